This is an optimization exercise on Yosys and OpenROAD, whose aim is a short achievable clock period and few clock cycles, not a production implementation.
Where RTL was checked, it was by simulation tests only, not by an equivalence proof against the original.
Runs are listed by start time; runs that overlapped did not see each other's results, and the first one shown may already differ from the original design.
Not every run is shown, and edits may drop behaviour that the tests do not exercise.
Function not checked in run 2: the RTL went through the layout flow alone.
Power figures rest on the tool's default switching activity, not on a simulated workload.

<file path="config.mk">
export PLATFORM = sky130hd
export DESIGN_NAME = fiber_bank
export DESIGN_NICKNAME = fiber_bank
export VERILOG_FILES = /design/flow/design.v
export SDC_FILE = /design/flow/constraint.sdc
export NUM_CORES = 4
export LEC_CHECK = 0
export CAP_MARGIN = 40
export CORE_MARGIN = 2
export CORE_UTILIZATION = 40
export SLEW_MARGIN = 30
</file>
<file path="constraint.sdc">
create_clock -name core_clock -period 12.0 [get_ports {i_clk}]
set_input_delay 2.4000 -clock core_clock [delete_from_list [all_inputs] [get_ports {i_clk}]]
set_output_delay 2.4000 -clock core_clock [all_outputs]
set_load 0.01 [all_outputs]
</file>
<file path="design.v">
`default_nettype none
package fiber_bank_geom_pkg;
    localparam int ADDR_W = 16;
    localparam int DATA_W = 16;
    localparam int SETS  = 16;
    localparam int WAYS  = 4;
    localparam int SET_W = $clog2(SETS);
    localparam int TAG_W = ADDR_W - SET_W;
    localparam int WAY_W = $clog2(WAYS);
    localparam int RRPV_W      = 2;
    localparam int RRPV_MAX    = 3;
    localparam int RRPV_INSERT = 2;
    typedef logic [WAYS-1:0] way_mask_t;
endpackage
`default_nettype wire
`default_nettype none
package fiber_bank_proto_pkg;
    typedef enum logic [1:0] {
        OP_FETCH   = 2'd0,
        OP_WRITE   = 2'd1,
        OP_CONSUME = 2'd2
    } req_op_t;
    typedef enum logic [2:0] {
        ST_IDLE      = 3'd0,
        ST_LOOKUP    = 3'd1,
        ST_WRITEBACK = 3'd2,
        ST_FILL      = 3'd3,
        ST_RESPOND   = 3'd4
    } bank_state_t;
endpackage
`default_nettype wire
`timescale 1ns/1ps
`default_nettype none
import fiber_bank_geom_pkg::*;
module srrip_victim (
    input  wire fiber_bank_geom_pkg::way_mask_t i_valid,
    input  wire [fiber_bank_geom_pkg::WAYS-1:0][fiber_bank_geom_pkg::RRPV_W-1:0] i_rrpv,
    output fiber_bank_geom_pkg::way_mask_t o_victim_way,
    output logic [fiber_bank_geom_pkg::RRPV_W-1:0] o_age_amount
);
    logic [RRPV_W-1:0] max_rrpv;
    fiber_bank_geom_pkg::way_mask_t         first_invalid;
    fiber_bank_geom_pkg::way_mask_t         first_max;
    logic              all_valid;
    always_comb begin
        max_rrpv = '0;
        for (int w = 0; w < WAYS; w++) begin
            if (i_rrpv[w] > max_rrpv) begin
                max_rrpv = i_rrpv[w];
            end
        end
    end
    always_comb begin
        first_invalid = '0;
        first_max     = '0;
        for (int w = WAYS - 1; w >= 0; w--) begin
            if (!i_valid[w]) begin
                first_invalid    = '0;
                first_invalid[w] = 1'b1;
            end
            if (i_rrpv[w] == max_rrpv) begin
                first_max    = '0;
                first_max[w] = 1'b1;
            end
        end
    end
    assign all_valid = &i_valid;
    assign o_victim_way = all_valid ? first_max : first_invalid;
    assign o_age_amount = all_valid ? RRPV_W'(RRPV_MAX) - max_rrpv : '0;
endmodule
`default_nettype wire
`timescale 1ns/1ps
`default_nettype none
import fiber_bank_geom_pkg::*;
module tag_store (
    input  wire                                     i_clk,
    input  wire                                     i_reset,
    input  wire [fiber_bank_geom_pkg::SET_W-1:0]    i_set,
    input  wire [fiber_bank_geom_pkg::TAG_W-1:0]    i_tag,
    input  wire                                     i_install,
    input  wire fiber_bank_geom_pkg::way_mask_t     i_install_way,
    input  wire                                     i_install_dirty,
    input  wire                                     i_touch,
    input  wire                                     i_touch_dirty,
    input  wire                                     i_invalidate,
    input  wire                                     i_age,
    output logic                                    o_hit,
    output fiber_bank_geom_pkg::way_mask_t          o_hit_way,
    output fiber_bank_geom_pkg::way_mask_t          o_victim_way,
    output logic                                    o_victim_dirty,
    output logic [fiber_bank_geom_pkg::TAG_W-1:0]   o_victim_tag
);
    logic [TAG_W-1:0]            tag_q   [SETS][WAYS];
    fiber_bank_geom_pkg::way_mask_t                   valid_q [SETS];
    fiber_bank_geom_pkg::way_mask_t                   dirty_q [SETS];
    logic [WAYS-1:0][RRPV_W-1:0] rrpv_q  [SETS];
    logic [RRPV_W-1:0]           age_amount;
    always_comb begin
        o_hit_way    = '0;
        o_victim_tag = '0;
        for (int w = 0; w < WAYS; w++) begin
            o_hit_way[w] = valid_q[i_set][w] && (tag_q[i_set][w] == i_tag);
            if (o_victim_way[w]) begin
                o_victim_tag = tag_q[i_set][w];
            end
        end
    end
    assign o_hit          = |o_hit_way;
    assign o_victim_dirty = |(dirty_q[i_set] & o_victim_way);
    srrip_victim u_victim (
        .i_valid      (valid_q[i_set]),
        .i_rrpv       (rrpv_q[i_set]),
        .o_victim_way (o_victim_way),
        .o_age_amount (age_amount)
    );
    always_ff @(posedge i_clk) begin
        if (i_reset) begin
            for (int s = 0; s < SETS; s++) begin
                valid_q[s] <= '0;
                dirty_q[s] <= '0;
                rrpv_q[s]  <= '0;
            end
        end else begin
            for (int w = 0; w < WAYS; w++) begin
                if (i_install && i_install_way[w]) begin
                    valid_q[i_set][w] <= 1'b1;
                    dirty_q[i_set][w] <= i_install_dirty;
                    rrpv_q[i_set][w]  <= RRPV_W'(RRPV_INSERT);
                end else if (i_touch && o_hit_way[w]) begin
                    rrpv_q[i_set][w] <= '0;
                    if (i_touch_dirty) begin
                        dirty_q[i_set][w] <= 1'b1;
                    end
                end else if (i_invalidate && o_hit_way[w]) begin
                    valid_q[i_set][w] <= 1'b0;
                    dirty_q[i_set][w] <= 1'b0;
                end else if (i_age) begin
                    rrpv_q[i_set][w] <= rrpv_q[i_set][w] + age_amount;
                end
            end
        end
    end
    always_ff @(posedge i_clk) begin
        for (int w = 0; w < WAYS; w++) begin
            if (i_install && i_install_way[w]) begin
                tag_q[i_set][w] <= i_tag;
            end
        end
    end
endmodule
`default_nettype wire
`timescale 1ns/1ps
`default_nettype none
import fiber_bank_geom_pkg::*;
module data_store (
    input  wire                                     i_clk,
    input  wire [fiber_bank_geom_pkg::SET_W-1:0]    i_set,
    input  wire                                     i_write,
    input  wire fiber_bank_geom_pkg::way_mask_t     i_write_way,
    input  wire [fiber_bank_geom_pkg::DATA_W-1:0]   i_write_data,
    input  wire fiber_bank_geom_pkg::way_mask_t     i_read_way,
    output logic [fiber_bank_geom_pkg::DATA_W-1:0]  o_read_data
);
    logic [DATA_W-1:0] mem_q [SETS][WAYS];
    logic [WAY_W-1:0]  read_idx;
    always_comb begin
        read_idx = '0;
        for (int w = 0; w < WAYS; w++) begin
            if (i_read_way[w]) begin
                read_idx = WAY_W'(w);
            end
        end
    end
    assign o_read_data = mem_q[i_set][read_idx];
    always_ff @(posedge i_clk) begin
        if (i_write) begin
            for (int w = 0; w < WAYS; w++) begin
                if (i_write_way[w]) begin
                    mem_q[i_set][w] <= i_write_data;
                end
            end
        end
    end
endmodule
`default_nettype wire
`timescale 1ns/1ps
`default_nettype none
import fiber_bank_geom_pkg::*;
import fiber_bank_proto_pkg::*;
module bank_controller (
    input  wire                                     i_clk,
    input  wire                                     i_reset,
    input  wire                                     i_req_valid,
    input  wire fiber_bank_proto_pkg::req_op_t      i_req_op,
    input  wire [fiber_bank_geom_pkg::ADDR_W-1:0]   i_req_addr,
    input  wire [fiber_bank_geom_pkg::DATA_W-1:0]   i_req_data,
    input  wire                                     i_pe_ready,
    input  wire                                     i_dram_wr_ready,
    input  wire                                     i_dram_rd_valid,
    input  wire [fiber_bank_geom_pkg::DATA_W-1:0]   i_dram_rd_data,
    input  wire                                     i_hit,
    input  wire fiber_bank_geom_pkg::way_mask_t     i_hit_way,
    input  wire fiber_bank_geom_pkg::way_mask_t     i_victim_way,
    input  wire                                     i_victim_dirty,
    input  wire [fiber_bank_geom_pkg::TAG_W-1:0]    i_victim_tag,
    input  wire [fiber_bank_geom_pkg::DATA_W-1:0]   i_read_data,
    output logic                                    o_req_ready,
    output logic                                    o_pe_valid,
    output logic [fiber_bank_geom_pkg::DATA_W-1:0]  o_pe_data,
    output logic                                    o_dram_wr_valid,
    output logic [fiber_bank_geom_pkg::DATA_W-1:0]  o_dram_wr_data,
    output logic [fiber_bank_geom_pkg::ADDR_W-1:0]  o_dram_addr,
    output logic                                    o_dram_rd_ready,
    output logic [fiber_bank_geom_pkg::SET_W-1:0]   o_set,
    output logic [fiber_bank_geom_pkg::TAG_W-1:0]   o_tag,
    output logic                                    o_install,
    output fiber_bank_geom_pkg::way_mask_t          o_install_way,
    output logic                                    o_install_dirty,
    output logic                                    o_touch,
    output logic                                    o_touch_dirty,
    output logic                                    o_invalidate,
    output logic                                    o_age,
    output logic                                    o_data_write,
    output fiber_bank_geom_pkg::way_mask_t          o_data_way,
    output logic [fiber_bank_geom_pkg::DATA_W-1:0]  o_data_wdata,
    output fiber_bank_geom_pkg::way_mask_t          o_read_way
);
    fiber_bank_proto_pkg::bank_state_t       state_q;
    fiber_bank_proto_pkg::bank_state_t       state_d;
    fiber_bank_proto_pkg::req_op_t           op_q;
    logic [ADDR_W-1:0] addr_q;
    logic [DATA_W-1:0] data_q;
    fiber_bank_geom_pkg::way_mask_t         victim_q;
    logic [TAG_W-1:0]  victim_tag_q;
    logic [DATA_W-1:0] resp_q;
    fiber_bank_geom_pkg::way_mask_t         way_sel;
    always_comb begin
        state_d      = state_q;
        o_install    = 1'b0;
        o_touch      = 1'b0;
        o_invalidate = 1'b0;
        o_age        = 1'b0;
        o_data_write = 1'b0;
        case (state_q)
            ST_IDLE: begin
                if (i_req_valid) begin
                    state_d = ST_LOOKUP;
                end
            end
            ST_LOOKUP: begin
                if (i_hit) begin
                    o_touch      = (op_q != OP_CONSUME);
                    o_data_write = (op_q == OP_WRITE);
                    state_d      = (op_q == OP_WRITE) ? ST_IDLE : ST_RESPOND;
                end else if (op_q == OP_CONSUME) begin
                    state_d = ST_FILL;
                end else begin
                    o_age = 1'b1;
                    if (i_victim_dirty) begin
                        state_d = ST_WRITEBACK;
                    end else if (op_q == OP_FETCH) begin
                        state_d = ST_FILL;
                    end else begin
                        o_install    = 1'b1;
                        o_data_write = 1'b1;
                        state_d      = ST_IDLE;
                    end
                end
            end
            ST_WRITEBACK: begin
                if (i_dram_wr_ready) begin
                    if (op_q == OP_WRITE) begin
                        o_install    = 1'b1;
                        o_data_write = 1'b1;
                        state_d      = ST_IDLE;
                    end else begin
                        state_d = ST_FILL;
                    end
                end
            end
            ST_FILL: begin
                if (i_dram_rd_valid) begin
                    o_install    = (op_q == OP_FETCH);
                    o_data_write = (op_q == OP_FETCH);
                    state_d      = ST_RESPOND;
                end
            end
            ST_RESPOND: begin
                if (i_pe_ready) begin
                    o_invalidate = (op_q == OP_CONSUME);
                    state_d      = ST_IDLE;
                end
            end
            default: state_d = ST_IDLE;
        endcase
    end
    always_ff @(posedge i_clk) begin
        if (i_reset) begin
            state_q <= ST_IDLE;
        end else begin
            state_q <= state_d;
        end
    end
    always_ff @(posedge i_clk) begin
        if (o_req_ready && i_req_valid) begin
            op_q   <= i_req_op;
            addr_q <= i_req_addr;
            data_q <= i_req_data;
        end
        if (state_q == ST_LOOKUP) begin
            victim_q     <= i_victim_way;
            victim_tag_q <= i_victim_tag;
            resp_q       <= i_read_data;
        end
        if (o_dram_rd_ready && i_dram_rd_valid) begin
            resp_q <= i_dram_rd_data;
        end
    end
    assign way_sel = (state_q == ST_LOOKUP) ? (i_hit ? i_hit_way : i_victim_way) : victim_q;
    assign o_set           = addr_q[SET_W-1:0];
    assign o_tag           = addr_q[ADDR_W-1:SET_W];
    assign o_install_way   = way_sel;
    assign o_install_dirty = (op_q == OP_WRITE);
    assign o_touch_dirty   = (op_q == OP_WRITE);
    assign o_data_way      = way_sel;
    assign o_read_way      = way_sel;
    assign o_data_wdata    = (state_q == ST_FILL) ? i_dram_rd_data : data_q;
    assign o_req_ready     = (state_q == ST_IDLE);
    assign o_pe_valid      = (state_q == ST_RESPOND);
    assign o_pe_data       = resp_q;
    assign o_dram_wr_valid = (state_q == ST_WRITEBACK);
    assign o_dram_wr_data  = i_read_data;
    assign o_dram_rd_ready = (state_q == ST_FILL);
    assign o_dram_addr = (state_q == ST_WRITEBACK) ? {victim_tag_q, o_set} : addr_q;
endmodule
`default_nettype wire
`timescale 1ns/1ps
`default_nettype none
import fiber_bank_geom_pkg::*;
module fiber_bank (
    input  wire                                     i_clk,
    input  wire                                     i_reset,
    input  wire                                     i_req_valid,
    input  wire fiber_bank_proto_pkg::req_op_t      i_req_op,
    input  wire [fiber_bank_geom_pkg::ADDR_W-1:0]   i_req_addr,
    input  wire [fiber_bank_geom_pkg::DATA_W-1:0]   i_req_data,
    output wire                                     o_req_ready,
    output wire                                     o_pe_valid,
    output wire [fiber_bank_geom_pkg::DATA_W-1:0]   o_pe_data,
    input  wire                                     i_pe_ready,
    output wire                                     o_dram_wr_valid,
    output wire [fiber_bank_geom_pkg::ADDR_W-1:0]   o_dram_addr,
    output wire [fiber_bank_geom_pkg::DATA_W-1:0]   o_dram_wr_data,
    input  wire                                     i_dram_wr_ready,
    output wire                                     o_dram_rd_ready,
    input  wire                                     i_dram_rd_valid,
    input  wire [fiber_bank_geom_pkg::DATA_W-1:0]   i_dram_rd_data
);
    wire [SET_W-1:0]  set;
    wire [TAG_W-1:0]  tag;
    wire              install;
    fiber_bank_geom_pkg::way_mask_t        install_way;
    wire              install_dirty;
    wire              touch;
    wire              touch_dirty;
    wire              invalidate;
    wire              age;
    wire              data_write;
    fiber_bank_geom_pkg::way_mask_t        data_way;
    wire [DATA_W-1:0] data_wdata;
    fiber_bank_geom_pkg::way_mask_t        read_way;
    wire              hit;
    fiber_bank_geom_pkg::way_mask_t        hit_way;
    fiber_bank_geom_pkg::way_mask_t        victim_way;
    wire              victim_dirty;
    wire [TAG_W-1:0]  victim_tag;
    wire [DATA_W-1:0] read_data;
    bank_controller u_ctrl (
        .i_clk           (i_clk),
        .i_reset         (i_reset),
        .i_req_valid     (i_req_valid),
        .i_req_op        (i_req_op),
        .i_req_addr      (i_req_addr),
        .i_req_data      (i_req_data),
        .i_pe_ready      (i_pe_ready),
        .i_dram_wr_ready (i_dram_wr_ready),
        .i_dram_rd_valid (i_dram_rd_valid),
        .i_dram_rd_data  (i_dram_rd_data),
        .i_hit           (hit),
        .i_hit_way       (hit_way),
        .i_victim_way    (victim_way),
        .i_victim_dirty  (victim_dirty),
        .i_victim_tag    (victim_tag),
        .i_read_data     (read_data),
        .o_req_ready     (o_req_ready),
        .o_pe_valid      (o_pe_valid),
        .o_pe_data       (o_pe_data),
        .o_dram_wr_valid (o_dram_wr_valid),
        .o_dram_wr_data  (o_dram_wr_data),
        .o_dram_addr     (o_dram_addr),
        .o_dram_rd_ready (o_dram_rd_ready),
        .o_set           (set),
        .o_tag           (tag),
        .o_install       (install),
        .o_install_way   (install_way),
        .o_install_dirty (install_dirty),
        .o_touch         (touch),
        .o_touch_dirty   (touch_dirty),
        .o_invalidate    (invalidate),
        .o_age           (age),
        .o_data_write    (data_write),
        .o_data_way      (data_way),
        .o_data_wdata    (data_wdata),
        .o_read_way      (read_way)
    );
    tag_store u_tags (
        .i_clk           (i_clk),
        .i_reset         (i_reset),
        .i_set           (set),
        .i_tag           (tag),
        .i_install       (install),
        .i_install_way   (install_way),
        .i_install_dirty (install_dirty),
        .i_touch         (touch),
        .i_touch_dirty   (touch_dirty),
        .i_invalidate    (invalidate),
        .i_age           (age),
        .o_hit           (hit),
        .o_hit_way       (hit_way),
        .o_victim_way    (victim_way),
        .o_victim_dirty  (victim_dirty),
        .o_victim_tag    (victim_tag)
    );
    data_store u_data (
        .i_clk        (i_clk),
        .i_set        (set),
        .i_write      (data_write),
        .i_write_way  (data_way),
        .i_write_data (data_wdata),
        .i_read_way   (read_way),
        .o_read_data  (read_data)
    );
endmodule
`default_nettype wire
</file>
<file path="run.sh">
#!/bin/bash
# synth_recipe.tcl (not shown) runs the flow's synth.tcl, then flattens the netlist and writes it again
# the make line also repeats each setting of config.mk as NAME=value (left out here)
make -C /OpenROAD-flow-scripts/flow DESIGN_CONFIG=/design/flow/config.mk WORK_HOME=/design/flow/orfs CLKGATE_MAP_FILE= SYNTH_SCRIPT=/design/flow/synth_recipe.tcl finish
</file>
==> results of run 1 <==
## logic make-up (layout without fill, tap and decap cells)
group / count (synthesis) / in the layout
flip-flops: 2121 / 2121
AO/OA/AOI/OAI: 1373 / 1374
AND/OR/NAND/NOR: 1116 / 1116
buffers and inverters: 507 / 897
multiplexers: 414 / 414
XOR/XNOR: 61 / 61
adder cells (fa/ha/maj): 12 / 12
other: 0 / 2
## power groups by stage
stage                     Clock, W  Combinational (W)  Sequential [W]
after floorplan                  0            0.00331         0.00886
after global placement           0            0.00532         0.00885
after detailed placement         0            0.00537         0.00886
after CTS                  0.00651            0.00545         0.00870
after global routing       0.00681            0.00592         0.00870
final                      0.00645            0.00562         0.00869
## final cells by class
cell class,count,area share (%)
tap,2854,3.57
inverter,66,0.249
antenna,2,0.00500
timing repair buffer,447,4.03
clock buffer,271,5.63
multi-input combinational,2977,22.0
clock inverter,113,0.971
sequential,2121,63.6
## through the flow
stage / area [um2] / setup WS [ps]
detailed placement: 93000 / 497
finish: 100000 / 360
global route: 100000 / 49.1
floorplan: 87700 / 2650
CTS: 99800 / 132
global placement: 92800 / 496
## metal layers
layer	GRT usage, %	share of wire, %
met1	32.5	41
met2	36.7	47
met3	4.29	9.2
met4	7.50	3.2
met5	0	0.0079
## Yosys cell counts (all sizes together) (7+ instances only)
cell	count	area (um2)
a41oi	15	176
o221ai	7	61.3
a211oi	99	743
mux2	46	518
a31oi	42	263
a22oi	134	1010
nand4	8	50.1
nand2b	13	81.3
a221oi	92	831
o21ai	377	1890
ha	12	150
mux2i	159	1600
clkbuf	238	895
a32oi	19	174
a221o	32	320
mux4	209	4710
o2bb2ai	21	184
a21boi	20	154
a21oi	275	1400
a22o	19	166
o2111a	16	180
a311oi	18	195
inv	63	236
xor2	12	105
edfxtp	2114	63500
and2	10	62.6
nand2	315	1180
buf	203	1260
nor2b	22	138
and3	45	282
nor4	12	90.1
o32a	30	300
o22ai	27	169
o211ai	7	57.6
nor2	485	1820
or4	19	143
o21a	19	143
xnor2	49	429
nand3	147	736
a21o	56	420
nor3	15	80.1
dfxtp	7	140
## sequential cells by signal, indices dropped and copies added (netlist names), named ones only
signal               flops
u_ctrl.resp_q           16
u_data.mem_q          1024
u_tags.rrpv_q          128
u_tags.dirty_q          64
u_ctrl.op_q              2
u_ctrl.addr_q           16
u_ctrl.data_q           16
u_tags.valid_q          64
u_tags.tag_q           768
u_ctrl.state_q           3
u_ctrl.victim_q          4
u_ctrl.victim_tag_q     12
## path summary, 6_finish.rpt
kind / startpoint / to / slack, ps / depth (start not counted)
worst max-delay path: register / o_dram_wr_data[14] / 360 / 30
worst min-delay path: u_ctrl.addr_q[5] / u_tags.tag_q[36][1] / 730 / 1
worst max register to register: register / u_tags.rrpv_q[15][1] / 2700 / 29
worst min register to register: u_ctrl.addr_q[5] / u_tags.tag_q[36][1] / 730 / 1
## repair_timing
action	CTS	global route
gates cloned	2	1
pin swaps	1	3
setup endpoints to repair	16	16
resized for setup	7	15
hold endpoints to repair	0	0
setup buffers	2	13
==> notes.md, run 1 <==
initial antenna violation count=7; WP buf/inv=5; warnings from Yosys=4; worst setup path class=register to primary output; post-placement cell count=8438; Post-synth top flop=edfxtp_1; 1st-iter DRT viols=~7500; Pwr Total=slightly above 0.02 W; Core ar.=between 0.2 and 0.25 mm2; Synth Register Bits=2121; Final Skew=about 45 ps; max incr delay on CP=~610 ps; Fin Hold WS=just over 700 ps; Avg Cell Area, Syn=15.6 um2; clock tree sinks=around 2100; Critical Path RT=between 9000 and 10000 ps; HPWL after DPL=approximately 160 mm; startpoint types=register; Nets=5892; post-synthesis xor/xnor area fraction=0.609%; router iterations before antenna repair=8; Syn Inst Count=5604; ys async rst share=0%; DR vias/cell=just over 6; initial core utilization=40.3%; die footprint=approximately 0.22 mm2; Slew @ Worst Pin=954 ps; Worst-path clk slew=about 70 ps; Comb pwr share=27.1%; fin. max-slew vios=0; RSZ-0062 raised after global routing=false; # IOs=roughly 110; most common cell after layout, fill and taps aside=edfxtp_1; remaining global-route overflow=0; sequential share of power=between 40% and 50%; DRT antenna net count=0; area grow syn2layout=14.1%; Multi-input gate area=roughly 0.022 mm2; Worst Hold Class=register to register; DR DRC count=0; first-pass GRT wire length=377 mm; Filler cells=~19000; Die Y=472 um; Root Driver=clkbuf_16; share of cells above drive strength 1=between 15 and 20%; Die Width=472 um; number of global-route vias before repair=just over 50000; sequential area share after synthesis=72.5%; fmax=around 86 MHz; largest family of logic cells by synthesized area=compound AO/OA/AOI/OAI gates; pin count of the biggest net entering global routing=163; Post-synth EDFFs=about 2100; register area=0.0636 mm2; slew margin rel.=36.2%; Hold Buf Count CTS=0; area share of and/or/nand/nor cells after synthesis=5.54%; Total GRT Usage=about 23%; crit path max fanout=117; max-cap viol count=0; total CTS buffers=around 210; via count=around 54000; Total Wirelength=between 200 and 300 mm; compound-gate portion of the synthesized area=between 10% and 20%; fin crit share=a little over nine tenths; switching share of total power=approximately a third; Internal=~0.014 W; Worst Path Arrival=roughly 9200 ps; critical path's top delay family=compound AO/OA/AOI/OAI gates; Setup Total Neg Slack=0 ps; placer's final routability congestion estimate=roughly 0.9; Final setup violation count=0; pwr dens=~210 mW/mm2; row count=roughly 170; VDD IR-drop max=around 0.24 mV; slowest library cell on the worst path=clkdlybuf4s50_1; Clk pwr share=31.1%; H-tree depth=4; Clock Path Buffers=3; Final Hold Violating Endpoints=0; Top cell by count, worst path=ha_1; adder-cell share of the synthesized area=less than 1%; per-cell routed wire length=~30 um; Worst-Skew Late Latency=between 800 and 900 ps; Netlist cell types=between 90 and 100; non-filler cells, final=8851; post-synthesis mux area share=approximately 7.8%; outcome=finished clean; Port Buf Inserts=107; min Tclk post-route=roughly 12000 ps; post-synthesis cell area=about 0.088 mm2; CP Capture Type=primary output; commonest non-fill, non-tap cells in the layout=edfxtp_1 (2114), nor2_1 (460), o21ai_0 (327), nand2_1 (306), buf_4 (296); fin util=46.0%; sw power=0.00674 W; Syn Nets=between 5000 and 6000; TritonCTS clock tree=done; Leakage=32.3 nW
Testbench counts, summed over its fixed seeds: cycles 46,997.
==> inputs of run 2 (changes only) <==
==> design.v (replaced) <==
`default_nettype none
package fiber_bank_geom_pkg;
    localparam int ADDR_W = 16;
    localparam int DATA_W = 16;
    localparam int SETS  = 16;
    localparam int WAYS  = 4;
    localparam int SET_W = $clog2(SETS);
    localparam int TAG_W = ADDR_W - SET_W;
    localparam int WAY_W = $clog2(WAYS);
    localparam int RRPV_W      = 2;
    localparam int RRPV_MAX    = 3;
    localparam int RRPV_INSERT = 2;
    typedef logic [WAYS-1:0] way_mask_t;
endpackage
`default_nettype wire
`default_nettype none
package fiber_bank_proto_pkg;
    typedef enum logic [1:0] {
        OP_FETCH   = 2'd0,
        OP_WRITE   = 2'd1,
        OP_CONSUME = 2'd2
    } req_op_t;
    typedef enum logic [2:0] {
        ST_IDLE      = 3'd0,
        ST_LOOKUP    = 3'd1,
        ST_WRITEBACK = 3'd2,
        ST_FILL      = 3'd3,
        ST_RESPOND   = 3'd4
    } bank_state_t;
endpackage
`default_nettype wire
`timescale 1ns/1ps
`default_nettype none
import fiber_bank_geom_pkg::*;
module srrip_victim (
    input  wire fiber_bank_geom_pkg::way_mask_t i_valid,
    input  wire [fiber_bank_geom_pkg::WAYS-1:0][fiber_bank_geom_pkg::RRPV_W-1:0] i_rrpv,
    output fiber_bank_geom_pkg::way_mask_t o_victim_way,
    output logic [fiber_bank_geom_pkg::RRPV_W-1:0] o_age_amount
);
    fiber_bank_geom_pkg::way_mask_t m3, m2, m1, cand, first_cand, first_invalid;
    logic any3, any2, any1, all_valid;
    always_comb begin
        for (int w = 0; w < WAYS; w++) begin
            m3[w] = (i_rrpv[w] == 2'd3);
            m2[w] = (i_rrpv[w] == 2'd2);
            m1[w] = (i_rrpv[w] == 2'd1);
        end
    end
    assign any3 = |m3;
    assign any2 = |m2;
    assign any1 = |m1;
    assign all_valid = &i_valid;
    assign cand = any3 ? m3 : any2 ? m2 : any1 ? m1 : '1;
    always_comb begin
        for (int w = 0; w < WAYS; w++) begin
            first_cand[w]    = cand[w];
            first_invalid[w] = !i_valid[w];
            for (int u = 0; u < w; u++) begin
                first_cand[w]    = first_cand[w] && !cand[u];
                first_invalid[w] = first_invalid[w] && i_valid[u];
            end
        end
    end
    assign o_victim_way = all_valid ? first_cand : first_invalid;
    assign o_age_amount = !all_valid ? 2'd0 : any3 ? 2'd0 : any2 ? 2'd1 : any1 ? 2'd2 : 2'd3;
endmodule
`default_nettype wire
`timescale 1ns/1ps
`default_nettype none
import fiber_bank_geom_pkg::*;
module fiber_bank (
    input  wire                                     i_clk,
    input  wire                                     i_reset,
    input  wire                                     i_req_valid,
    input  wire fiber_bank_proto_pkg::req_op_t      i_req_op,
    input  wire [fiber_bank_geom_pkg::ADDR_W-1:0]   i_req_addr,
    input  wire [fiber_bank_geom_pkg::DATA_W-1:0]   i_req_data,
    output wire                                     o_req_ready,
    output wire                                     o_pe_valid,
    output wire [fiber_bank_geom_pkg::DATA_W-1:0]   o_pe_data,
    input  wire                                     i_pe_ready,
    output wire                                     o_dram_wr_valid,
    output wire [fiber_bank_geom_pkg::ADDR_W-1:0]   o_dram_addr,
    output wire [fiber_bank_geom_pkg::DATA_W-1:0]   o_dram_wr_data,
    input  wire                                     i_dram_wr_ready,
    output wire                                     o_dram_rd_ready,
    input  wire                                     i_dram_rd_valid,
    input  wire [fiber_bank_geom_pkg::DATA_W-1:0]   i_dram_rd_data
);
    localparam int NL    = SETS * WAYS;
    localparam int OPQ   = 16;               
    localparam int OPQ_W = $clog2(OPQ);
    localparam int RSQ   = 32;               
    localparam int RSQ_W = $clog2(RSQ);
    localparam int RID_W = 5;                
    localparam logic [1:0] OP_FETCH   = 2'd0;
    localparam logic [1:0] OP_WRITE   = 2'd1;
    logic [NL-1:0]                 ln_v;
    logic [NL-1:0]                 ln_d;
    logic [NL-1:0]                 ln_p;      
    logic [NL-1:0][RRPV_W-1:0]     ln_rr;
    logic [NL-1:0][TAG_W-1:0]      ln_tag;
    logic [NL-1:0][RID_W-1:0]      ln_rid;
    logic [NL-1:0][DATA_W-1:0]     ln_data;
    logic                          w_v;
    logic [SETS-1:0]               w_soh;
    logic [WAYS-1:0]               w_lv, w_ld, w_lp;
    logic [WAYS-1:0][RRPV_W-1:0]   w_rr;
    logic [WAYS-1:0]               w_iway;    
    logic [TAG_W-1:0]              w_itag;
    logic [RID_W-1:0]              w_irid;
    logic              fill_v;
    logic [DATA_W-1:0] fill_d;
    logic [RID_W-1:0]  fill_rid;
    logic [RID_W-1:0]  rid_ctr;
    logic [NL-1:0]     ln_fm;
    always_comb begin
        for (int i = 0; i < NL; i++) ln_fm[i] = fill_v && (ln_rid[i] == fill_rid);
    end
    logic              rdy_q;
    logic              sk_v;
    logic [1:0]        sk_op;
    logic [ADDR_W-1:0] sk_addr;
    logic [DATA_W-1:0] sk_data;
    logic              l_v;
    logic [1:0]        l_op;
    logic [ADDR_W-1:0] l_addr;
    logic [DATA_W-1:0] l_data;
    logic [SETS-1:0]   l_soh;
    logic [SETS-1:0]   l_sel;      
    logic              l_selw;     
    logic              l_can_q;    
    wire acc    = i_req_valid && rdy_q;
    wire l_go   = l_v && l_can_q;
    wire l_free = !l_v || l_can_q;
    assign o_req_ready = rdy_q;
    always_ff @(posedge i_clk) begin
        if (i_reset) begin
            rdy_q <= 1'b1;
            sk_v  <= 1'b0;
            l_v   <= 1'b0;
        end else begin
            if (l_free) begin
                l_v   <= sk_v || acc;
                sk_v  <= sk_v && acc;
                rdy_q <= !(sk_v && acc);
            end else begin
                sk_v  <= sk_v || acc;
                rdy_q <= !(sk_v || acc);
            end
        end
    end
    wire [SET_W-1:0] n_set  = sk_v ? sk_addr[SET_W-1:0] : i_req_addr[SET_W-1:0];
    wire             n_selw = l_v && (n_set == l_addr[SET_W-1:0]);
    always_ff @(posedge i_clk) begin
        if (l_free) begin
            l_selw <= n_selw;
            for (int s = 0; s < SETS; s++) begin
                l_soh[s] <= (n_set == SET_W'(s));
                l_sel[s] <= (n_set == SET_W'(s)) && !n_selw;
            end
            if (sk_v) begin
                l_op   <= sk_op;
                l_addr <= sk_addr;
                l_data <= sk_data;
            end else begin
                l_op   <= i_req_op;
                l_addr <= i_req_addr;
                l_data <= i_req_data;
            end
        end else begin
            l_selw <= 1'b0;
            l_sel  <= l_soh;
        end
        if (!sk_v) begin
            sk_op   <= i_req_op;
            sk_addr <= i_req_addr;
            sk_data <= i_req_data;
        end
    end
    wire [TAG_W-1:0] l_tag = l_addr[ADDR_W-1:SET_W];
    wire [SET_W-1:0] l_set = l_addr[SET_W-1:0];
    logic [WAYS-1:0]               c_v, c_d, c_p0;
    logic [WAYS-1:0][RRPV_W-1:0]   c_rr;
    always_comb begin
        for (int w = 0; w < WAYS; w++) begin
            c_v[w]  = l_selw & w_lv[w];
            c_d[w]  = l_selw & w_ld[w];
            c_p0[w] = l_selw & w_lp[w];
            c_rr[w] = {RRPV_W{l_selw}} & w_rr[w];
            for (int s = 0; s < SETS; s++) begin
                c_v[w]  = c_v[w]  | (l_sel[s] & ln_v[s*WAYS+w]);
                c_d[w]  = c_d[w]  | (l_sel[s] & ln_d[s*WAYS+w]);
                c_p0[w] = c_p0[w] | (l_sel[s] & ln_p[s*WAYS+w]);
                c_rr[w] = c_rr[w] | ({RRPV_W{l_sel[s]}} & ln_rr[s*WAYS+w]);
            end
        end
    end
    logic [WAYS-1:0]               ibw;
    logic [NL-1:0]                 ln_match;
    logic [WAYS-1:0]               a_match;
    logic [WAYS-1:0][TAG_W-1:0]    a_tag, c_tag;
    logic [WAYS-1:0][RID_W-1:0]    a_rid, c_rid;
    wire                           w_match = (w_itag == l_tag);
    always_comb begin
        for (int i = 0; i < NL; i++) ln_match[i] = (ln_tag[i] == l_tag);
        for (int w = 0; w < WAYS; w++) begin
            ibw[w]     = l_selw & w_iway[w];
            a_match[w] = 1'b0;
            a_tag[w]   = '0;
            a_rid[w]   = '0;
            for (int s = 0; s < SETS; s++) begin
                a_match[w] = a_match[w] | (l_soh[s] & ln_match[s*WAYS+w]);
                a_tag[w]   = a_tag[w]   | ({TAG_W{l_soh[s]}} & ln_tag[s*WAYS+w]);
                a_rid[w]   = a_rid[w]   | ({RID_W{l_soh[s]}} & ln_rid[s*WAYS+w]);
            end
            c_tag[w] = ibw[w] ? w_itag : a_tag[w];
            c_rid[w] = ibw[w] ? w_irid : a_rid[w];
        end
    end
    logic [WAYS-1:0]   c_p;
    logic [WAYS-1:0]   hit_w;
    always_comb begin
        for (int w = 0; w < WAYS; w++) begin
            c_p[w]   = c_p0[w] && !(fill_v && c_rid[w] == fill_rid);
            hit_w[w] = c_v[w] && (ibw[w] ? w_match : a_match[w]);
        end
    end
    wire hit = |hit_w;
    logic [WAYS-1:0]   vic_w;
    logic [RRPV_W-1:0] age_amt;
    srrip_victim u_victim (
        .i_valid      (c_v),
        .i_rrpv       (c_rr),
        .o_victim_way (vic_w),
        .o_age_amount (age_amt)
    );
    wire is_fetch   = (l_op == OP_FETCH);
    wire is_write   = (l_op == OP_WRITE);
    wire is_consume = !is_fetch && !is_write;
    wire alloc = !hit && !is_consume;                    
    wire [WAYS-1:0] inst_w  = alloc ? vic_w : '0;
    wire [WAYS-1:0] touch_w = !is_consume ? hit_w : '0;
    wire [WAYS-1:0] inval_w = is_consume ? hit_w : '0;
    logic              vic_dirty;
    logic [TAG_W-1:0]  vic_tag;
    logic              hit_p;
    logic [RID_W-1:0]  hit_rid;
    always_comb begin
        vic_dirty = 1'b0; vic_tag = '0; hit_p = 1'b0; hit_rid = '0;
        for (int w = 0; w < WAYS; w++) begin
            vic_dirty = vic_dirty | (vic_w[w] & c_v[w] & c_d[w]);
            vic_tag   = vic_tag   | ({TAG_W{vic_w[w]}} & c_tag[w]);
            hit_p     = hit_p     | (hit_w[w] & c_p[w]);
            hit_rid   = hit_rid   | ({RID_W{hit_w[w]}} & c_rid[w]);
        end
    end
    wire wb_need = alloc && vic_dirty;
    wire rd_need = !hit && !is_write;                    
    wire op_push = l_go && (wb_need || rd_need);
    wire rs_push = l_go && !is_write;
    always_ff @(posedge i_clk) begin
        if (i_reset) begin
            w_v <= 1'b0;
        end else begin
            w_v <= l_go;
        end
        w_soh  <= l_soh;
        w_iway <= l_go ? inst_w : '0;
        w_itag <= l_tag;
        w_irid <= rid_ctr;
        for (int w = 0; w < WAYS; w++) begin
            w_lv[w] <= inst_w[w] || (c_v[w] && !inval_w[w]);
            w_ld[w] <= inst_w[w] ? is_write : ((c_d[w] || (touch_w[w] && is_write)) && !inval_w[w]);
            w_lp[w] <= inst_w[w] ? is_fetch : (c_p[w] && !inval_w[w] && !(touch_w[w] && is_write));
            w_rr[w] <= inst_w[w] ? RRPV_W'(RRPV_INSERT) : touch_w[w] ? '0
                     : alloc ? c_rr[w] + age_amt : c_rr[w];
        end
    end
    always_ff @(posedge i_clk) begin
        for (int s = 0; s < SETS; s++) begin
            for (int w = 0; w < WAYS; w++) begin
                if (i_reset) begin
                    ln_v[s*WAYS+w]  <= 1'b0;
                    ln_d[s*WAYS+w]  <= 1'b0;
                    ln_p[s*WAYS+w]  <= 1'b0;
                    ln_rr[s*WAYS+w] <= '0;
                end else if (w_v && w_soh[s]) begin
                    ln_v[s*WAYS+w]  <= w_lv[w];
                    ln_d[s*WAYS+w]  <= w_ld[w];
                    ln_p[s*WAYS+w]  <= w_lp[w] && (w_iway[w] || !ln_fm[s*WAYS+w]);
                    ln_rr[s*WAYS+w] <= w_rr[w];
                end else if (ln_fm[s*WAYS+w]) begin
                    ln_p[s*WAYS+w]  <= 1'b0;
                end
            end
        end
    end
    always_ff @(posedge i_clk) begin
        for (int s = 0; s < SETS; s++) begin
            for (int w = 0; w < WAYS; w++) begin
                if (w_v && w_soh[s] && w_iway[w]) begin
                    ln_tag[s*WAYS+w] <= w_itag;
                    ln_rid[s*WAYS+w] <= w_irid;
                end
            end
        end
    end
    logic              q_v;
    logic              q_rs, q_op, q_dwe;
    logic [SETS-1:0]   q_soh;
    logic [WAYS-1:0]   q_dway;
    logic              q_rs_p;
    logic [RID_W-1:0]  q_rs_rid;
    logic              q_hw, q_hr;
    logic [TAG_W-1:0]  q_vtag;
    logic [ADDR_W-1:0] q_addr;
    logic [DATA_W-1:0] q_data;
    always_ff @(posedge i_clk) begin
        if (i_reset) begin
            q_rs  <= 1'b0;
            q_op  <= 1'b0;
            q_dwe <= 1'b0;
        end else begin
            q_rs  <= rs_push;
            q_op  <= op_push;
            q_dwe <= l_go && is_write;
        end
        q_soh    <= l_soh;
        q_dway   <= hit ? hit_w : vic_w;
        q_rs_p   <= hit ? hit_p : 1'b1;
        q_rs_rid <= hit ? hit_rid : rid_ctr;
        q_hw     <= wb_need;
        q_hr     <= rd_need;
        q_vtag   <= vic_tag;
        q_addr   <= l_addr;
        q_data   <= l_data;
    end
    logic [DATA_W-1:0] q_word;
    always_comb begin
        q_word = '0;
        for (int s = 0; s < SETS; s++) begin
            for (int w = 0; w < WAYS; w++) begin
                q_word = q_word | ({DATA_W{q_soh[s] & q_dway[w]}} & ln_data[s*WAYS+w]);
            end
        end
    end
    always_ff @(posedge i_clk) begin
        for (int s = 0; s < SETS; s++) begin
            for (int w = 0; w < WAYS; w++) begin
                if (q_dwe && q_soh[s] && q_dway[w]) begin
                    ln_data[s*WAYS+w] <= q_data;
                end else if (ln_fm[s*WAYS+w] && ((w_v && w_soh[s]) ? (w_lp[w] && !w_iway[w])
                                                                   : ln_p[s*WAYS+w])) begin
                    ln_data[s*WAYS+w] <= fill_d;
                end
            end
        end
    end
    logic [RSQ-1:0]              rq_p;
    logic [RSQ-1:0][RID_W-1:0]   rq_rid;
    logic [RSQ-1:0][DATA_W-1:0]  rq_d;
    logic [RSQ_W-1:0]            rq_wp, rq_rp;
    logic [RSQ_W:0]              rq_cnt;
    logic                        pe_v_q;
    logic [DATA_W-1:0]           pe_d_q;
    wire               q_fm    = fill_v && q_rs_p && (q_rs_rid == fill_rid);
    wire               rq_hp   = rq_p[rq_rp];
    wire               rq_hrdy = (rq_cnt != '0) && (!rq_hp || (fill_v && rq_rid[rq_rp] == fill_rid));
    wire [DATA_W-1:0]  rq_hd   = rq_hp ? fill_d : rq_d[rq_rp];
    wire               pe_take = !pe_v_q || i_pe_ready;
    wire               rs_pop  = pe_take && rq_hrdy;
    wire [RSQ_W:0]     rq_cnt_a = rq_cnt + (RSQ_W+1)'(q_rs);
    wire               rq_room_n = rs_push ? (rq_cnt_a < (RSQ_W+1)'(RSQ - 1))
                                           : (rq_cnt_a < (RSQ_W+1)'(RSQ));
    wire               rq_full = (rq_cnt == (RSQ_W+1)'(RSQ));
    assign o_pe_valid = pe_v_q;
    assign o_pe_data  = pe_d_q;
    always_ff @(posedge i_clk) begin
        if (i_reset) begin
            rq_wp  <= '0;
            rq_rp  <= '0;
            rq_cnt <= '0;
            pe_v_q <= 1'b0;
        end else begin
            rq_cnt <= rq_cnt_a - (RSQ_W+1)'(rs_pop);
            if (q_rs)    rq_wp <= rq_wp + 1'b1;
            if (rs_pop)  rq_rp <= rq_rp + 1'b1;
            if (pe_take) pe_v_q <= rq_hrdy;
        end
        if (pe_take) pe_d_q <= rq_hd;
        for (int i = 0; i < RSQ; i++) begin
            if (!rq_full && rq_wp == RSQ_W'(i)) begin
                rq_p[i]   <= q_rs_p && !q_fm;
                rq_rid[i] <= q_rs_rid;
                rq_d[i]   <= q_fm ? fill_d : q_word;
            end else if (fill_v && rq_p[i] && rq_rid[i] == fill_rid) begin
                rq_p[i] <= 1'b0;
                rq_d[i] <= fill_d;
            end
        end
    end
    logic [OPQ-1:0]              oq_hw, oq_hr;
    logic [OPQ-1:0][TAG_W-1:0]   oq_wt;
    logic [OPQ-1:0][ADDR_W-1:0]  oq_ra;
    logic [OPQ-1:0][DATA_W-1:0]  oq_wd;
    logic [OPQ_W-1:0]            oq_wp, oq_rp;
    logic [OPQ_W:0]              oq_cnt;
    logic                        wdone_q;
    logic                        wr_v_q, rd_r_q;
    logic [ADDR_W-1:0]           dram_a_q;
    logic [DATA_W-1:0]           dram_wd_q;
    wire bus_free = (!wr_v_q && !rd_r_q) || (wr_v_q && i_dram_wr_ready)
                    || (rd_r_q && i_dram_rd_valid);
    wire oq_hv    = (oq_cnt != '0);
    wire do_w     = oq_hv && oq_hw[oq_rp] && !wdone_q;
    wire op_pop   = bus_free && oq_hv && !(do_w && oq_hr[oq_rp]);
    wire [OPQ_W:0] oq_cnt_a = oq_cnt + (OPQ_W+1)'(q_op);
    wire           oq_room_n = op_push ? (oq_cnt_a < (OPQ_W+1)'(OPQ - 1))
                                       : (oq_cnt_a < (OPQ_W+1)'(OPQ));
    wire           oq_full = (oq_cnt == (OPQ_W+1)'(OPQ));
    assign o_dram_wr_valid = wr_v_q;
    assign o_dram_rd_ready = rd_r_q;
    assign o_dram_addr     = dram_a_q;
    assign o_dram_wr_data  = dram_wd_q;
    always_ff @(posedge i_clk) begin
        if (i_reset) begin
            oq_wp    <= '0;
            oq_rp    <= '0;
            oq_cnt   <= '0;
            wdone_q  <= 1'b0;
            wr_v_q   <= 1'b0;
            rd_r_q   <= 1'b0;
            fill_v   <= 1'b0;
            fill_rid <= '0;
            rid_ctr  <= '0;
            l_can_q  <= 1'b1;
        end else begin
            oq_cnt <= oq_cnt_a - (OPQ_W+1)'(op_pop);
            if (q_op)    oq_wp <= oq_wp + 1'b1;
            if (op_pop)  oq_rp <= oq_rp + 1'b1;
            if (bus_free) begin
                wr_v_q  <= do_w;
                rd_r_q  <= oq_hv && !do_w;
                wdone_q <= do_w && oq_hr[oq_rp];
            end
            fill_v <= rd_r_q && i_dram_rd_valid;
            if (fill_v) fill_rid <= fill_rid + 1'b1;
            if (l_go && rd_need) rid_ctr <= rid_ctr + 1'b1;
            l_can_q <= oq_room_n && rq_room_n;
        end
        if (bus_free) begin
            dram_a_q  <= do_w ? {oq_wt[oq_rp], oq_ra[oq_rp][SET_W-1:0]} : oq_ra[oq_rp];
            dram_wd_q <= oq_wd[oq_rp];
        end
        fill_d <= i_dram_rd_data;
        for (int i = 0; i < OPQ; i++) begin
            if (!oq_full && oq_wp == OPQ_W'(i)) begin
                oq_hw[i] <= q_hw;
                oq_hr[i] <= q_hr;
                oq_wt[i] <= q_vtag;
                oq_wd[i] <= q_word;
                oq_ra[i] <= q_addr;
            end
        end
    end
endmodule
`default_nettype wire
--- a/config.mk
+++ b/config.mk
@@ -5,7 +5,7 @@
 export SDC_FILE = /design/flow/constraint.sdc
 export NUM_CORES = 4
 export LEC_CHECK = 0
-export CAP_MARGIN = 40
+export CAP_MARGIN = 50
 export CORE_MARGIN = 2
 export CORE_UTILIZATION = 40
-export SLEW_MARGIN = 30
+export SLEW_MARGIN = 60
==> run 2 against run 1 <==
  * Still clean
  * Register-to-register slack improved by 4300 ps
  * Die area increased by 120%
  * Clock skew grew 73 ps
  * Final cell count grew 130%
  * Sequential power is 94% higher
  * Critical path type is now register to register
  * Largest cell class unchanged
==> notes.md, run 2 <==
DRT antenna net count=0; max layer used=met5; fmax=between 200 and 250 MHz; Setup WS post-layout=between 7000 and 8000 ps; Syn Inst Count=roughly 14000; Die Width=about 700 um; startpoint types=register; number of global-route vias before repair=124000; CP Capture Type=register; # IOs=about 110; Die Y=693 um; max reg flops=around 1000; Worst Path Arrival=a little under 6000 ps; outcome=finished clean; max incr delay on CP=between 1000 and 1500 ps; Post-synth EDFFs=about 3700; placer's final routability congestion estimate=between 0.9 and 1; via count=approximately 130k; Hold Buf Count CTS=0; Comb pwr share=16.3%; RR Endpoint=rq_d[388]; RSZ-0062 raised after global routing=false; Total GRT Usage=just over 30%; slew margin rel.=between 50% and 60%; synth top area cells=edfxtp_1 (58%), mux2_2 (6.5%), dfxtp_1 (5.7%); slowest library cell on the worst path=or4_2; most numerous cell in the Yosys netlist=edfxtp_1; met2 routed WL=between 300 and 400 mm; Internal=approximately 0.027 W; worst path cell trace=and2_1 > buf_4 > a22o_1 > a221oi_1 > nand4_1 > or4_2 > mux2i_4 > buf_4 > buf_4 > buf_4 > o21ai_0; min Tclk post-route=approximately 5000 ps; Synth Register Bits=between 4000 and 5000; total CTS buffers=445; Syn Nets=between 10000 and 15000; Slew @ Worst Pin=a little over 700 ps; VDD IR-drop max=0.147 mV; RR Startpoint=q_dway[0]; Largest regs=ln_data: 1024 flops, ln_tag: 768 flops, rq_d: 512 flops; Netlist cell types=approximately 80; share of cells above drive strength 1=between 20% and 30%; DR vias/cell=between 6 and 7; warnings from Yosys=2; fin crit share=between 40% and 50%; Core ar.=0.474 mm2; post-synthesis cell area=roughly 0.19 mm2; Worst-path clk slew=approximately 60 ps; pwr dens=170 mW/mm2; Port Buf Inserts=approximately 110; switching share of total power=~28%; area grow syn2layout=15.2%; Avg Cell Area, Syn=about 14 um2; Worst R2R Path Depth=11; clock tree sinks=4190; Leakage=roughly 70 nW; met1 wire length=~280 mm; Most flops, register=ln_data; hold path start=l_data[10]; Worst Hold Class=register to register; sequential area share after synthesis=~63%; commonest non-fill, non-tap cells in the layout=edfxtp_1 (3650), nand2_1 (1201), mux2_2 (1089), xnor2_1 (892), o21ai_0 (618); hold endpoint=q_data[10]; remaining global-route overflow=0; Clock Path Buffers=4; Final Hold Violating Endpoints=0; Total Wirelength=roughly 750 mm; Clk pwr share=38.2%; setup bufs post-CTS=0; Setup Total Neg Slack=0 ps; H-tree depth=5; worst setup path class=register to register; per-cell routed wire length=roughly 37 um; Root Driver=clkbuf_16; Place WS=approximately 6700 ps; max-cap viol count=0; sequential share of power=a little under half; ys async rst share=0%; Worst-Skew Late Latency=~1100 ps; Nets=approximately 14000; HPWL after DPL=approximately 470 mm; die footprint=between 0.4 and 0.5 mm2; R2R setup slack=between 7000 and 8000 ps; Final setup violation count=0; initial core utilization=40.1%; post-CTS resize count=0; DR DRC count=0; Yosys top cell by area=edfxtp_1; Yosys top cell area share=between 50 and 60%; router iterations before antenna repair=8; hold path cells=0; pin count of the biggest net entering global routing=85; fin. max-slew vios=0; Final Skew=118 ps; TritonCTS clock tree=done; initial antenna violation count=slightly below 50; 1st-iter DRT viols=22800; row count=253; Filler cells=41200; sw power=approximately 0.010 W; first-pass GRT wire length=slightly above 1000 mm; Pwr Total=~0.037 W; Synth top cells by count=edfxtp_1 (3650), nand2_1 (1263), mux2_2 (1089), clkbuf_1 (1006), xnor2_1 (894); Top cell by count, worst path=buf_4; Post-synth top flop=edfxtp_1; metal3 WL=around 100 mm; crit path max fanout=17; Fin Hold WS=329 ps; most common cell after layout, fill and taps aside=edfxtp_1; Critical Path RT=between 10000 and 15000 ps
-- run 2: changes by cell type in the layout (fill, tap and decap cells not counted), sizes merged, moves of 392 or more --
cell    delta
buf      +392
a22o     +420
mux2    +1043
edfxtp  +1536
xnor2    +845
dfxtp    +533
xor2     +424
nand2    +948
-- run 2: logic make-up after synthesis --
family                   Yosys count  share of synthesized area, %
flip-flops                      4190                          63.4
AO/OA/AOI/OAI                   2603                          9.48
AND/OR/NAND/NOR                 2563                          6.31
multiplexers                    1608                          11.7
buffers and inverters           1363                          2.86
XOR/XNOR                        1330                          6.13
adder cells (fa/ha/maj)           26                         0.171
-- run 2: area by class of cell --
type	count	area [um2]	share of cell area, %
clock buffer	569	12000	5.49
sequential	4190	121000	55.1
tap	6247	7820	3.57
multi-input combinational	8130	66300	30.3
clock inverter	273	2760	1.26
antenna	26	65.1	0.0297
inverter	66	249	0.114
timing repair buffer	853	9010	4.12
-- run 2: how the worst max path moves through the flow --
stage / startpoint / cells after the start / endpoint / slack [ps]
after floorplan: i_dram_rd_valid / 10 / oq_cnt[4] / 6860
after global routing: l_addr[4] / 13 / w_ld[3] / 7110
final: q_dway[0] / 11 / rq_d[388] / 7010
after global placement: q_soh[3] / 8 / rq_d[356] / 6630
after CTS: l_addr[7] / 13 / w_ld[3] / 7000
after detailed placement: i_dram_rd_valid / 12 / oq_cnt[4] / 6660
-- run 2: stage by stage --
stage / instances / area (um2) / util [%]
final: 20400 / 219000 / 46.2
after global routing: 20300 / 219000 / 46.2
after CTS: 20300 / 218000 / 46.0
after detailed placement: 19400 / 203000 / 42.9
after global placement: 19200 / 199000 / 42.0
after floorplan: 13700 / 190000 / -
-- run 2: metal layers --
metal | GRT usage (%) | vias up
met1 | 40.8 | 67200
met4 | 15.8 | 26
li1 | - | 52700
met2 | 44.0 | 10600
met3 | 9.34 | 2352
met5 | 0.130 | -
-- run 2: critical path, delay by kind of cell, from the launching register on --
kind	cells	cell delay, ps
buf+inv	4	960
simple gates	3	1890
flops	1	480
mux	1	330
compound gates	3	960
-- run 2: power groups by stage --
stage / clock, W / sequential (W) / combinational [W]
after floorplan: 0 / 0.0171 / 0.00322
after global placement: 0 / 0.0174 / 0.00535
after detailed placement: 0 / 0.0172 / 0.00586
after CTS: 0.0142 / 0.0169 / 0.00588
after global routing: 0.0148 / 0.0170 / 0.00628
final: 0.0142 / 0.0169 / 0.00607
==> inputs of run 3 (changes only) <==
--- a/design.v
+++ b/design.v
@@ -114,15 +114,22 @@
     logic [DATA_W-1:0] fill_d;
     logic [RID_W-1:0]  fill_rid;
     logic [RID_W-1:0]  rid_ctr;
-    logic [NL-1:0]     ln_fm;
+    logic [NL-1:0]     ln_fm, ln_pf;
     always_comb begin
-        for (int i = 0; i < NL; i++) ln_fm[i] = fill_v && (ln_rid[i] == fill_rid);
+        for (int i = 0; i < NL; i++) begin
+            ln_fm[i] = fill_v && (ln_rid[i] == fill_rid);
+            ln_pf[i] = ln_p[i] && !ln_fm[i];
+        end
     end
     logic              rdy_q;
     logic              sk_v;
     logic [1:0]        sk_op;
     logic [ADDR_W-1:0] sk_addr;
     logic [DATA_W-1:0] sk_data;
+    logic              p_v;
+    logic [1:0]        p_op;
+    logic [ADDR_W-1:0] p_addr;
+    logic [DATA_W-1:0] p_data;
     logic              l_v;
     logic [1:0]        l_op;
     logic [ADDR_W-1:0] l_addr;
@@ -131,18 +138,23 @@
     logic [SETS-1:0]   l_sel;      
     logic              l_selw;     
     logic              l_can_q;    
+    logic [NL-1:0]     l_m;        
+    logic              l_wm;       
     wire acc    = i_req_valid && rdy_q;
     wire l_go   = l_v && l_can_q;
     wire l_free = !l_v || l_can_q;
+    wire p_free = !p_v || l_free;
     assign o_req_ready = rdy_q;
     always_ff @(posedge i_clk) begin
         if (i_reset) begin
             rdy_q <= 1'b1;
             sk_v  <= 1'b0;
+            p_v   <= 1'b0;
             l_v   <= 1'b0;
         end else begin
-            if (l_free) begin
-                l_v   <= sk_v || acc;
+            if (l_free) l_v <= p_v;
+            if (p_free) begin
+                p_v   <= sk_v || acc;
                 sk_v  <= sk_v && acc;
                 rdy_q <= !(sk_v && acc);
             end else begin
@@ -151,27 +163,17 @@
             end
         end
     end
-    wire [SET_W-1:0] n_set  = sk_v ? sk_addr[SET_W-1:0] : i_req_addr[SET_W-1:0];
-    wire             n_selw = l_v && (n_set == l_addr[SET_W-1:0]);
     always_ff @(posedge i_clk) begin
-        if (l_free) begin
-            l_selw <= n_selw;
-            for (int s = 0; s < SETS; s++) begin
-                l_soh[s] <= (n_set == SET_W'(s));
-                l_sel[s] <= (n_set == SET_W'(s)) && !n_selw;
-            end
+        if (p_free) begin
             if (sk_v) begin
-                l_op   <= sk_op;
-                l_addr <= sk_addr;
-                l_data <= sk_data;
+                p_op   <= sk_op;
+                p_addr <= sk_addr;
+                p_data <= sk_data;
             end else begin
-                l_op   <= i_req_op;
-                l_addr <= i_req_addr;
-                l_data <= i_req_data;
+                p_op   <= i_req_op;
+                p_addr <= i_req_addr;
+                p_data <= i_req_data;
             end
-        end else begin
-            l_selw <= 1'b0;
-            l_sel  <= l_soh;
         end
         if (!sk_v) begin
             sk_op   <= i_req_op;
@@ -179,52 +181,61 @@
             sk_data <= i_req_data;
         end
     end
+    wire [SET_W-1:0] p_set  = p_addr[SET_W-1:0];
+    wire             n_selw = l_v && (p_set == l_addr[SET_W-1:0]);
+    wire [TAG_W-1:0] n_tag = l_free ? p_addr[ADDR_W-1:SET_W] : l_addr[ADDR_W-1:SET_W];
+    always_ff @(posedge i_clk) begin
+        for (int s = 0; s < SETS; s++) begin
+            for (int w = 0; w < WAYS; w++) begin
+                l_m[s*WAYS+w] <= (((w_v && w_soh[s] && w_iway[w]) ? w_itag : ln_tag[s*WAYS+w]) == n_tag);
+            end
+        end
+        l_wm <= (l_addr[ADDR_W-1:SET_W] == n_tag);
+    end
+    always_ff @(posedge i_clk) begin
+        if (l_free) begin
+            l_selw <= n_selw;
+            for (int s = 0; s < SETS; s++) begin
+                l_soh[s] <= (p_set == SET_W'(s));
+                l_sel[s] <= (p_set == SET_W'(s)) && !n_selw;
+            end
+            l_op   <= p_op;
+            l_addr <= p_addr;
+            l_data <= p_data;
+        end else begin
+            l_selw <= 1'b0;
+            l_sel  <= l_soh;
+        end
+    end
     wire [TAG_W-1:0] l_tag = l_addr[ADDR_W-1:SET_W];
     wire [SET_W-1:0] l_set = l_addr[SET_W-1:0];
-    logic [WAYS-1:0]               c_v, c_d, c_p0;
+    logic [WAYS-1:0]               w_fmw, w_pf;
+    logic [WAYS-1:0]               c_v, c_d, c_p;
     logic [WAYS-1:0][RRPV_W-1:0]   c_rr;
     always_comb begin
         for (int w = 0; w < WAYS; w++) begin
+            w_fmw[w] = 1'b0;
+            for (int s = 0; s < SETS; s++) w_fmw[w] = w_fmw[w] | (w_soh[s] & ln_fm[s*WAYS+w]);
+            w_pf[w] = w_lp[w] && (w_iway[w] || !w_fmw[w]);
             c_v[w]  = l_selw & w_lv[w];
             c_d[w]  = l_selw & w_ld[w];
-            c_p0[w] = l_selw & w_lp[w];
+            c_p[w]  = l_selw & w_pf[w];
             c_rr[w] = {RRPV_W{l_selw}} & w_rr[w];
             for (int s = 0; s < SETS; s++) begin
                 c_v[w]  = c_v[w]  | (l_sel[s] & ln_v[s*WAYS+w]);
                 c_d[w]  = c_d[w]  | (l_sel[s] & ln_d[s*WAYS+w]);
-                c_p0[w] = c_p0[w] | (l_sel[s] & ln_p[s*WAYS+w]);
+                c_p[w]  = c_p[w]  | (l_sel[s] & ln_pf[s*WAYS+w]);
                 c_rr[w] = c_rr[w] | ({RRPV_W{l_sel[s]}} & ln_rr[s*WAYS+w]);
             end
         end
     end
-    logic [WAYS-1:0]               ibw;
-    logic [NL-1:0]                 ln_match;
-    logic [WAYS-1:0]               a_match;
-    logic [WAYS-1:0][TAG_W-1:0]    a_tag, c_tag;
-    logic [WAYS-1:0][RID_W-1:0]    a_rid, c_rid;
-    wire                           w_match = (w_itag == l_tag);
+    logic [WAYS-1:0]   ibw, a_match, hit_w;
     always_comb begin
-        for (int i = 0; i < NL; i++) ln_match[i] = (ln_tag[i] == l_tag);
         for (int w = 0; w < WAYS; w++) begin
             ibw[w]     = l_selw & w_iway[w];
             a_match[w] = 1'b0;
-            a_tag[w]   = '0;
-            a_rid[w]   = '0;
-            for (int s = 0; s < SETS; s++) begin
-                a_match[w] = a_match[w] | (l_soh[s] & ln_match[s*WAYS+w]);
-                a_tag[w]   = a_tag[w]   | ({TAG_W{l_soh[s]}} & ln_tag[s*WAYS+w]);
-                a_rid[w]   = a_rid[w]   | ({RID_W{l_soh[s]}} & ln_rid[s*WAYS+w]);
-            end
-            c_tag[w] = ibw[w] ? w_itag : a_tag[w];
-            c_rid[w] = ibw[w] ? w_irid : a_rid[w];
-        end
-    end
-    logic [WAYS-1:0]   c_p;
-    logic [WAYS-1:0]   hit_w;
-    always_comb begin
-        for (int w = 0; w < WAYS; w++) begin
-            c_p[w]   = c_p0[w] && !(fill_v && c_rid[w] == fill_rid);
-            hit_w[w] = c_v[w] && (ibw[w] ? w_match : a_match[w]);
+            for (int s = 0; s < SETS; s++) a_match[w] = a_match[w] | (l_soh[s] & l_m[s*WAYS+w]);
+            hit_w[w]   = c_v[w] && (ibw[w] ? l_wm : a_match[w]);
         end
     end
     wire hit = |hit_w;
@@ -244,16 +255,12 @@
     wire [WAYS-1:0] touch_w = !is_consume ? hit_w : '0;
     wire [WAYS-1:0] inval_w = is_consume ? hit_w : '0;
     logic              vic_dirty;
-    logic [TAG_W-1:0]  vic_tag;
     logic              hit_p;
-    logic [RID_W-1:0]  hit_rid;
     always_comb begin
-        vic_dirty = 1'b0; vic_tag = '0; hit_p = 1'b0; hit_rid = '0;
+        vic_dirty = 1'b0; hit_p = 1'b0;
         for (int w = 0; w < WAYS; w++) begin
             vic_dirty = vic_dirty | (vic_w[w] & c_v[w] & c_d[w]);
-            vic_tag   = vic_tag   | ({TAG_W{vic_w[w]}} & c_tag[w]);
             hit_p     = hit_p     | (hit_w[w] & c_p[w]);
-            hit_rid   = hit_rid   | ({RID_W{hit_w[w]}} & c_rid[w]);
         end
     end
     wire wb_need = alloc && vic_dirty;
@@ -289,7 +296,7 @@
                 end else if (w_v && w_soh[s]) begin
                     ln_v[s*WAYS+w]  <= w_lv[w];
                     ln_d[s*WAYS+w]  <= w_ld[w];
-                    ln_p[s*WAYS+w]  <= w_lp[w] && (w_iway[w] || !ln_fm[s*WAYS+w]);
+                    ln_p[s*WAYS+w]  <= w_pf[w];
                     ln_rr[s*WAYS+w] <= w_rr[w];
                 end else if (ln_fm[s*WAYS+w]) begin
                     ln_p[s*WAYS+w]  <= 1'b0;
@@ -309,12 +316,11 @@
     end
     logic              q_v;
     logic              q_rs, q_op, q_dwe;
-    logic [SETS-1:0]   q_soh;
-    logic [WAYS-1:0]   q_dway;
+    logic [NL-1:0]     q_lsel;     
     logic              q_rs_p;
-    logic [RID_W-1:0]  q_rs_rid;
+    logic              q_hit;
+    logic [RID_W-1:0]  q_nrid;
     logic              q_hw, q_hr;
-    logic [TAG_W-1:0]  q_vtag;
     logic [ADDR_W-1:0] q_addr;
     logic [DATA_W-1:0] q_data;
     always_ff @(posedge i_clk) begin
@@ -327,29 +333,37 @@
             q_op  <= op_push;
             q_dwe <= l_go && is_write;
         end
-        q_soh    <= l_soh;
-        q_dway   <= hit ? hit_w : vic_w;
+        for (int s = 0; s < SETS; s++) begin
+            for (int w = 0; w < WAYS; w++) begin
+                q_lsel[s*WAYS+w] <= l_soh[s] && (hit ? hit_w[w] : vic_w[w]);
+            end
+        end
         q_rs_p   <= hit ? hit_p : 1'b1;
-        q_rs_rid <= hit ? hit_rid : rid_ctr;
+        q_hit    <= hit;
+        q_nrid   <= rid_ctr;
         q_hw     <= wb_need;
         q_hr     <= rd_need;
-        q_vtag   <= vic_tag;
         q_addr   <= l_addr;
         q_data   <= l_data;
     end
     logic [DATA_W-1:0] q_word;
+    logic [TAG_W-1:0]  q_vtag;
+    logic [RID_W-1:0]  q_hrid;
     always_comb begin
         q_word = '0;
-        for (int s = 0; s < SETS; s++) begin
-            for (int w = 0; w < WAYS; w++) begin
-                q_word = q_word | ({DATA_W{q_soh[s] & q_dway[w]}} & ln_data[s*WAYS+w]);
-            end
+        q_vtag = '0;
+        q_hrid = '0;
+        for (int i = 0; i < NL; i++) begin
+            q_word = q_word | ({DATA_W{q_lsel[i]}} & ln_data[i]);
+            q_vtag = q_vtag | ({TAG_W{q_lsel[i]}}  & ln_tag[i]);
+            q_hrid = q_hrid | ({RID_W{q_lsel[i]}}  & ln_rid[i]);
         end
     end
+    wire [RID_W-1:0] q_rs_rid = q_hit ? q_hrid : q_nrid;
     always_ff @(posedge i_clk) begin
         for (int s = 0; s < SETS; s++) begin
             for (int w = 0; w < WAYS; w++) begin
-                if (q_dwe && q_soh[s] && q_dway[w]) begin
+                if (q_dwe && q_lsel[s*WAYS+w]) begin
                     ln_data[s*WAYS+w] <= q_data;
                 end else if (ln_fm[s*WAYS+w] && ((w_v && w_soh[s]) ? (w_lp[w] && !w_iway[w])
                                                                    : ln_p[s*WAYS+w])) begin
@@ -361,14 +375,27 @@
     logic [RSQ-1:0]              rq_p;
     logic [RSQ-1:0][RID_W-1:0]   rq_rid;
     logic [RSQ-1:0][DATA_W-1:0]  rq_d;
-    logic [RSQ_W-1:0]            rq_wp, rq_rp;
+    logic [RSQ_W-1:0]            rq_wp;
+    logic [RSQ-1:0]              rq_rph;    
     logic [RSQ_W:0]              rq_cnt;
     logic                        pe_v_q;
     logic [DATA_W-1:0]           pe_d_q;
+    logic [DATA_W-1:0]           pe_d_h;    
     wire               q_fm    = fill_v && q_rs_p && (q_rs_rid == fill_rid);
-    wire               rq_hp   = rq_p[rq_rp];
-    wire               rq_hrdy = (rq_cnt != '0) && (!rq_hp || (fill_v && rq_rid[rq_rp] == fill_rid));
-    wire [DATA_W-1:0]  rq_hd   = rq_hp ? fill_d : rq_d[rq_rp];
+    logic              rq_hp, rq_hok;
+    logic [DATA_W-1:0] rq_hd0;
+    always_comb begin
+        rq_hp  = 1'b0;
+        rq_hok = 1'b0;
+        rq_hd0 = '0;
+        for (int i = 0; i < RSQ; i++) begin
+            rq_hp  = rq_hp  | (rq_rph[i] & rq_p[i]);
+            rq_hok = rq_hok | (rq_rph[i] & (!rq_p[i] || (fill_v && rq_rid[i] == fill_rid)));
+            rq_hd0 = rq_hd0 | ({DATA_W{rq_rph[i]}} & rq_d[i]);
+        end
+    end
+    wire               rq_hrdy = (rq_cnt != '0) && rq_hok;
+    wire [DATA_W-1:0]  rq_hd   = rq_hp ? fill_d : rq_hd0;
     wire               pe_take = !pe_v_q || i_pe_ready;
     wire               rs_pop  = pe_take && rq_hrdy;
     wire [RSQ_W:0]     rq_cnt_a = rq_cnt + (RSQ_W+1)'(q_rs);
@@ -380,16 +407,17 @@
     always_ff @(posedge i_clk) begin
         if (i_reset) begin
             rq_wp  <= '0;
-            rq_rp  <= '0;
+            rq_rph <= RSQ'(1);
             rq_cnt <= '0;
             pe_v_q <= 1'b0;
         end else begin
-            rq_cnt <= rq_cnt_a - (RSQ_W+1)'(rs_pop);
-            if (q_rs)    rq_wp <= rq_wp + 1'b1;
-            if (rs_pop)  rq_rp <= rq_rp + 1'b1;
-            if (pe_take) pe_v_q <= rq_hrdy;
+            rq_cnt <= rs_pop ? rq_cnt_a - 1'b1 : rq_cnt_a;
+            if (q_rs)   rq_wp  <= rq_wp + 1'b1;
+            if (rs_pop) rq_rph <= {rq_rph[RSQ-2:0], rq_rph[RSQ-1]};
+            pe_v_q <= rq_hrdy || (pe_v_q && !i_pe_ready);
         end
-        if (pe_take) pe_d_q <= rq_hd;
+        pe_d_q <= pe_take ? rq_hd : pe_d_h;
+        if (pe_take) pe_d_h <= rq_hd;
         for (int i = 0; i < RSQ; i++) begin
             if (!rq_full && rq_wp == RSQ_W'(i)) begin
                 rq_p[i]   <= q_rs_p && !q_fm;
@@ -405,21 +433,37 @@
     logic [OPQ-1:0][TAG_W-1:0]   oq_wt;
     logic [OPQ-1:0][ADDR_W-1:0]  oq_ra;
     logic [OPQ-1:0][DATA_W-1:0]  oq_wd;
-    logic [OPQ_W-1:0]            oq_wp, oq_rp;
+    logic [OPQ_W-1:0]            oq_wp;
+    logic [OPQ-1:0]              oq_rph;    
     logic [OPQ_W:0]              oq_cnt;
     logic                        wdone_q;
     logic                        wr_v_q, rd_r_q;
-    logic [ADDR_W-1:0]           dram_a_q;
-    logic [DATA_W-1:0]           dram_wd_q;
+    logic [ADDR_W-1:0]           dram_a_q, dram_a_h;     
+    logic [DATA_W-1:0]           dram_wd_q, dram_wd_h;   
+    logic              h_hw, h_hr;
+    logic [TAG_W-1:0]  h_wt;
+    logic [ADDR_W-1:0] h_ra;
+    logic [DATA_W-1:0] h_wd;
+    always_comb begin
+        h_hw = 1'b0; h_hr = 1'b0; h_wt = '0; h_ra = '0; h_wd = '0;
+        for (int i = 0; i < OPQ; i++) begin
+            h_hw = h_hw | (oq_rph[i] & oq_hw[i]);
+            h_hr = h_hr | (oq_rph[i] & oq_hr[i]);
+            h_wt = h_wt | ({TAG_W{oq_rph[i]}}  & oq_wt[i]);
+            h_ra = h_ra | ({ADDR_W{oq_rph[i]}} & oq_ra[i]);
+            h_wd = h_wd | ({DATA_W{oq_rph[i]}} & oq_wd[i]);
+        end
+    end
     wire bus_free = (!wr_v_q && !rd_r_q) || (wr_v_q && i_dram_wr_ready)
                     || (rd_r_q && i_dram_rd_valid);
     wire oq_hv    = (oq_cnt != '0);
-    wire do_w     = oq_hv && oq_hw[oq_rp] && !wdone_q;
-    wire op_pop   = bus_free && oq_hv && !(do_w && oq_hr[oq_rp]);
+    wire do_w     = oq_hv && h_hw && !wdone_q;
+    wire op_pop   = bus_free && oq_hv && !(do_w && h_hr);
     wire [OPQ_W:0] oq_cnt_a = oq_cnt + (OPQ_W+1)'(q_op);
     wire           oq_room_n = op_push ? (oq_cnt_a < (OPQ_W+1)'(OPQ - 1))
                                        : (oq_cnt_a < (OPQ_W+1)'(OPQ));
     wire           oq_full = (oq_cnt == (OPQ_W+1)'(OPQ));
+    wire [ADDR_W-1:0] h_addr = do_w ? {h_wt, h_ra[SET_W-1:0]} : h_ra;
     assign o_dram_wr_valid = wr_v_q;
     assign o_dram_rd_ready = rd_r_q;
     assign o_dram_addr     = dram_a_q;
@@ -427,7 +471,7 @@
     always_ff @(posedge i_clk) begin
         if (i_reset) begin
             oq_wp    <= '0;
-            oq_rp    <= '0;
+            oq_rph   <= OPQ'(1);
             oq_cnt   <= '0;
             wdone_q  <= 1'b0;
             wr_v_q   <= 1'b0;
@@ -437,22 +481,22 @@
             rid_ctr  <= '0;
             l_can_q  <= 1'b1;
         end else begin
-            oq_cnt <= oq_cnt_a - (OPQ_W+1)'(op_pop);
-            if (q_op)    oq_wp <= oq_wp + 1'b1;
-            if (op_pop)  oq_rp <= oq_rp + 1'b1;
-            if (bus_free) begin
-                wr_v_q  <= do_w;
-                rd_r_q  <= oq_hv && !do_w;
-                wdone_q <= do_w && oq_hr[oq_rp];
-            end
+            oq_cnt <= op_pop ? oq_cnt_a - 1'b1 : oq_cnt_a;
+            if (q_op)   oq_wp  <= oq_wp + 1'b1;
+            if (op_pop) oq_rph <= {oq_rph[OPQ-2:0], oq_rph[OPQ-1]};
+            wr_v_q <= (bus_free && do_w) || (wr_v_q && !i_dram_wr_ready);
+            rd_r_q <= (bus_free && oq_hv && !do_w) || (rd_r_q && !i_dram_rd_valid);
+            if (bus_free) wdone_q <= do_w && h_hr;
             fill_v <= rd_r_q && i_dram_rd_valid;
             if (fill_v) fill_rid <= fill_rid + 1'b1;
             if (l_go && rd_need) rid_ctr <= rid_ctr + 1'b1;
             l_can_q <= oq_room_n && rq_room_n;
         end
+        dram_a_q  <= bus_free ? h_addr : dram_a_h;
+        dram_wd_q <= bus_free ? h_wd   : dram_wd_h;
         if (bus_free) begin
-            dram_a_q  <= do_w ? {oq_wt[oq_rp], oq_ra[oq_rp][SET_W-1:0]} : oq_ra[oq_rp];
-            dram_wd_q <= oq_wd[oq_rp];
+            dram_a_h  <= h_addr;
+            dram_wd_h <= h_wd;
         end
         fill_d <= i_dram_rd_data;
         for (int i = 0; i < OPQ; i++) begin
==> flow/run.sh (new file) <==
#!/bin/bash
set -euo pipefail
bash standard.sh \
    "BUFFER_PORTS_ARGS=-buffer_cell sky130_fd_sc_hd__buf_4" \
    SETUP_SLACK_MARGIN=8.0 \
    TNS_END_PERCENT=10 \
    finish > standard.log 2>&1
==> standard.sh (new file) <==
#!/bin/bash
# synth_recipe.tcl (not shown) runs the flow's synth.tcl, then flattens the netlist and writes it again
# the make line also repeats each setting of config.mk as NAME=value (left out here)
make -C /OpenROAD-flow-scripts/flow DESIGN_CONFIG=/design/flow/config.mk WORK_HOME=/design/flow/orfs CLKGATE_MAP_FILE= SYNTH_SCRIPT=/design/flow/synth_recipe.tcl "${@:-finish}"
removed: run.sh
==> run 3 against run 2 <==
  * Still clean on timing, DRC and antenna
  * Combinational power down 37%
  * Worst setup slack better by 690 ps
  * Synthesized cell count up 11%
  * Clock power about the same
  * First-iteration DRC count up 27%
  * Final cell count up 8.0%
==> notes.md, run 3 <==
post-synthesis cell area=0.191 mm2; startpoint types=register; worst setup path class=register to register; max-cap viol count=0; H-tree depth=5; TritonCTS clock tree=done; Worst Hold Class=register to register; Hold Buf Count CTS=0; worst path cell trace=a222oi_1 > nand4_1 > nor4_4 > a21oi_4 > buf_12 > xnor2_2 > nand4_1 > or3_4 > buf_12 > mux2i_4 > buf_6 > o21ai_0; Synth top cells by count=edfxtp_1 (2916), mux2_2 (1828), dfxtp_1 (1457), nand2_1 (1325), clkbuf_1 (1153); largest family of logic cells by synthesized area=compound AO/OA/AOI/OAI gates; Final setup violation count=0; synth top area cells=edfxtp_1 (46%), dfxtp_1 (15%), mux2_2 (11%); via count=around 150k; Final Hold Violating Endpoints=0; first-pass GRT wire length=1220 mm; Worst Path Arrival=approximately 5000 ps; Pwr Total=between 0.03 and 0.04 W; die footprint=roughly 0.48 mm2; Core ar.=0.478 mm2; area share of and/or/nand/nor cells after synthesis=around 6.8%; VDD IR-drop max=~0.15 mV; Largest regs=ln_data: 1024 flops, ln_tag: 768 flops, rq_d: 512 flops; Port Buf Inserts=roughly 110; Synth Register Bits=roughly 4400; Critical Path RT=between 10000 and 15000 ps; hold path start=l_data[4]; crit path max fanout=33; Yosys top cell by area=edfxtp_1; warnings from Yosys=2; Die Width=between 600 and 700 um; HPWL after DPL=593 mm; Most flops, register=ln_data; outcome=finished clean; commonest non-fill, non-tap cells in the layout=edfxtp_1 (2916), mux2_2 (1828), dfxtp_1 (1284), nand2_1 (1220), xnor2_1 (886); share of cells above drive strength 1=a little over a quarter; Root Driver=clkbuf_16; remaining global-route overflow=0; Die Y=around 700 um; Syn Inst Count=about 15000; Post-synth top flop=edfxtp_1; Worst-path clk slew=around 60 ps; metal3 WL=roughly 150 mm; post-synthesis xor/xnor area fraction=slightly below 6%; Final Skew=85.5 ps; fin. max-slew vios=0; slowest library cell on the worst path=edfxtp_1; pin count of the biggest net entering global routing=78; Nets=roughly 15000; max layer used=met5; ys async rst share=0%; number of global-route vias before repair=between 100k and 150k; Worst-Skew Late Latency=between 1000 and 1500 ps; post-placement cell count=approximately 21000; CP Capture Type=register; 1st-iter DRT viols=29000; Yosys top cell area share=between 40% and 50%; most common cell after layout, fill and taps aside=edfxtp_1; Slew @ Worst Pin=~770 ps; Netlist cell types=just over 70; Syn Nets=around 15000; RR Startpoint=ln_rid[52]; RSZ-0062 raised after global routing=true; post-synthesis mux area share=around 11%; DR DRC count=0; WP buf/inv=3; placer's final routability congestion estimate=~1.1; Avg Cell Area, Syn=between 10 and 15 um2; DRT antenna net count=0; CP startpoint=ln_rid[52]; compound-gate portion of the synthesized area=between 10% and 20%; most numerous cell in the Yosys netlist=edfxtp_1; area grow syn2layout=16.4%; Total GRT Usage=a little under two fifths; critical path's top delay family=simple AND/OR/NAND/NOR gates; router iterations before antenna repair=9; initial core utilization=between 40 and 50%; slew margin rel.=slightly below 50%; met2 routed WL=371 mm; row count=254; initial antenna violation count=between 80 and 90; max reg flops=1024; # IOs=108; met1 wire length=between 300 and 400 mm; max incr delay on CP=620 ps; non-filler cells, final=between 20000 and 25000; fmax=232 MHz; Clock Path Buffers=4; min Tclk post-route=between 4000 and 5000 ps; sequential area share after synthesis=a little over 60%; adder-cell share of the synthesized area=0.150%; Total Wirelength=approximately 930 mm; DR vias/cell=~6.7; Leakage=roughly 80 nW; total CTS buffers=approximately 460; clock tree sinks=around 4400; pwr dens=between 150 and 200 mW/mm2; per-cell routed wire length=between 40 and 50 um; Post-synth EDFFs=2916; fin crit share=a little over a third; Setup Total Neg Slack=0 ps
[run 3: routing by layer]
layer	up-vias	global-route usage, %
met1	74200	47.3
met2	13400	51.0
met3	3335	15.8
met5	-	0.180
li1	57000	-
met4	57	23.9
[run 3: path summary, 6_finish.rpt]
path | to | slack (ps) | cells after the start
setup reg to reg | rq_d[28] | 7700 | 12
hold reg to reg | q_data[4] | 340 | 0
setup / recovery | rq_d[28] | 7700 | 12
hold / removal | q_data[4] | 340 | 0
[run 3: report_power, final]
group	internal, W	switching [W]
clock	0.00812	0.00636
combinational	0.00124	0.00257
sequential	0.0164	0.000303
total	0.0258	0.00923
[run 3: repair_timing]
action                                  4_1_cts  5_1_grt
endpoints found under the setup margin      719      662
setup buffers                                29       56
gates resized for setup                     139      178
pin swaps                                    13       41
cloned                                        4        6
[run 3: kinds of logic (layout without fill, tap and decap cells)]
family	after synthesis	in the layout
compound gates	3081	3081
xor+xnor	1301	1301
fa+ha+maj	23	23
buf+inv	1657	1996
flops	4373	4373
mux	1908	1908
other cells	0	102
simple gates	2804	2804
[run 3: stage by stage]
| stage | hold WS, ps | utilization (%) | area [um2] | setup slack [ps] |
|---|---|---|---|---|
| 3_3_place_gp | 327 | 41.9 | 200000 | 6210 |
| 3_5_place_dp | 327 | 42.8 | 205000 | 7060 |
| 5_1_grt | 344 | 46.7 | 223000 | 7860 |
| 2_1_floorplan | 323 | - | 192000 | 7710 |
| 6_report | 336 | 46.7 | 223000 | 7700 |
| 4_1_cts | 337 | 46.2 | 221000 | 7820 |
[run 3: area by class of cell]
type | count | area [um2]
Fill cell | 42200 | 255000
Clock buffer | 610 | 12600
Tap cell | 6400 | 8010
Antenna cell | 102 | 255
Inverter | 173 | 649
Multi-Input combinational cell | 9117 | 71600
Timing Repair Buffer | 973 | 10400
Sequential cell | 4373 | 117000
Clock inverter | 240 | 2350
Testbench counts for the RTL of run 3, summed over its fixed seeds: cycles 13,806.
==> inputs of run 4 (changes only) <==
--- a/design.v
+++ b/design.v
@@ -114,10 +114,12 @@
     logic [DATA_W-1:0] fill_d;
     logic [RID_W-1:0]  fill_rid;
     logic [RID_W-1:0]  rid_ctr;
+    wire [RID_W-1:0]   fill_rid_n = fill_v ? fill_rid + 1'b1 : fill_rid;
+    logic [NL-1:0]     ln_rm;
     logic [NL-1:0]     ln_fm, ln_pf;
     always_comb begin
         for (int i = 0; i < NL; i++) begin
-            ln_fm[i] = fill_v && (ln_rid[i] == fill_rid);
+            ln_fm[i] = fill_v && ln_rm[i];
             ln_pf[i] = ln_p[i] && !ln_fm[i];
         end
     end
@@ -310,6 +312,9 @@
                 if (w_v && w_soh[s] && w_iway[w]) begin
                     ln_tag[s*WAYS+w] <= w_itag;
                     ln_rid[s*WAYS+w] <= w_irid;
+                    ln_rm[s*WAYS+w]  <= (w_irid == fill_rid_n);
+                end else begin
+                    ln_rm[s*WAYS+w]  <= (ln_rid[s*WAYS+w] == fill_rid_n);
                 end
             end
         end
@@ -360,6 +365,38 @@
         end
     end
     wire [RID_W-1:0] q_rs_rid = q_hit ? q_hrid : q_nrid;
+    logic q_hrm;
+    always_comb begin
+        q_hrm = 1'b0;
+        for (int i = 0; i < NL; i++) q_hrm = q_hrm | (q_lsel[i] & ln_rm[i]);
+    end
+    wire q_fm = fill_v && q_rs_p && q_hit && q_hrm;
+    logic              r_rs, r_op;
+    logic              r_p, r_rm;
+    logic [RID_W-1:0]  r_rid;
+    logic [DATA_W-1:0] r_d;
+    logic              r_hw, r_hr;
+    logic [TAG_W-1:0]  r_wt;
+    logic [ADDR_W-1:0] r_ra;
+    logic [DATA_W-1:0] r_wd;
+    always_ff @(posedge i_clk) begin
+        if (i_reset) begin
+            r_rs <= 1'b0;
+            r_op <= 1'b0;
+        end else begin
+            r_rs <= q_rs;
+            r_op <= q_op;
+        end
+        r_p   <= q_rs_p && !q_fm;
+        r_rm  <= (q_rs_rid == fill_rid_n);
+        r_rid <= q_rs_rid;
+        r_d   <= q_fm ? fill_d : q_word;
+        r_hw  <= q_hw;
+        r_hr  <= q_hr;
+        r_wt  <= q_vtag;
+        r_ra  <= q_addr;
+        r_wd  <= q_word;
+    end
     always_ff @(posedge i_clk) begin
         for (int s = 0; s < SETS; s++) begin
             for (int w = 0; w < WAYS; w++) begin
@@ -373,6 +410,7 @@
         end
     end
     logic [RSQ-1:0]              rq_p;
+    logic [RSQ-1:0]              rq_rm;     
     logic [RSQ-1:0][RID_W-1:0]   rq_rid;
     logic [RSQ-1:0][DATA_W-1:0]  rq_d;
     logic [RSQ_W-1:0]            rq_wp;
@@ -380,28 +418,27 @@
     logic [RSQ_W:0]              rq_cnt;
     logic                        pe_v_q;
     logic [DATA_W-1:0]           pe_d_q;
-    logic [DATA_W-1:0]           pe_d_h;    
-    wire               q_fm    = fill_v && q_rs_p && (q_rs_rid == fill_rid);
-    logic              rq_hp, rq_hok;
-    logic [DATA_W-1:0] rq_hd0;
+    wire               r_fm    = fill_v && r_p && r_rm;
+    wire [RSQ-1:0]     rq_rph1 = {rq_rph[RSQ-2:0], rq_rph[RSQ-1]};
+    logic              rq_ok0, rq_ok1;
+    logic [DATA_W-1:0] rq_d0, rq_d1;
     always_comb begin
-        rq_hp  = 1'b0;
-        rq_hok = 1'b0;
-        rq_hd0 = '0;
+        rq_ok0 = 1'b0; rq_ok1 = 1'b0; rq_d0 = '0; rq_d1 = '0;
         for (int i = 0; i < RSQ; i++) begin
-            rq_hp  = rq_hp  | (rq_rph[i] & rq_p[i]);
-            rq_hok = rq_hok | (rq_rph[i] & (!rq_p[i] || (fill_v && rq_rid[i] == fill_rid)));
-            rq_hd0 = rq_hd0 | ({DATA_W{rq_rph[i]}} & rq_d[i]);
+            rq_ok0 = rq_ok0 | (rq_rph[i]  & (!rq_p[i] || (fill_v && rq_rm[i])));
+            rq_ok1 = rq_ok1 | (rq_rph1[i] & (!rq_p[i] || (fill_v && rq_rm[i])));
+            rq_d0  = rq_d0  | ({DATA_W{rq_rph[i]}}  & (rq_p[i] ? fill_d : rq_d[i]));
+            rq_d1  = rq_d1  | ({DATA_W{rq_rph1[i]}} & (rq_p[i] ? fill_d : rq_d[i]));
         end
     end
-    wire               rq_hrdy = (rq_cnt != '0) && rq_hok;
-    wire [DATA_W-1:0]  rq_hd   = rq_hp ? fill_d : rq_hd0;
-    wire               pe_take = !pe_v_q || i_pe_ready;
-    wire               rs_pop  = pe_take && rq_hrdy;
-    wire [RSQ_W:0]     rq_cnt_a = rq_cnt + (RSQ_W+1)'(q_rs);
-    wire               rq_room_n = rs_push ? (rq_cnt_a < (RSQ_W+1)'(RSQ - 1))
-                                           : (rq_cnt_a < (RSQ_W+1)'(RSQ));
+    wire               rs_pop  = pe_v_q && i_pe_ready;
+    wire [RSQ_W:0]     rq_cnt_a = rq_cnt + (RSQ_W+1)'(r_rs);
+    wire [RSQ_W:0]     rq_cnt_b = rq_cnt_a + (RSQ_W+1)'(q_rs);
+    wire               rq_room_n = rs_push ? (rq_cnt_b < (RSQ_W+1)'(RSQ - 1))
+                                           : (rq_cnt_b < (RSQ_W+1)'(RSQ));
     wire               rq_full = (rq_cnt == (RSQ_W+1)'(RSQ));
+    wire               rq_av0  = (rq_cnt != '0);
+    wire               rq_av1  = (rq_cnt > (RSQ_W+1)'(1));
     assign o_pe_valid = pe_v_q;
     assign o_pe_data  = pe_d_q;
     always_ff @(posedge i_clk) begin
@@ -412,20 +449,23 @@
             pe_v_q <= 1'b0;
         end else begin
             rq_cnt <= rs_pop ? rq_cnt_a - 1'b1 : rq_cnt_a;
-            if (q_rs)   rq_wp  <= rq_wp + 1'b1;
-            if (rs_pop) rq_rph <= {rq_rph[RSQ-2:0], rq_rph[RSQ-1]};
-            pe_v_q <= rq_hrdy || (pe_v_q && !i_pe_ready);
+            if (r_rs)   rq_wp  <= rq_wp + 1'b1;
+            if (rs_pop) rq_rph <= rq_rph1;
+            pe_v_q <= rs_pop ? (rq_av1 && rq_ok1) : (rq_av0 && rq_ok0);
         end
-        pe_d_q <= pe_take ? rq_hd : pe_d_h;
-        if (pe_take) pe_d_h <= rq_hd;
+        pe_d_q <= rs_pop ? rq_d1 : rq_d0;
         for (int i = 0; i < RSQ; i++) begin
             if (!rq_full && rq_wp == RSQ_W'(i)) begin
-                rq_p[i]   <= q_rs_p && !q_fm;
-                rq_rid[i] <= q_rs_rid;
-                rq_d[i]   <= q_fm ? fill_d : q_word;
-            end else if (fill_v && rq_p[i] && rq_rid[i] == fill_rid) begin
-                rq_p[i] <= 1'b0;
-                rq_d[i] <= fill_d;
+                rq_p[i]   <= r_p && !r_fm;
+                rq_rid[i] <= r_rid;
+                rq_d[i]   <= r_fm ? fill_d : r_d;
+                rq_rm[i]  <= (r_rid == fill_rid_n);
+            end else begin
+                if (fill_v && rq_p[i] && rq_rm[i]) begin
+                    rq_p[i] <= 1'b0;
+                    rq_d[i] <= fill_d;
+                end
+                rq_rm[i] <= (rq_rid[i] == fill_rid_n);
             end
         end
     end
@@ -436,34 +476,44 @@
     logic [OPQ_W-1:0]            oq_wp;
     logic [OPQ-1:0]              oq_rph;    
     logic [OPQ_W:0]              oq_cnt;
-    logic                        wdone_q;
+    logic                        wdone_q;   
     logic                        wr_v_q, rd_r_q;
-    logic [ADDR_W-1:0]           dram_a_q, dram_a_h;     
-    logic [DATA_W-1:0]           dram_wd_q, dram_wd_h;   
-    logic              h_hw, h_hr;
-    logic [TAG_W-1:0]  h_wt;
-    logic [ADDR_W-1:0] h_ra;
-    logic [DATA_W-1:0] h_wd;
+    logic [ADDR_W-1:0]           dram_a_q;
+    logic [DATA_W-1:0]           dram_wd_q;
+    wire [OPQ-1:0]     oq_rph1 = {oq_rph[OPQ-2:0], oq_rph[OPQ-1]};
+    logic              h0_hw, h0_hr, h1_hw;
+    logic [TAG_W-1:0]  h0_wt, h1_wt;
+    logic [ADDR_W-1:0] h0_ra, h1_ra;
+    logic [DATA_W-1:0] h0_wd, h1_wd;
     always_comb begin
-        h_hw = 1'b0; h_hr = 1'b0; h_wt = '0; h_ra = '0; h_wd = '0;
+        h0_hw = 1'b0; h0_hr = 1'b0; h0_wt = '0; h0_ra = '0; h0_wd = '0;
+        h1_hw = 1'b0; h1_wt = '0; h1_ra = '0; h1_wd = '0;
         for (int i = 0; i < OPQ; i++) begin
-            h_hw = h_hw | (oq_rph[i] & oq_hw[i]);
-            h_hr = h_hr | (oq_rph[i] & oq_hr[i]);
-            h_wt = h_wt | ({TAG_W{oq_rph[i]}}  & oq_wt[i]);
-            h_ra = h_ra | ({ADDR_W{oq_rph[i]}} & oq_ra[i]);
-            h_wd = h_wd | ({DATA_W{oq_rph[i]}} & oq_wd[i]);
-        end
-    end
-    wire bus_free = (!wr_v_q && !rd_r_q) || (wr_v_q && i_dram_wr_ready)
-                    || (rd_r_q && i_dram_rd_valid);
-    wire oq_hv    = (oq_cnt != '0);
-    wire do_w     = oq_hv && h_hw && !wdone_q;
-    wire op_pop   = bus_free && oq_hv && !(do_w && h_hr);
-    wire [OPQ_W:0] oq_cnt_a = oq_cnt + (OPQ_W+1)'(q_op);
-    wire           oq_room_n = op_push ? (oq_cnt_a < (OPQ_W+1)'(OPQ - 1))
-                                       : (oq_cnt_a < (OPQ_W+1)'(OPQ));
+            h0_hw = h0_hw | (oq_rph[i] & oq_hw[i]);
+            h0_hr = h0_hr | (oq_rph[i] & oq_hr[i]);
+            h0_wt = h0_wt | ({TAG_W{oq_rph[i]}}  & oq_wt[i]);
+            h0_ra = h0_ra | ({ADDR_W{oq_rph[i]}} & oq_ra[i]);
+            h0_wd = h0_wd | ({DATA_W{oq_rph[i]}} & oq_wd[i]);
+            h1_hw = h1_hw | (oq_rph1[i] & oq_hw[i]);
+            h1_wt = h1_wt | ({TAG_W{oq_rph1[i]}}  & oq_wt[i]);
+            h1_ra = h1_ra | ({ADDR_W{oq_rph1[i]}} & oq_ra[i]);
+            h1_wd = h1_wd | ({DATA_W{oq_rph1[i]}} & oq_wd[i]);
+        end
+    end
+    wire wr_done = wr_v_q && i_dram_wr_ready;
+    wire rd_done = rd_r_q && i_dram_rd_valid;
+    wire op_pop  = rd_done || (wr_done && !h0_hr);
+    wire wdone_n = (wdone_q || wr_done) && !op_pop;
+    wire [OPQ_W:0] oq_cnt_a = oq_cnt + (OPQ_W+1)'(r_op);
+    wire [OPQ_W:0] oq_cnt_b = oq_cnt_a + (OPQ_W+1)'(q_op);
+    wire           oq_room_n = op_push ? (oq_cnt_b < (OPQ_W+1)'(OPQ - 1))
+                                       : (oq_cnt_b < (OPQ_W+1)'(OPQ));
     wire           oq_full = (oq_cnt == (OPQ_W+1)'(OPQ));
-    wire [ADDR_W-1:0] h_addr = do_w ? {h_wt, h_ra[SET_W-1:0]} : h_ra;
+    wire           oq_av0  = (oq_cnt != '0);
+    wire           oq_av1  = (oq_cnt > (OPQ_W+1)'(1));
+    wire           n0_w    = h0_hw && !wdone_n;
+    wire [ADDR_W-1:0] n0_a = n0_w  ? {h0_wt, h0_ra[SET_W-1:0]} : h0_ra;
+    wire [ADDR_W-1:0] n1_a = h1_hw ? {h1_wt, h1_ra[SET_W-1:0]} : h1_ra;
     assign o_dram_wr_valid = wr_v_q;
     assign o_dram_rd_ready = rd_r_q;
     assign o_dram_addr     = dram_a_q;
@@ -481,31 +531,27 @@
             rid_ctr  <= '0;
             l_can_q  <= 1'b1;
         end else begin
-            oq_cnt <= op_pop ? oq_cnt_a - 1'b1 : oq_cnt_a;
-            if (q_op)   oq_wp  <= oq_wp + 1'b1;
-            if (op_pop) oq_rph <= {oq_rph[OPQ-2:0], oq_rph[OPQ-1]};
-            wr_v_q <= (bus_free && do_w) || (wr_v_q && !i_dram_wr_ready);
-            rd_r_q <= (bus_free && oq_hv && !do_w) || (rd_r_q && !i_dram_rd_valid);
-            if (bus_free) wdone_q <= do_w && h_hr;
-            fill_v <= rd_r_q && i_dram_rd_valid;
+            oq_cnt  <= op_pop ? oq_cnt_a - 1'b1 : oq_cnt_a;
+            if (r_op)   oq_wp  <= oq_wp + 1'b1;
+            if (op_pop) oq_rph <= oq_rph1;
+            wdone_q <= wdone_n;
+            wr_v_q  <= op_pop ? (oq_av1 && h1_hw)  : (oq_av0 && n0_w);
+            rd_r_q  <= op_pop ? (oq_av1 && !h1_hw) : (oq_av0 && !n0_w);
+            fill_v  <= rd_done;
             if (fill_v) fill_rid <= fill_rid + 1'b1;
             if (l_go && rd_need) rid_ctr <= rid_ctr + 1'b1;
             l_can_q <= oq_room_n && rq_room_n;
         end
-        dram_a_q  <= bus_free ? h_addr : dram_a_h;
-        dram_wd_q <= bus_free ? h_wd   : dram_wd_h;
-        if (bus_free) begin
-            dram_a_h  <= h_addr;
-            dram_wd_h <= h_wd;
-        end
+        dram_a_q  <= op_pop ? n1_a  : n0_a;
+        dram_wd_q <= op_pop ? h1_wd : h0_wd;
         fill_d <= i_dram_rd_data;
         for (int i = 0; i < OPQ; i++) begin
             if (!oq_full && oq_wp == OPQ_W'(i)) begin
-                oq_hw[i] <= q_hw;
-                oq_hr[i] <= q_hr;
-                oq_wt[i] <= q_vtag;
-                oq_wd[i] <= q_word;
-                oq_ra[i] <= q_addr;
+                oq_hw[i] <= r_hw;
+                oq_hr[i] <= r_hr;
+                oq_wt[i] <= r_wt;
+                oq_wd[i] <= r_wd;
+                oq_ra[i] <= r_ra;
             end
         end
     end
==> flow/run.sh (replaced) <==
#!/bin/bash
set -euo pipefail
bash standard.sh \
    "BUFFER_PORTS_ARGS=-buffer_cell sky130_fd_sc_hd__buf_4" \
    SETUP_SLACK_MARGIN=7.9 \
    TNS_END_PERCENT=10 \
    MATCH_CELL_FOOTPRINT=0 \
    finish > standard.log 2>&1
==> run 4 against run 3 <==
  * Register-to-register slack better by 180 ps
  * Critical endpoint is now o_dram_addr[12]
  * Global-route usage decreased by 0.22 points
  * Critical path depth is 11 lower
  * Power increased by 0.64%
==> notes.md, run 4 <==
WP buf/inv=1; most numerous cell in the Yosys netlist=edfxtp_1; WP depth=1; Slew @ Worst Pin=between 700 and 800 ps; Most flops, register=ln_data; Root Driver=clkbuf_16; Filler cells=between 40000 and 50000; Synth top cells by count=edfxtp_1 (2868), mux2_2 (2338), dfxtp_1 (1672), nand2_1 (1644), clkbuf_1 (1500); Core ar.=around 0.52 mm2; Die Y=between 700 and 800 um; Total Wirelength=1020 mm; warnings from Yosys=2; min Tclk post-route=4130 ps; slew margin rel.=a little over half; Setup Total Neg Slack=0 ps; die footprint=about 0.53 mm2; number of global-route vias before repair=approximately 150k; Netlist cell types=approximately 70; total CTS buffers=approximately 480; Worst R2R Path Depth=11; VDD IR-drop max=0.133 mV; synth top area cells=edfxtp_1 (41%), dfxtp_1 (16%), mux2_2 (13%); via count=167000; Comb pwr share=under 10%; initial antenna violation count=101; Leakage=between 80 and 90 nW; ys async rst share=0%; per-cell routed wire length=between 40 and 50 um; placer's final routability congestion estimate=slightly above 1; Clk pwr share=43.8%; DR DRC count=0; sequential share of power=48.9%; most common cell after layout, fill and taps aside=edfxtp_1; Total GRT Usage=36.8%; Worst-path clk slew=approximately 60 ps; Worst Path Arrival=between 1500 and 2000 ps; Clock Path Buffers=4; CP Capture Type=primary output; first-pass GRT wire length=between 1000 and 1500 mm; Yosys top cell by area=edfxtp_1; DR vias/cell=between 6 and 7; RSZ-0062 raised after global routing=true; max reg flops=1024; Critical Path RT=9600 ps; fin crit share=between 30% and 40%; critical path's top delay family=flip-flops; share of cells above drive strength 1=26.4%; Syn Inst Count=17300; router iterations before antenna repair=9; area grow syn2layout=14.7%; Die Width=between 700 and 800 um; Post-synth EDFFs=2868; outcome=finished clean; Largest regs=ln_data: 1024 flops, ln_tag: 768 flops, rq_d: 512 flops; Yosys top cell area share=41.3%; Worst Hold Class=register to register; post-synthesis cell area=roughly 0.21 mm2; Port Buf Inserts=around 110; crit path max fanout=1; Final setup violation count=0; # IOs=108; worst path cell trace=buf_4; clock tree sinks=between 4000 and 5000; DRT antenna net count=0; Avg Cell Area, Syn=12.1 um2; Nets=between 15000 and 20000; switching share of total power=around 25%; commonest non-fill, non-tap cells in the layout=edfxtp_1 (2868), mux2_2 (2338), nand2_1 (1530), dfxtp_1 (1467), a22oi_1 (1236); pwr dens=~150 mW/mm2; remaining global-route overflow=0; 1st-iter DRT viols=~31000; Internal=between 0.02 and 0.03 W; hold path cells=0; H-tree depth=5; register area=around 0.12 mm2; Syn Nets=17400; HPWL after DPL=about 660 mm; fmax=about 240 MHz; sequential area share after synthesis=57.4%; Worst-Skew Late Latency=1160 ps; Final Hold Violating Endpoints=0; sw power=about 0.009 W; row count=265; TritonCTS clock tree=done; Synth Register Bits=approximately 4500; fin. max-slew vios=0; slowest library cell on the worst path=dfxtp_2; Hold Buf Count CTS=0; startpoint types=register; Final Skew=~150 ps; pin count of the biggest net entering global routing=~90; max-cap viol count=0; Post-synth top flop=edfxtp_1; Multi-input gate area=between 0.08 and 0.09 mm2; max incr delay on CP=around 440 ps; worst setup path class=register to primary output; initial core utilization=approximately two fifths; fin util=a little under half
run 4: changes by cell type in the layout (fill, tap and decap cells not counted), sizes merged, moves of 101 or more:
cell | previous run | this run
a21oi | 415 | 516
a22oi | 504 | 1237
clkbuf | 619 | 768
dfxtp | 1457 | 1672
mux2 | 1828 | 2338
nand2 | 1325 | 1644
nand3 | 166 | 390
nand4 | 257 | 415
nor2 | 380 | 227
xnor2 | 896 | 1094
xor2 | 405 | 190
run 4: layout make-up:
class,count,share of cell area (%)
sequential,4540,50.2
multi-input combinational,10800,35.2
timing repair buffer,938,3.96
tap,6942,3.63
clock inverter,224,0.964
clock buffer,686,5.71
antenna,73,0.0764
inverter,129,0.203
run 4: worst paths after layout:
path	startpoint	endpoint	slack, ps
setup / recovery	dram_a_q[12]	o_dram_addr[12]	7870
hold / removal	l_addr[1]	q_addr[1]	300
setup reg to reg	l_soh[8]	q_lsel[58]	7880
hold reg to reg	l_addr[1]	q_addr[1]	300
run 4: repair_timing:
item                       CTS  global route
gates cloned                 0             0
gates resized for setup     30             3
pin swaps                    0             5
setup endpoints to repair   35            72
setup buffers                0             7
run 4: cells by family after synthesis:
kind of cell | count (synthesis) | share of synthesized area, %
AO/OA/AOI/OAI | 3921 | 13.6
XOR/XNOR | 1284 | 5.40
adder cells (fa/ha/maj) | 26 | 0.156
buffers and inverters | 1892 | 3.44
flip-flops | 4540 | 57.4
multiplexers | 2371 | 12.8
AND/OR/NAND/NOR | 3245 | 7.25
run 4: stage by stage:
step	hold slack [ps]	cell area [um2]	power [W]	worst slack [ps]	cells
floorplan	310	208000	0.0187	7920	17300
CTS	327	238000	0.0351	7830	24300
global route	328	239000	0.0359	7850	24300
finish	299	239000	0.0353	7870	24400
detailed placement	318	222000	0.0200	7230	23400
global placement	314	217000	0.0199	7170	23200
run 4: power by group through the flow:
stage	combinational [W]	sequential, W	clock, W
2_1_floorplan	0.00141	0.0173	0
3_3_place_gp	0.00227	0.0176	0
3_5_place_dp	0.00249	0.0175	0
4_1_cts	0.00250	0.0172	0.0154
5_1_grt	0.00268	0.0172	0.0160
6_report	0.00259	0.0172	0.0154
run 4: per-layer routing:
metal / GRT usage [%] / part of all wire, %
met5: 0.381 / 0.064
met4: 23.8 / 8.2
met3: 14.1 / 15
met2: 51.4 / 40
met1: 47.4 / 37
Testbench counts for the RTL of run 4, summed over its fixed seeds: cycles 13,753.
==> inputs of run 5 (changes only) <==
--- a/design.v
+++ b/design.v
@@ -185,14 +185,17 @@
     end
     wire [SET_W-1:0] p_set  = p_addr[SET_W-1:0];
     wire             n_selw = l_v && (p_set == l_addr[SET_W-1:0]);
-    wire [TAG_W-1:0] n_tag = l_free ? p_addr[ADDR_W-1:SET_W] : l_addr[ADDR_W-1:SET_W];
+    wire [TAG_W-1:0] p_tag = p_addr[ADDR_W-1:SET_W];
+    wire [TAG_W-1:0] s_tag = l_addr[ADDR_W-1:SET_W];
     always_ff @(posedge i_clk) begin
         for (int s = 0; s < SETS; s++) begin
             for (int w = 0; w < WAYS; w++) begin
-                l_m[s*WAYS+w] <= (((w_v && w_soh[s] && w_iway[w]) ? w_itag : ln_tag[s*WAYS+w]) == n_tag);
+                l_m[s*WAYS+w] <= l_free
+                    ? (((w_v && w_soh[s] && w_iway[w]) ? w_itag : ln_tag[s*WAYS+w]) == p_tag)
+                    : (((w_v && w_soh[s] && w_iway[w]) ? w_itag : ln_tag[s*WAYS+w]) == s_tag);
             end
         end
-        l_wm <= (l_addr[ADDR_W-1:SET_W] == n_tag);
+        l_wm <= (l_addr[ADDR_W-1:SET_W] == (l_free ? p_tag : s_tag));
     end
     always_ff @(posedge i_clk) begin
         if (l_free) begin
==> flow/run.sh (replaced) <==
#!/bin/bash
set -euo pipefail
bash standard.sh \
    "BUFFER_PORTS_ARGS=-buffer_cell sky130_fd_sc_hd__buf_4" \
    SETUP_SLACK_MARGIN=8.1 \
    TNS_END_PERCENT=10 \
    MATCH_CELL_FOOTPRINT=0 \
    finish > standard.log 2>&1
==> run 5 against run 4 <==
  * Via count grew 1.7%
  * Worst setup slack worse by 64 ps
  * Worst hold slack gained 37 ps
  * Count of clock-buffer cells in the layout fell by 28
  * Area after synthesis hardly changed
  * Critical endpoint is now o_dram_addr[9]
  * Synthesized cell count is essentially flat
  * Utilization grew 0.091 points
  * Routed wire length is 2.1% higher
  * Critical path depth stayed put
  * Clock skew rose by 9.4 ps
==> notes.md, run 5 <==
min Tclk post-route=4200 ps; most common cell after layout, fill and taps aside=edfxtp_1; Syn Nets=~17000; initial core utilization=40.1%; HPWL after DPL=about 660 mm; Top Usage Layer GRT=met2; Yosys top cell area share=approximately two fifths; slowest library cell on the worst path=dfxtp_4; Setup Total Neg Slack=0 ps; worst setup path class=register to primary output; Pwr Total=about 0.035 W; 1st-iter DRT viols=32400; Leakage=about 82 nW; outcome=finished clean; slew margin rel.=50.9%; Post-synth EDFFs=around 2900; Multi-input gate area=~0.084 mm2; worst path cell trace=buf_4; Critical Path RT=9600 ps; sequential area share after synthesis=between 50% and 60%; Root Driver=clkbuf_16; # IOs=about 110; remaining global-route overflow=0; Worst Path Arrival=between 1500 and 2000 ps; Worst R2R Path Depth=10; Final setup violation count=0; Synth Register Bits=roughly 4500; Largest regs=ln_data: 1024 flops, ln_tag: 768 flops, rq_d: 512 flops; Yosys top cell by area=edfxtp_1; DR DRC count=0; post-synthesis xor/xnor area fraction=under 10%; clock tree sinks=about 4500; Clock Path Buffers=4; router iterations before antenna repair=10; register area=about 0.12 mm2; area share of and/or/nand/nor cells after synthesis=under 10%; post-synthesis mux area share=12.8%; Syn Inst Count=17300; RR Endpoint=r_rm; initial antenna violation count=110; row count=265; Worst-path clk slew=roughly 60 ps; Core ar.=between 0.5 and 0.6 mm2; Slew @ Worst Pin=736 ps; GRT met2 Usage=51.0%; Nets=between 15000 and 20000; most numerous cell in the Yosys netlist=edfxtp_1; fin util=a little under half; post-placement cell count=about 23000; critical path's top delay family=flip-flops; max reg flops=around 1000; H-tree depth=5; hold path start=q_addr[3]; hold path cells=0; VDD IR-drop max=0.141 mV; Post-synth top flop=edfxtp_1; Total Wirelength=about 1000 mm; fin. max-slew vios=0; total CTS buffers=just under 500; Fin Hold WS=336 ps; Avg Cell Area, Syn=12.1 um2; first-pass GRT wire length=~1400 mm; via count=between 150k and 200k; Die Y=between 700 and 800 um; commonest non-fill, non-tap cells in the layout=edfxtp_1 (2868), mux2_2 (2338), nand2_1 (1511), dfxtp_1 (1470), a22oi_1 (1240); Die Width=between 700 and 800 um; Hold Buf Count CTS=0; compound-gate portion of the synthesized area=between 10% and 20%; DR vias/cell=just under 7; RSZ-0062 raised after global routing=true; RR Startpoint=q_lsel[34]; WP buf/inv=1; max incr delay on CP=about 500 ps; per-cell routed wire length=~42 um; GR Util met1=48.1%; number of global-route vias before repair=roughly 150k; Synth top cells by count=edfxtp_1 (2868), mux2_2 (2338), dfxtp_1 (1672), nand2_1 (1641), clkbuf_1 (1461); area grow syn2layout=14.9%; hold endpoint=r_ra[3]; synth top area cells=edfxtp_1 (41%), dfxtp_1 (16%), mux2_2 (13%); die footprint=about 0.53 mm2; DRT antenna net count=0; share of cells above drive strength 1=26.5%; largest family of logic cells by synthesized area=compound AO/OA/AOI/OAI gates; Most flops, register=ln_data; R2R setup slack=approximately 8000 ps; pwr dens=approximately 150 mW/mm2; crit path max fanout=2; placer's final routability congestion estimate=about 1.1; Worst-Skew Late Latency=1150 ps; CP Capture Type=primary output; fin crit share=a little over a third; Port Buf Inserts=between 100 and 150; max-cap viol count=0; warnings from Yosys=2; post-synthesis cell area=approximately 0.21 mm2; Final Hold Violating Endpoints=0; Worst Hold Class=register to register; TritonCTS clock tree=done; Netlist cell types=between 80 and 90; Final Skew=164 ps; non-filler cells, final=24400; GR met3 Demand/Resource=between 10% and 20%; pin count of the biggest net entering global routing=86; fmax=between 200 and 250 MHz; Filler cells=46700; adder-cell share of the synthesized area=less than 1%; WP depth=1; startpoint types=register; ys async rst share=0%; Total GRT Usage=around 38%
run 5: changes by cell type in the layout (fill, tap and decap cells not counted), sizes merged, moves of 5 or more:
cell / change
clkinvlp: +9
diode: +25
a22oi: +8
nand3: +7
clkbuf: -27
clkinv: +14
and2: -14
xor2: -8
xnor2: +7
nor2b: +17
buf: +5
run 5: logic make-up (layout without fill, tap and decap cells):
family | after synthesis | after routing
and+or+nand+nor | 3255 | 3255
muxes | 2371 | 2371
buffers and inverters | 1889 | 1976
xor gates and xnor gates | 1283 | 1283
AOI/OAI and AO/OA | 3917 | 3917
adders and majority gates | 26 | 26
DFF | 4540 | 4540
other | 0 | 98
run 5: how the worst max path moves through the flow:
stage,slack [ps],from,endpoint
CTS,7770,dram_a_q[13],o_dram_addr[13]
global route,7800,dram_a_q[13],o_dram_addr[13]
detailed placement,7350,i_dram_wr_ready,dram_a_q[12]
floorplan,7520,oq_cnt[3],oq_hr[0]
finish,7800,dram_a_q[9],o_dram_addr[9]
global placement,6980,i_dram_rd_valid,wr_v_q
run 5: per-stage QoR:
stage	setup WS (ps)	instance area (um2)
6_report	7800	240000
5_1_grt	7800	239000
4_1_cts	7770	238000
3_5_place_dp	7350	222000
3_3_place_gp	6980	217000
2_1_floorplan	7520	209000
run 5: per-layer routing:
layer	vias up	routed length, um
li1	65200	-
met1	84400	375000
met2	15900	407000
met3	4013	165000
met4	76	88500
met5	-	746
run 5: report_power, final:
group          total, W  leakage (nW)  internal [W]  switching [W]
Clock            0.0153          7.72       0.00854        0.00679
Combinational   0.00261          34.4      0.000937        0.00167
Sequential       0.0173          40.0        0.0168       0.000432
Total            0.0352          82.2        0.0263        0.00889
run 5: timing repair:
action                                 in CTS  in global routing
endpoints found under the hold margin       0                  0
pin swaps                                   0                  6
gates resized for setup                    29                  9
setup buffers                               0                 22
setup endpoints to repair                  84                133
run 5: cell type report:
class | instances | share of cell area [%]
diodes | 98 | 0.102
clock buffers | 658 | 5.58
repair buffers | 944 | 4.13
well taps | 6942 | 3.62
clock inverters | 251 | 1.03
flip-flops and latches | 4540 | 50.1
multi-input cells | 10900 | 35.2
inverters | 123 | 0.195
Testbench counts for the RTL of run 5, summed over its fixed seeds: cycles 13,753.

what the ideal ports hide:
No port has a modelled driver above. Below, the same layouts with a new extraction and two added sets of constraints. Step 1: set_driving_cell puts a clkbuf_16 on i_clk and a buf_2 on each other input, an assumption about the parent block. Step 2 also shifts input and output timing later by t, the mid clock arrival at the registers, as if the neighbouring blocks saw the same clock. Slacks: ideal / step 1 / step 2; pairs: ideal / step 1.
run | t, ns | setup WS [ns] | hold slack, ns | worst data-port slew with drivers (ns)
run 1 | 0.951 | 0.360 / 0.264 / 1.215 | 0.728 / 0.728 / 0.728 | 0.07
run 2 | 1.173 | 7.008 / 7.008 / 6.881 | 0.329 / 0.329 / 0.329 | 0.19
run 3 | 1.167 | 7.697 / 7.697 / 7.440 | 0.336 / 0.336 / 0.336 | 0.17
run 4 | 1.217 | 7.867 / 7.731 / 7.250 | 0.299 / 0.299 / 0.299 | 0.15
run 5 | 1.209 | 7.803 / 7.662 / 7.336 | 0.336 / 0.336 / 0.336 | 0.14
After both steps every run listed still meets setup and hold. The setup slack of run 4, which loses most, moves by -0.136 ns with the drivers and by -0.617 ns with both steps.
